Context: an optimization exercise on an open-source flow, tuned for small area, a short achievable clock period and few clock cycles per item. The choices shown serve that exercise and are no tape-out recipe. Only simulation tests tie the RTL to the original design; equivalence was not proved. Runs are listed by start time; runs that overlapped did not see each other's results, and the first one shown may already differ from the original design. Some runs may be left out. An edit can pass the tests and still lose a function that they never use.

[flow/design.v]
`timescale 1ns / 1ps
package gtp_pkg;
  localparam int unsigned CordW = 48;
  localparam int unsigned ZW    = 26;
  localparam int unsigned SqW   = 42;
  localparam int unsigned DistW = 21;
  typedef struct packed {
    logic signed [19:0] pos_x;
    logic signed [19:0] pos_y;
    logic signed [15:0] quat_x;
    logic signed [15:0] quat_y;
    logic signed [15:0] quat_z;
    logic signed [15:0] quat_w;
  } in_t;
  typedef struct packed {
    logic        [15:0] forward_speed;
    logic signed [15:0] turn_rate;
    logic        [1:0]  mode;
  } out_t;
  typedef enum logic [1:0] {
    MODE_DRIVE   = 2'd0,
    MODE_TURN    = 2'd1,
    MODE_REACHED = 2'd2
  } mode_e;
  typedef enum logic [2:0] {
    REG_GOAL_X       = 3'd0,
    REG_GOAL_Y       = 3'd1,
    REG_GOAL_HEADING = 3'd2,
    REG_POS_TOL      = 3'd3,
    REG_HEAD_TOL     = 3'd4,
    REG_DIST_GAIN    = 3'd5,
    REG_TURN_GAIN    = 3'd6,
    REG_SPEED_LIMITS = 3'd7
  } reg_e;
  typedef enum logic [2:0] {
    ST_IDLE,
    ST_PROD,
    ST_SUM,
    ST_LAUNCH,
    ST_WAIT,
    ST_MUL1,
    ST_MUL2,
    ST_FIN
  } state_e;
  localparam logic TAG_YAW     = 1'b0;
  localparam logic TAG_BEARING = 1'b1;
  localparam logic signed [ZW-1:0] HalfTurn = 26'sd8388608;
  typedef struct packed {
    logic                    valid;
    logic                    tag;
    logic                    zero;
    logic signed [CordW-1:0] x;
    logic signed [CordW-1:0] y;
    logic signed [ZW-1:0]    z;
  } cell_t;
  function automatic logic signed [ZW-1:0] atan_at(input logic [4:0] idx);
    logic signed [ZW-1:0] a;
    unique case (idx)
      5'd0:    a = 26'sd2097152;
      5'd1:    a = 26'sd1238021;
      5'd2:    a = 26'sd654136;
      5'd3:    a = 26'sd332050;
      5'd4:    a = 26'sd166669;
      5'd5:    a = 26'sd83416;
      5'd6:    a = 26'sd41718;
      5'd7:    a = 26'sd20860;
      5'd8:    a = 26'sd10430;
      5'd9:    a = 26'sd5215;
      5'd10:   a = 26'sd2608;
      5'd11:   a = 26'sd1304;
      5'd12:   a = 26'sd652;
      5'd13:   a = 26'sd326;
      5'd14:   a = 26'sd163;
      5'd15:   a = 26'sd81;
      5'd16:   a = 26'sd41;
      5'd17:   a = 26'sd20;
      5'd18:   a = 26'sd10;
      5'd19:   a = 26'sd5;
      5'd20:   a = 26'sd3;
      5'd21:   a = 26'sd1;
      5'd22:   a = 26'sd1;
      default: a = 26'sd0;
    endcase
    atan_at = a;
  endfunction
endpackage
`timescale 1ns / 1ps
module go_to_pose_controller #(
  parameter int unsigned CORDIC_STEPS = 16
) (
  input  logic        clk_i,
  input  logic        rst_ni,
  input  logic        in_valid_i,
  output logic        in_stall_o,
  input  logic [103:0] in_data_i,
  output logic        out_valid_o,
  input  logic        out_stall_i,
  output logic [33:0]  out_data_o,
  input  logic        cfg_we_i,
  input  logic [2:0]  cfg_idx_i,
  input  logic [30:0] cfg_data_i
);
  logic [19:0] goal_x_q, goal_y_q;
  logic [15:0] goal_heading_q;
  logic [18:0] pos_tol_q;
  logic [14:0] head_tol_q;
  logic [15:0] dist_gain_q, turn_gain_q;
  logic [30:0] speed_lim_q;
  always_ff @(posedge clk_i or negedge rst_ni) begin
    if (!rst_ni) begin
      goal_x_q       <= 20'hFFBC2;
      goal_y_q       <= 20'hFFDEE;
      goal_heading_q <= 16'd16384;
      pos_tol_q      <= 19'd410;
      head_tol_q     <= 15'd1456;
      dist_gain_q    <= 16'd3686;
      turn_gain_q    <= 16'd6554;
      speed_lim_q    <= 31'd214763110;
    end else if (cfg_we_i) begin
      case (cfg_idx_i)
        3'd0: goal_x_q       <= cfg_data_i[19:0];
        3'd1: goal_y_q       <= cfg_data_i[19:0];
        3'd2: goal_heading_q <= cfg_data_i[15:0];
        3'd3: pos_tol_q      <= cfg_data_i[18:0];
        3'd4: head_tol_q     <= cfg_data_i[14:0];
        3'd5: dist_gain_q    <= cfg_data_i[15:0];
        3'd6: turn_gain_q    <= cfg_data_i[15:0];
        default: speed_lim_q <= cfg_data_i;
      endcase
    end
  end
  logic in_xfer;
  logic [22:1] vld;
  assign in_xfer = in_valid_i & ~in_stall_o;
  always_ff @(posedge clk_i or negedge rst_ni) begin
    if (!rst_ni) vld <= '0;
    else vld <= {vld[21:1], in_xfer};
  end
  logic [19:0] px, py;
  logic [15:0] qx, qy, qz, qw;
  assign {px, py, qx, qy, qz, qw} = in_data_i;
  logic [20:0] dxp, dxn, dyp, dyn;
  assign dxp = {goal_x_q[19], goal_x_q} - {px[19], px};
  assign dxn = {px[19], px} - {goal_x_q[19], goal_x_q};
  assign dyp = {goal_y_q[19], goal_y_q} - {py[19], py};
  assign dyn = {py[19], py} - {goal_y_q[19], goal_y_q};
  logic [19:0] adx_1, ady_1;
  logic bxn_1, byn_1, byz_1, bz_1;
  logic [15:0] qx_1, qy_1, qz_1, qw_1;
  always_ff @(posedge clk_i) begin
    adx_1 <= dxp[20] ? dxn[19:0] : dxp[19:0];
    ady_1 <= dyp[20] ? dyn[19:0] : dyp[19:0];
    bxn_1 <= dxp[20];
    byn_1 <= dyp[20];
    byz_1 <= (goal_y_q == py);
    bz_1  <= (goal_y_q == py) && (goal_x_q == px);
    qx_1 <= qx; qy_1 <= qy; qz_1 <= qz; qw_1 <= qw;
  end
  logic signed [24:0] a1_2, a2_2, b1_2, b2_2;
  logic [30:0] sa_2, sb_2;
  always_ff @(posedge clk_i) begin
    a1_2 <= 25'(signed'(qw_1) * signed'({1'b0, qz_1[7:0]})) + 25'(signed'(qx_1) * signed'({1'b0, qy_1[7:0]}));
    a2_2 <= 25'(signed'(qw_1) * signed'(qz_1[15:8])) + 25'(signed'(qx_1) * signed'(qy_1[15:8]));
    b1_2 <= 25'(signed'(qy_1) * signed'({1'b0, qy_1[7:0]})) + 25'(signed'(qz_1) * signed'({1'b0, qz_1[7:0]}));
    b2_2 <= 25'(signed'(qy_1) * signed'(qy_1[15:8])) + 25'(signed'(qz_1) * signed'(qz_1[15:8]));
    sa_2 <= 31'(adx_1 * adx_1[9:0]) + 31'(ady_1 * ady_1[9:0]);
    sb_2 <= 31'(adx_1 * adx_1[19:10]) + 31'(ady_1 * ady_1[19:10]);
  end
  logic signed [32:0] p1_3;
  logic [31:0] p2_3;
  logic [41:0] s_3;
  always_ff @(posedge clk_i) begin
    p1_3 <= 33'(a2_2) * 33'sd256 + 33'(a1_2);
    p2_3 <= 32'(32'(b2_2) << 8) + 32'(b1_2);
    s_3  <= 42'({sb_2, 10'd0}) + 42'(sa_2);
  end
  logic [30:0] yax_4;
  logic [31:0] yay_4;
  logic yxn_4, yyn_4, yyz_4, yz_4;
  always_ff @(posedge clk_i) begin
    yax_4 <= (p2_3 > 32'd134217728) ? 31'(p2_3 - 32'd134217728) : 31'(32'd134217728 - p2_3);
    yay_4 <= p1_3[32] ? 32'(-p1_3) : 32'(p1_3);
    yxn_4 <= (p2_3 > 32'd134217728);
    yyn_4 <= p1_3[32];
    yyz_4 <= (p1_3 == 33'd0);
    yz_4  <= (p1_3 == 33'd0) && (p2_3 == 32'd134217728);
  end
  logic b_d0_c;
  assign b_d0_c = bxn_1 ? (byn_1 | byz_1) : ~byn_1;
  logic [20:0] b_x_2;
  logic [21:0] b_y_2;
  logic [21:0] b_p0, b_n0;
  assign b_p0 = b_d0_c ? {2'd0, ady_1[19:0]} : {2'd0, adx_1[19:0]};
  assign b_n0 = b_d0_c ? {2'd0, adx_1[19:0]} : {2'd0, ady_1[19:0]};
  logic [0:0] b_dv_2;
  logic b_xn_2, b_z_2;
  always_ff @(posedge clk_i) begin
    b_x_2 <= {1'd0, adx_1[19:0]} + {1'd0, ady_1[19:0]};
    b_y_2 <= b_p0 - b_n0;
    b_dv_2 <= b_d0_c;
    b_xn_2 <= bxn_1;
    b_z_2 <= bz_1;
  end
  logic b_d_2;
  assign b_d_2 = ~b_y_2[21];
  logic [22:0] b_x_3;
  logic [22:0] b_oy_2;
  assign b_oy_2 = {{1{b_y_2[21]}}, b_y_2[21:0]} ^ {23{~b_d_2}};
  logic [21:0] b_y_3;
  logic [21:0] b_ox_2;
  assign b_ox_2 = {1'd0, b_x_2[20:0]} ^ {22{b_d_2}};
  logic [1:0] b_dv_3;
  logic b_xn_3, b_z_3;
  always_ff @(posedge clk_i) begin
    b_x_3 <= {{1'd0, b_x_2}, 1'd0} + b_oy_2 + {22'd0, ~b_d_2};
    b_y_3 <= {b_y_2[20:0], 1'd0} + b_ox_2 + {21'd0, b_d_2};
    b_dv_3 <= {b_d_2, b_dv_2};
    b_xn_3 <= b_xn_2;
    b_z_3 <= b_z_2;
  end
  logic b_d_3;
  assign b_d_3 = ~b_y_3[21];
  logic [24:0] b_x_4;
  logic [24:0] b_oy_3;
  assign b_oy_3 = {{3{b_y_3[21]}}, b_y_3[21:0]} ^ {25{~b_d_3}};
  logic [23:0] b_y_4;
  logic [23:0] b_ox_3;
  assign b_ox_3 = {1'd0, b_x_3[22:0]} ^ {24{b_d_3}};
  logic [2:0] b_dv_4;
  logic b_xn_4, b_z_4;
  always_ff @(posedge clk_i) begin
    b_x_4 <= {b_x_3[22:0], 2'd0} + b_oy_3 + {24'd0, ~b_d_3};
    b_y_4 <= {b_y_3[21:0], 2'd0} + b_ox_3 + {23'd0, b_d_3};
    b_dv_4 <= {b_d_3, b_dv_3};
    b_xn_4 <= b_xn_3;
    b_z_4 <= b_z_3;
  end
  logic b_d_4;
  assign b_d_4 = ~b_y_4[23];
  logic [27:0] b_x_5;
  logic [27:0] b_oy_4;
  assign b_oy_4 = {{4{b_y_4[23]}}, b_y_4[23:0]} ^ {28{~b_d_4}};
  logic [25:0] b_y_5;
  logic [25:0] b_ox_4;
  assign b_ox_4 = {1'd0, b_x_4[24:0]} ^ {26{b_d_4}};
  logic [3:0] b_dv_5;
  logic b_xn_5, b_z_5;
  always_ff @(posedge clk_i) begin
    b_x_5 <= {b_x_4[24:0], 3'd0} + b_oy_4 + {27'd0, ~b_d_4};
    b_y_5 <= {b_y_4[22:0], 3'd0} + b_ox_4 + {25'd0, b_d_4};
    b_dv_5 <= {b_d_4, b_dv_4};
    b_xn_5 <= b_xn_4;
    b_z_5 <= b_z_4;
  end
  logic b_d_5;
  assign b_d_5 = ~b_y_5[25];
  logic [31:0] b_x_6;
  logic [31:0] b_oy_5;
  assign b_oy_5 = {{6{b_y_5[25]}}, b_y_5[25:0]} ^ {32{~b_d_5}};
  logic [28:0] b_y_6;
  logic [28:0] b_ox_5;
  assign b_ox_5 = {1'd0, b_x_5[27:0]} ^ {29{b_d_5}};
  logic [4:0] b_dv_6;
  logic b_xn_6, b_z_6;
  always_ff @(posedge clk_i) begin
    b_x_6 <= {b_x_5[27:0], 4'd0} + b_oy_5 + {31'd0, ~b_d_5};
    b_y_6 <= {b_y_5[24:0], 4'd0} + b_ox_5 + {28'd0, b_d_5};
    b_dv_6 <= {b_d_5, b_dv_5};
    b_xn_6 <= b_xn_5;
    b_z_6 <= b_z_5;
  end
  logic b_d_6;
  assign b_d_6 = ~b_y_6[28];
  logic [36:0] b_x_7;
  logic [36:0] b_oy_6;
  assign b_oy_6 = {{8{b_y_6[28]}}, b_y_6[28:0]} ^ {37{~b_d_6}};
  logic [32:0] b_y_7;
  logic [32:0] b_ox_6;
  assign b_ox_6 = {1'd0, b_x_6[31:0]} ^ {33{b_d_6}};
  logic [5:0] b_dv_7;
  logic b_xn_7, b_z_7;
  always_ff @(posedge clk_i) begin
    b_x_7 <= {b_x_6[31:0], 5'd0} + b_oy_6 + {36'd0, ~b_d_6};
    b_y_7 <= {b_y_6[27:0], 5'd0} + b_ox_6 + {32'd0, b_d_6};
    b_dv_7 <= {b_d_6, b_dv_6};
    b_xn_7 <= b_xn_6;
    b_z_7 <= b_z_6;
  end
  logic b_d_7;
  assign b_d_7 = ~b_y_7[32];
  logic [42:0] b_x_8;
  logic [42:0] b_oy_7;
  assign b_oy_7 = {{10{b_y_7[32]}}, b_y_7[32:0]} ^ {43{~b_d_7}};
  logic [37:0] b_y_8;
  logic [37:0] b_ox_7;
  assign b_ox_7 = {1'd0, b_x_7[36:0]} ^ {38{b_d_7}};
  logic [6:0] b_dv_8;
  logic b_xn_8, b_z_8;
  always_ff @(posedge clk_i) begin
    b_x_8 <= {b_x_7[36:0], 6'd0} + b_oy_7 + {42'd0, ~b_d_7};
    b_y_8 <= {b_y_7[31:0], 6'd0} + b_ox_7 + {37'd0, b_d_7};
    b_dv_8 <= {b_d_7, b_dv_7};
    b_xn_8 <= b_xn_7;
    b_z_8 <= b_z_7;
  end
  logic b_d_8;
  assign b_d_8 = ~b_y_8[37];
  logic [45:0] b_x_9;
  logic [45:0] b_oy_8;
  assign b_oy_8 = {{12{b_y_8[37]}}, b_y_8[37:4]} ^ {46{~b_d_8}};
  logic [39:0] b_y_9;
  logic [39:0] b_ox_8;
  assign b_ox_8 = {1'd0, b_x_8[42:4]} ^ {40{b_d_8}};
  logic [7:0] b_dv_9;
  logic b_xn_9, b_z_9;
  always_ff @(posedge clk_i) begin
    b_x_9 <= {b_x_8[42:0], 3'd0} + b_oy_8 + {45'd0, ~b_d_8};
    b_y_9 <= {b_y_8[36:0], 3'd0} + b_ox_8 + {39'd0, b_d_8};
    b_dv_9 <= {b_d_8, b_dv_8};
    b_xn_9 <= b_xn_8;
    b_z_9 <= b_z_8;
  end
  logic b_d_9;
  assign b_d_9 = ~b_y_9[39];
  logic [45:0] b_x_10;
  logic [45:0] b_oy_9;
  assign b_oy_9 = {{14{b_y_9[39]}}, b_y_9[39:8]} ^ {46{~b_d_9}};
  logic [38:0] b_y_10;
  logic [38:0] b_ox_9;
  assign b_ox_9 = {1'd0, b_x_9[45:8]} ^ {39{b_d_9}};
  logic [8:0] b_dv_10;
  logic b_xn_10, b_z_10;
  always_ff @(posedge clk_i) begin
    b_x_10 <= b_x_9[45:0] + b_oy_9 + {45'd0, ~b_d_9};
    b_y_10 <= b_y_9[38:0] + b_ox_9 + {38'd0, b_d_9};
    b_dv_10 <= {b_d_9, b_dv_9};
    b_xn_10 <= b_xn_9;
    b_z_10 <= b_z_9;
  end
  logic b_d_10;
  assign b_d_10 = ~b_y_10[38];
  logic [45:0] b_x_11;
  logic [45:0] b_oy_10;
  assign b_oy_10 = {{16{b_y_10[38]}}, b_y_10[38:9]} ^ {46{~b_d_10}};
  logic [37:0] b_y_11;
  logic [37:0] b_ox_10;
  assign b_ox_10 = {1'd0, b_x_10[45:9]} ^ {38{b_d_10}};
  logic [9:0] b_dv_11;
  logic b_xn_11, b_z_11;
  always_ff @(posedge clk_i) begin
    b_x_11 <= b_x_10[45:0] + b_oy_10 + {45'd0, ~b_d_10};
    b_y_11 <= b_y_10[37:0] + b_ox_10 + {37'd0, b_d_10};
    b_dv_11 <= {b_d_10, b_dv_10};
    b_xn_11 <= b_xn_10;
    b_z_11 <= b_z_10;
  end
  logic b_d_11;
  assign b_d_11 = ~b_y_11[37];
  logic [45:0] b_x_12;
  logic [45:0] b_oy_11;
  assign b_oy_11 = {{18{b_y_11[37]}}, b_y_11[37:10]} ^ {46{~b_d_11}};
  logic [36:0] b_y_12;
  logic [36:0] b_ox_11;
  assign b_ox_11 = {1'd0, b_x_11[45:10]} ^ {37{b_d_11}};
  logic [10:0] b_dv_12;
  logic b_xn_12, b_z_12;
  always_ff @(posedge clk_i) begin
    b_x_12 <= b_x_11[45:0] + b_oy_11 + {45'd0, ~b_d_11};
    b_y_12 <= b_y_11[36:0] + b_ox_11 + {36'd0, b_d_11};
    b_dv_12 <= {b_d_11, b_dv_11};
    b_xn_12 <= b_xn_11;
    b_z_12 <= b_z_11;
  end
  logic b_d_12;
  assign b_d_12 = ~b_y_12[36];
  logic [45:0] b_x_13;
  logic [45:0] b_oy_12;
  assign b_oy_12 = {{20{b_y_12[36]}}, b_y_12[36:11]} ^ {46{~b_d_12}};
  logic [35:0] b_y_13;
  logic [35:0] b_ox_12;
  assign b_ox_12 = {1'd0, b_x_12[45:11]} ^ {36{b_d_12}};
  logic [11:0] b_dv_13;
  logic b_xn_13, b_z_13;
  always_ff @(posedge clk_i) begin
    b_x_13 <= b_x_12[45:0] + b_oy_12 + {45'd0, ~b_d_12};
    b_y_13 <= b_y_12[35:0] + b_ox_12 + {35'd0, b_d_12};
    b_dv_13 <= {b_d_12, b_dv_12};
    b_xn_13 <= b_xn_12;
    b_z_13 <= b_z_12;
  end
  logic b_d_13;
  assign b_d_13 = ~b_y_13[35];
  logic [45:0] b_x_14;
  logic [45:0] b_oy_13;
  assign b_oy_13 = {{22{b_y_13[35]}}, b_y_13[35:12]} ^ {46{~b_d_13}};
  logic [34:0] b_y_14;
  logic [34:0] b_ox_13;
  assign b_ox_13 = {1'd0, b_x_13[45:12]} ^ {35{b_d_13}};
  logic [12:0] b_dv_14;
  logic b_xn_14, b_z_14;
  always_ff @(posedge clk_i) begin
    b_x_14 <= b_x_13[45:0] + b_oy_13 + {45'd0, ~b_d_13};
    b_y_14 <= b_y_13[34:0] + b_ox_13 + {34'd0, b_d_13};
    b_dv_14 <= {b_d_13, b_dv_13};
    b_xn_14 <= b_xn_13;
    b_z_14 <= b_z_13;
  end
  logic b_d_14;
  assign b_d_14 = ~b_y_14[34];
  logic [45:0] b_x_15;
  logic [45:0] b_oy_14;
  assign b_oy_14 = {{24{b_y_14[34]}}, b_y_14[34:13]} ^ {46{~b_d_14}};
  logic [33:0] b_y_15;
  logic [33:0] b_ox_14;
  assign b_ox_14 = {1'd0, b_x_14[45:13]} ^ {34{b_d_14}};
  logic [13:0] b_dv_15;
  logic b_xn_15, b_z_15;
  always_ff @(posedge clk_i) begin
    b_x_15 <= b_x_14[45:0] + b_oy_14 + {45'd0, ~b_d_14};
    b_y_15 <= b_y_14[33:0] + b_ox_14 + {33'd0, b_d_14};
    b_dv_15 <= {b_d_14, b_dv_14};
    b_xn_15 <= b_xn_14;
    b_z_15 <= b_z_14;
  end
  logic b_d_15;
  assign b_d_15 = ~b_y_15[33];
  logic [32:0] b_y_16;
  logic [32:0] b_ox_15;
  assign b_ox_15 = {1'd0, b_x_15[45:14]} ^ {33{b_d_15}};
  logic [14:0] b_dv_16;
  logic b_xn_16, b_z_16;
  always_ff @(posedge clk_i) begin
    b_y_16 <= b_y_15[32:0] + b_ox_15 + {32'd0, b_d_15};
    b_dv_16 <= {b_d_15, b_dv_15};
    b_xn_16 <= b_xn_15;
    b_z_16 <= b_z_15;
  end
  logic [15:0] b_dall;
  assign b_dall = {~b_y_16[32], b_dv_16};
  logic y_d0_c;
  assign y_d0_c = yxn_4 ? (yyn_4 | yyz_4) : ~yyn_4;
  logic [32:0] y_x_5, y_y_5;
  logic [32:0] y_p0, y_n0;
  assign y_p0 = y_d0_c ? {1'd0, yay_4[31:0]} : {2'd0, yax_4[30:0]};
  assign y_n0 = y_d0_c ? {2'd0, yax_4[30:0]} : {1'd0, yay_4[31:0]};
  logic [0:0] y_dv_5;
  logic y_xn_5, y_z_5;
  always_ff @(posedge clk_i) begin
    y_x_5 <= {2'd0, yax_4[30:0]} + {1'd0, yay_4[31:0]};
    y_y_5 <= y_p0 - y_n0;
    y_dv_5 <= y_d0_c;
    y_xn_5 <= yxn_4;
    y_z_5 <= yz_4;
  end
  logic y_d_5;
  assign y_d_5 = ~y_y_5[32];
  logic [33:0] y_x_6;
  logic [33:0] y_oy_5;
  assign y_oy_5 = {{1{y_y_5[32]}}, y_y_5[32:0]} ^ {34{~y_d_5}};
  logic [33:0] y_y_6;
  logic [33:0] y_ox_5;
  assign y_ox_5 = {1'd0, y_x_5[32:0]} ^ {34{y_d_5}};
  logic [1:0] y_dv_6;
  logic y_xn_6, y_z_6;
  always_ff @(posedge clk_i) begin
    y_x_6 <= {y_x_5[32:0], 1'd0} + y_oy_5 + {33'd0, ~y_d_5};
    y_y_6 <= {y_y_5[32:0], 1'd0} + y_ox_5 + {33'd0, y_d_5};
    y_dv_6 <= {y_d_5, y_dv_5};
    y_xn_6 <= y_xn_5;
    y_z_6 <= y_z_5;
  end
  logic y_d_6;
  assign y_d_6 = ~y_y_6[33];
  logic [35:0] y_x_7;
  logic [35:0] y_oy_6;
  assign y_oy_6 = {{2{y_y_6[33]}}, y_y_6[33:0]} ^ {36{~y_d_6}};
  logic [34:0] y_y_7;
  logic [34:0] y_ox_6;
  assign y_ox_6 = {1'd0, y_x_6[33:0]} ^ {35{y_d_6}};
  logic [2:0] y_dv_7;
  logic y_xn_7, y_z_7;
  always_ff @(posedge clk_i) begin
    y_x_7 <= {y_x_6[33:0], 2'd0} + y_oy_6 + {35'd0, ~y_d_6};
    y_y_7 <= {y_y_6[32:0], 2'd0} + y_ox_6 + {34'd0, y_d_6};
    y_dv_7 <= {y_d_6, y_dv_6};
    y_xn_7 <= y_xn_6;
    y_z_7 <= y_z_6;
  end
  logic y_d_7;
  assign y_d_7 = ~y_y_7[34];
  logic [38:0] y_x_8;
  logic [38:0] y_oy_7;
  assign y_oy_7 = {{4{y_y_7[34]}}, y_y_7[34:0]} ^ {39{~y_d_7}};
  logic [36:0] y_y_8;
  logic [36:0] y_ox_7;
  assign y_ox_7 = {1'd0, y_x_7[35:0]} ^ {37{y_d_7}};
  logic [3:0] y_dv_8;
  logic y_xn_8, y_z_8;
  always_ff @(posedge clk_i) begin
    y_x_8 <= {y_x_7[35:0], 3'd0} + y_oy_7 + {38'd0, ~y_d_7};
    y_y_8 <= {y_y_7[33:0], 3'd0} + y_ox_7 + {36'd0, y_d_7};
    y_dv_8 <= {y_d_7, y_dv_7};
    y_xn_8 <= y_xn_7;
    y_z_8 <= y_z_7;
  end
  logic y_d_8;
  assign y_d_8 = ~y_y_8[36];
  logic [42:0] y_x_9;
  logic [42:0] y_oy_8;
  assign y_oy_8 = {{6{y_y_8[36]}}, y_y_8[36:0]} ^ {43{~y_d_8}};
  logic [39:0] y_y_9;
  logic [39:0] y_ox_8;
  assign y_ox_8 = {1'd0, y_x_8[38:0]} ^ {40{y_d_8}};
  logic [4:0] y_dv_9;
  logic y_xn_9, y_z_9;
  always_ff @(posedge clk_i) begin
    y_x_9 <= {y_x_8[38:0], 4'd0} + y_oy_8 + {42'd0, ~y_d_8};
    y_y_9 <= {y_y_8[35:0], 4'd0} + y_ox_8 + {39'd0, y_d_8};
    y_dv_9 <= {y_d_8, y_dv_8};
    y_xn_9 <= y_xn_8;
    y_z_9 <= y_z_8;
  end
  logic y_d_9;
  assign y_d_9 = ~y_y_9[39];
  logic [45:0] y_x_10;
  logic [45:0] y_oy_9;
  assign y_oy_9 = {{8{y_y_9[39]}}, y_y_9[39:2]} ^ {46{~y_d_9}};
  logic [41:0] y_y_10;
  logic [41:0] y_ox_9;
  assign y_ox_9 = {1'd0, y_x_9[42:2]} ^ {42{y_d_9}};
  logic [5:0] y_dv_10;
  logic y_xn_10, y_z_10;
  always_ff @(posedge clk_i) begin
    y_x_10 <= {y_x_9[42:0], 3'd0} + y_oy_9 + {45'd0, ~y_d_9};
    y_y_10 <= {y_y_9[38:0], 3'd0} + y_ox_9 + {41'd0, y_d_9};
    y_dv_10 <= {y_d_9, y_dv_9};
    y_xn_10 <= y_xn_9;
    y_z_10 <= y_z_9;
  end
  logic y_d_10;
  assign y_d_10 = ~y_y_10[41];
  logic [45:0] y_x_11;
  logic [45:0] y_oy_10;
  assign y_oy_10 = {{10{y_y_10[41]}}, y_y_10[41:6]} ^ {46{~y_d_10}};
  logic [40:0] y_y_11;
  logic [40:0] y_ox_10;
  assign y_ox_10 = {1'd0, y_x_10[45:6]} ^ {41{y_d_10}};
  logic [6:0] y_dv_11;
  logic y_xn_11, y_z_11;
  always_ff @(posedge clk_i) begin
    y_x_11 <= y_x_10[45:0] + y_oy_10 + {45'd0, ~y_d_10};
    y_y_11 <= y_y_10[40:0] + y_ox_10 + {40'd0, y_d_10};
    y_dv_11 <= {y_d_10, y_dv_10};
    y_xn_11 <= y_xn_10;
    y_z_11 <= y_z_10;
  end
  logic y_d_11;
  assign y_d_11 = ~y_y_11[40];
  logic [45:0] y_x_12;
  logic [45:0] y_oy_11;
  assign y_oy_11 = {{12{y_y_11[40]}}, y_y_11[40:7]} ^ {46{~y_d_11}};
  logic [39:0] y_y_12;
  logic [39:0] y_ox_11;
  assign y_ox_11 = {1'd0, y_x_11[45:7]} ^ {40{y_d_11}};
  logic [7:0] y_dv_12;
  logic y_xn_12, y_z_12;
  always_ff @(posedge clk_i) begin
    y_x_12 <= y_x_11[45:0] + y_oy_11 + {45'd0, ~y_d_11};
    y_y_12 <= y_y_11[39:0] + y_ox_11 + {39'd0, y_d_11};
    y_dv_12 <= {y_d_11, y_dv_11};
    y_xn_12 <= y_xn_11;
    y_z_12 <= y_z_11;
  end
  logic y_d_12;
  assign y_d_12 = ~y_y_12[39];
  logic [45:0] y_x_13;
  logic [45:0] y_oy_12;
  assign y_oy_12 = {{14{y_y_12[39]}}, y_y_12[39:8]} ^ {46{~y_d_12}};
  logic [38:0] y_y_13;
  logic [38:0] y_ox_12;
  assign y_ox_12 = {1'd0, y_x_12[45:8]} ^ {39{y_d_12}};
  logic [8:0] y_dv_13;
  logic y_xn_13, y_z_13;
  always_ff @(posedge clk_i) begin
    y_x_13 <= y_x_12[45:0] + y_oy_12 + {45'd0, ~y_d_12};
    y_y_13 <= y_y_12[38:0] + y_ox_12 + {38'd0, y_d_12};
    y_dv_13 <= {y_d_12, y_dv_12};
    y_xn_13 <= y_xn_12;
    y_z_13 <= y_z_12;
  end
  logic y_d_13;
  assign y_d_13 = ~y_y_13[38];
  logic [45:0] y_x_14;
  logic [45:0] y_oy_13;
  assign y_oy_13 = {{16{y_y_13[38]}}, y_y_13[38:9]} ^ {46{~y_d_13}};
  logic [37:0] y_y_14;
  logic [37:0] y_ox_13;
  assign y_ox_13 = {1'd0, y_x_13[45:9]} ^ {38{y_d_13}};
  logic [9:0] y_dv_14;
  logic y_xn_14, y_z_14;
  always_ff @(posedge clk_i) begin
    y_x_14 <= y_x_13[45:0] + y_oy_13 + {45'd0, ~y_d_13};
    y_y_14 <= y_y_13[37:0] + y_ox_13 + {37'd0, y_d_13};
    y_dv_14 <= {y_d_13, y_dv_13};
    y_xn_14 <= y_xn_13;
    y_z_14 <= y_z_13;
  end
  logic y_d_14;
  assign y_d_14 = ~y_y_14[37];
  logic [45:0] y_x_15;
  logic [45:0] y_oy_14;
  assign y_oy_14 = {{18{y_y_14[37]}}, y_y_14[37:10]} ^ {46{~y_d_14}};
  logic [36:0] y_y_15;
  logic [36:0] y_ox_14;
  assign y_ox_14 = {1'd0, y_x_14[45:10]} ^ {37{y_d_14}};
  logic [10:0] y_dv_15;
  logic y_xn_15, y_z_15;
  always_ff @(posedge clk_i) begin
    y_x_15 <= y_x_14[45:0] + y_oy_14 + {45'd0, ~y_d_14};
    y_y_15 <= y_y_14[36:0] + y_ox_14 + {36'd0, y_d_14};
    y_dv_15 <= {y_d_14, y_dv_14};
    y_xn_15 <= y_xn_14;
    y_z_15 <= y_z_14;
  end
  logic y_d_15;
  assign y_d_15 = ~y_y_15[36];
  logic [45:0] y_x_16;
  logic [45:0] y_oy_15;
  assign y_oy_15 = {{20{y_y_15[36]}}, y_y_15[36:11]} ^ {46{~y_d_15}};
  logic [35:0] y_y_16;
  logic [35:0] y_ox_15;
  assign y_ox_15 = {1'd0, y_x_15[45:11]} ^ {36{y_d_15}};
  logic [11:0] y_dv_16;
  logic y_xn_16, y_z_16;
  always_ff @(posedge clk_i) begin
    y_x_16 <= y_x_15[45:0] + y_oy_15 + {45'd0, ~y_d_15};
    y_y_16 <= y_y_15[35:0] + y_ox_15 + {35'd0, y_d_15};
    y_dv_16 <= {y_d_15, y_dv_15};
    y_xn_16 <= y_xn_15;
    y_z_16 <= y_z_15;
  end
  logic y_d_16;
  assign y_d_16 = ~y_y_16[35];
  logic [45:0] y_x_17;
  logic [45:0] y_oy_16;
  assign y_oy_16 = {{22{y_y_16[35]}}, y_y_16[35:12]} ^ {46{~y_d_16}};
  logic [34:0] y_y_17;
  logic [34:0] y_ox_16;
  assign y_ox_16 = {1'd0, y_x_16[45:12]} ^ {35{y_d_16}};
  logic [12:0] y_dv_17;
  logic y_xn_17, y_z_17;
  always_ff @(posedge clk_i) begin
    y_x_17 <= y_x_16[45:0] + y_oy_16 + {45'd0, ~y_d_16};
    y_y_17 <= y_y_16[34:0] + y_ox_16 + {34'd0, y_d_16};
    y_dv_17 <= {y_d_16, y_dv_16};
    y_xn_17 <= y_xn_16;
    y_z_17 <= y_z_16;
  end
  logic y_d_17;
  assign y_d_17 = ~y_y_17[34];
  logic [45:0] y_x_18;
  logic [45:0] y_oy_17;
  assign y_oy_17 = {{24{y_y_17[34]}}, y_y_17[34:13]} ^ {46{~y_d_17}};
  logic [33:0] y_y_18;
  logic [33:0] y_ox_17;
  assign y_ox_17 = {1'd0, y_x_17[45:13]} ^ {34{y_d_17}};
  logic [13:0] y_dv_18;
  logic y_xn_18, y_z_18;
  always_ff @(posedge clk_i) begin
    y_x_18 <= y_x_17[45:0] + y_oy_17 + {45'd0, ~y_d_17};
    y_y_18 <= y_y_17[33:0] + y_ox_17 + {33'd0, y_d_17};
    y_dv_18 <= {y_d_17, y_dv_17};
    y_xn_18 <= y_xn_17;
    y_z_18 <= y_z_17;
  end
  logic y_d_18;
  assign y_d_18 = ~y_y_18[33];
  logic [32:0] y_y_19;
  logic [32:0] y_ox_18;
  assign y_ox_18 = {1'd0, y_x_18[45:14]} ^ {33{y_d_18}};
  logic [14:0] y_dv_19;
  logic y_xn_19, y_z_19;
  always_ff @(posedge clk_i) begin
    y_y_19 <= y_y_18[32:0] + y_ox_18 + {32'd0, y_d_18};
    y_dv_19 <= {y_d_18, y_dv_18};
    y_xn_19 <= y_xn_18;
    y_z_19 <= y_z_18;
  end
  logic [15:0] y_dall;
  assign y_dall = {~y_y_19[32], y_dv_19};
  logic [2:0] sq_r1;
  logic [0:0] sq_q1;
  assign sq_r1 = {1'b0, s_3[41:40]} - 3'd1;
  assign sq_q1 = ~sq_r1[2];
  logic [3:0] sq_r2;
  logic [1:0] sq_q2;
  logic sq_r2_pos;
  assign sq_r2_pos = ~sq_r1[2];
  logic [4:0] sq_r2_sh;
  assign sq_r2_sh = {sq_r1, s_3[39:38]};
  assign sq_r2 = sq_r2_sh[3:0] + {{1{sq_r2_pos}}, sq_q1 ^ {1{sq_r2_pos}}, 1'b1, ~sq_r2_pos} + {3'd0, sq_r2_pos};
  assign sq_q2 = {sq_q1, ~sq_r2[3]};
  logic [4:0] sq_r3;
  logic [2:0] sq_q3;
  logic sq_r3_pos;
  assign sq_r3_pos = ~sq_r2[3];
  logic [5:0] sq_r3_sh;
  assign sq_r3_sh = {sq_r2, s_3[37:36]};
  assign sq_r3 = sq_r3_sh[4:0] + {{1{sq_r3_pos}}, sq_q2 ^ {2{sq_r3_pos}}, 1'b1, ~sq_r3_pos} + {4'd0, sq_r3_pos};
  assign sq_q3 = {sq_q2, ~sq_r3[4]};
  logic [4:0] sqr_4;
  logic [2:0] sqq_4;
  logic [35:0] sqd_4;
  always_ff @(posedge clk_i) begin
    sqr_4 <= sq_r3;
    sqq_4 <= sq_q3;
    sqd_4 <= s_3[35:0];
  end
  logic [5:0] sq_r4;
  logic [3:0] sq_q4;
  logic sq_r4_pos;
  assign sq_r4_pos = ~sqr_4[4];
  logic [6:0] sq_r4_sh;
  assign sq_r4_sh = {sqr_4, sqd_4[35:34]};
  assign sq_r4 = sq_r4_sh[5:0] + {{1{sq_r4_pos}}, sqq_4 ^ {3{sq_r4_pos}}, 1'b1, ~sq_r4_pos} + {5'd0, sq_r4_pos};
  assign sq_q4 = {sqq_4, ~sq_r4[5]};
  logic [6:0] sq_r5;
  logic [4:0] sq_q5;
  logic sq_r5_pos;
  assign sq_r5_pos = ~sq_r4[5];
  logic [7:0] sq_r5_sh;
  assign sq_r5_sh = {sq_r4, sqd_4[33:32]};
  assign sq_r5 = sq_r5_sh[6:0] + {{1{sq_r5_pos}}, sq_q4 ^ {4{sq_r5_pos}}, 1'b1, ~sq_r5_pos} + {6'd0, sq_r5_pos};
  assign sq_q5 = {sq_q4, ~sq_r5[6]};
  logic [7:0] sq_r6;
  logic [5:0] sq_q6;
  logic sq_r6_pos;
  assign sq_r6_pos = ~sq_r5[6];
  logic [8:0] sq_r6_sh;
  assign sq_r6_sh = {sq_r5, sqd_4[31:30]};
  assign sq_r6 = sq_r6_sh[7:0] + {{1{sq_r6_pos}}, sq_q5 ^ {5{sq_r6_pos}}, 1'b1, ~sq_r6_pos} + {7'd0, sq_r6_pos};
  assign sq_q6 = {sq_q5, ~sq_r6[7]};
  logic [7:0] sqr_5;
  logic [5:0] sqq_5;
  logic [29:0] sqd_5;
  always_ff @(posedge clk_i) begin
    sqr_5 <= sq_r6;
    sqq_5 <= sq_q6;
    sqd_5 <= sqd_4[29:0];
  end
  logic [8:0] sq_r7;
  logic [6:0] sq_q7;
  logic sq_r7_pos;
  assign sq_r7_pos = ~sqr_5[7];
  logic [9:0] sq_r7_sh;
  assign sq_r7_sh = {sqr_5, sqd_5[29:28]};
  assign sq_r7 = sq_r7_sh[8:0] + {{1{sq_r7_pos}}, sqq_5 ^ {6{sq_r7_pos}}, 1'b1, ~sq_r7_pos} + {8'd0, sq_r7_pos};
  assign sq_q7 = {sqq_5, ~sq_r7[8]};
  logic [9:0] sq_r8;
  logic [7:0] sq_q8;
  logic sq_r8_pos;
  assign sq_r8_pos = ~sq_r7[8];
  logic [10:0] sq_r8_sh;
  assign sq_r8_sh = {sq_r7, sqd_5[27:26]};
  assign sq_r8 = sq_r8_sh[9:0] + {{1{sq_r8_pos}}, sq_q7 ^ {7{sq_r8_pos}}, 1'b1, ~sq_r8_pos} + {9'd0, sq_r8_pos};
  assign sq_q8 = {sq_q7, ~sq_r8[9]};
  logic [10:0] sq_r9;
  logic [8:0] sq_q9;
  logic sq_r9_pos;
  assign sq_r9_pos = ~sq_r8[9];
  logic [11:0] sq_r9_sh;
  assign sq_r9_sh = {sq_r8, sqd_5[25:24]};
  assign sq_r9 = sq_r9_sh[10:0] + {{1{sq_r9_pos}}, sq_q8 ^ {8{sq_r9_pos}}, 1'b1, ~sq_r9_pos} + {10'd0, sq_r9_pos};
  assign sq_q9 = {sq_q8, ~sq_r9[10]};
  logic [10:0] sqr_6;
  logic [8:0] sqq_6;
  logic [23:0] sqd_6;
  always_ff @(posedge clk_i) begin
    sqr_6 <= sq_r9;
    sqq_6 <= sq_q9;
    sqd_6 <= sqd_5[23:0];
  end
  logic [11:0] sq_r10;
  logic [9:0] sq_q10;
  logic sq_r10_pos;
  assign sq_r10_pos = ~sqr_6[10];
  logic [12:0] sq_r10_sh;
  assign sq_r10_sh = {sqr_6, sqd_6[23:22]};
  assign sq_r10 = sq_r10_sh[11:0] + {{1{sq_r10_pos}}, sqq_6 ^ {9{sq_r10_pos}}, 1'b1, ~sq_r10_pos} + {11'd0, sq_r10_pos};
  assign sq_q10 = {sqq_6, ~sq_r10[11]};
  logic [12:0] sq_r11;
  logic [10:0] sq_q11;
  logic sq_r11_pos;
  assign sq_r11_pos = ~sq_r10[11];
  logic [13:0] sq_r11_sh;
  assign sq_r11_sh = {sq_r10, sqd_6[21:20]};
  assign sq_r11 = sq_r11_sh[12:0] + {{1{sq_r11_pos}}, sq_q10 ^ {10{sq_r11_pos}}, 1'b1, ~sq_r11_pos} + {12'd0, sq_r11_pos};
  assign sq_q11 = {sq_q10, ~sq_r11[12]};
  logic [13:0] sq_r12;
  logic [11:0] sq_q12;
  logic sq_r12_pos;
  assign sq_r12_pos = ~sq_r11[12];
  logic [14:0] sq_r12_sh;
  assign sq_r12_sh = {sq_r11, sqd_6[19:18]};
  assign sq_r12 = sq_r12_sh[13:0] + {{1{sq_r12_pos}}, sq_q11 ^ {11{sq_r12_pos}}, 1'b1, ~sq_r12_pos} + {13'd0, sq_r12_pos};
  assign sq_q12 = {sq_q11, ~sq_r12[13]};
  logic [13:0] sqr_7;
  logic [11:0] sqq_7;
  logic [17:0] sqd_7;
  always_ff @(posedge clk_i) begin
    sqr_7 <= sq_r12;
    sqq_7 <= sq_q12;
    sqd_7 <= sqd_6[17:0];
  end
  logic [14:0] sq_r13;
  logic [12:0] sq_q13;
  logic sq_r13_pos;
  assign sq_r13_pos = ~sqr_7[13];
  logic [15:0] sq_r13_sh;
  assign sq_r13_sh = {sqr_7, sqd_7[17:16]};
  assign sq_r13 = sq_r13_sh[14:0] + {{1{sq_r13_pos}}, sqq_7 ^ {12{sq_r13_pos}}, 1'b1, ~sq_r13_pos} + {14'd0, sq_r13_pos};
  assign sq_q13 = {sqq_7, ~sq_r13[14]};
  logic [15:0] sq_r14;
  logic [13:0] sq_q14;
  logic sq_r14_pos;
  assign sq_r14_pos = ~sq_r13[14];
  logic [16:0] sq_r14_sh;
  assign sq_r14_sh = {sq_r13, sqd_7[15:14]};
  assign sq_r14 = sq_r14_sh[15:0] + {{1{sq_r14_pos}}, sq_q13 ^ {13{sq_r14_pos}}, 1'b1, ~sq_r14_pos} + {15'd0, sq_r14_pos};
  assign sq_q14 = {sq_q13, ~sq_r14[15]};
  logic [16:0] sq_r15;
  logic [14:0] sq_q15;
  logic sq_r15_pos;
  assign sq_r15_pos = ~sq_r14[15];
  logic [17:0] sq_r15_sh;
  assign sq_r15_sh = {sq_r14, sqd_7[13:12]};
  assign sq_r15 = sq_r15_sh[16:0] + {{1{sq_r15_pos}}, sq_q14 ^ {14{sq_r15_pos}}, 1'b1, ~sq_r15_pos} + {16'd0, sq_r15_pos};
  assign sq_q15 = {sq_q14, ~sq_r15[16]};
  logic [16:0] sqr_8;
  logic [14:0] sqq_8;
  logic [11:0] sqd_8;
  always_ff @(posedge clk_i) begin
    sqr_8 <= sq_r15;
    sqq_8 <= sq_q15;
    sqd_8 <= sqd_7[11:0];
  end
  logic [17:0] sq_r16;
  logic [15:0] sq_q16;
  logic sq_r16_pos;
  assign sq_r16_pos = ~sqr_8[16];
  logic [18:0] sq_r16_sh;
  assign sq_r16_sh = {sqr_8, sqd_8[11:10]};
  assign sq_r16 = sq_r16_sh[17:0] + {{1{sq_r16_pos}}, sqq_8 ^ {15{sq_r16_pos}}, 1'b1, ~sq_r16_pos} + {17'd0, sq_r16_pos};
  assign sq_q16 = {sqq_8, ~sq_r16[17]};
  logic [18:0] sq_r17;
  logic [16:0] sq_q17;
  logic sq_r17_pos;
  assign sq_r17_pos = ~sq_r16[17];
  logic [19:0] sq_r17_sh;
  assign sq_r17_sh = {sq_r16, sqd_8[9:8]};
  assign sq_r17 = sq_r17_sh[18:0] + {{1{sq_r17_pos}}, sq_q16 ^ {16{sq_r17_pos}}, 1'b1, ~sq_r17_pos} + {18'd0, sq_r17_pos};
  assign sq_q17 = {sq_q16, ~sq_r17[18]};
  logic [19:0] sq_r18;
  logic [17:0] sq_q18;
  logic sq_r18_pos;
  assign sq_r18_pos = ~sq_r17[18];
  logic [20:0] sq_r18_sh;
  assign sq_r18_sh = {sq_r17, sqd_8[7:6]};
  assign sq_r18 = sq_r18_sh[19:0] + {{1{sq_r18_pos}}, sq_q17 ^ {17{sq_r18_pos}}, 1'b1, ~sq_r18_pos} + {19'd0, sq_r18_pos};
  assign sq_q18 = {sq_q17, ~sq_r18[19]};
  logic [19:0] sqr_9;
  logic [17:0] sqq_9;
  logic [5:0] sqd_9;
  always_ff @(posedge clk_i) begin
    sqr_9 <= sq_r18;
    sqq_9 <= sq_q18;
    sqd_9 <= sqd_8[5:0];
  end
  logic [20:0] sq_r19;
  logic [18:0] sq_q19;
  logic sq_r19_pos;
  assign sq_r19_pos = ~sqr_9[19];
  logic [21:0] sq_r19_sh;
  assign sq_r19_sh = {sqr_9, sqd_9[5:4]};
  assign sq_r19 = sq_r19_sh[20:0] + {{1{sq_r19_pos}}, sqq_9 ^ {18{sq_r19_pos}}, 1'b1, ~sq_r19_pos} + {20'd0, sq_r19_pos};
  assign sq_q19 = {sqq_9, ~sq_r19[20]};
  logic [21:0] sq_r20;
  logic [19:0] sq_q20;
  logic sq_r20_pos;
  assign sq_r20_pos = ~sq_r19[20];
  logic [22:0] sq_r20_sh;
  assign sq_r20_sh = {sq_r19, sqd_9[3:2]};
  assign sq_r20 = sq_r20_sh[21:0] + {{1{sq_r20_pos}}, sq_q19 ^ {19{sq_r20_pos}}, 1'b1, ~sq_r20_pos} + {21'd0, sq_r20_pos};
  assign sq_q20 = {sq_q19, ~sq_r20[21]};
  logic [22:0] sq_r21;
  logic [20:0] sq_q21;
  logic sq_r21_pos;
  assign sq_r21_pos = ~sq_r20[21];
  logic [23:0] sq_r21_sh;
  assign sq_r21_sh = {sq_r20, sqd_9[1:0]};
  assign sq_r21 = sq_r21_sh[22:0] + {{1{sq_r21_pos}}, sq_q20 ^ {20{sq_r21_pos}}, 1'b1, ~sq_r21_pos} + {22'd0, sq_r21_pos};
  assign sq_q21 = {sq_q20, ~sq_r21[22]};
  logic [22:0] sqr_10;
  logic [20:0] sqq_10;
  always_ff @(posedge clk_i) begin
    sqr_10 <= sq_r21;
    sqq_10 <= sq_q21;
  end
  logic near_11;
  logic [36:0] fp_11;
  always_ff @(posedge clk_i) begin
    near_11 <= (sqq_10 < 21'(pos_tol_q));
    fp_11 <= 37'(dist_gain_q) * 37'(sqq_10);
  end
  logic [24:0] fr_c;
  assign fr_c = 25'((fp_11 + 37'd2048) >> 12);
  logic near_12;
  logic [15:0] v_12;
  always_ff @(posedge clk_i) begin
    near_12 <= near_11;
    v_12 <= (fr_c > 25'(speed_lim_q[15:0])) ? speed_lim_q[15:0] : fr_c[15:0];
  end
  logic [23:0] b_t;
  assign b_t = 24'd12122543 + ({24{b_dall[0]}} & 24'd4194304) + ({24{b_dall[1]}} & 24'd2476042) + ({24{b_dall[2]}} & 24'd1308272) + ({24{b_dall[3]}} & 24'd664100) + ({24{b_dall[4]}} & 24'd333338) + ({24{b_dall[5]}} & 24'd166832) + ({24{b_dall[6]}} & 24'd83436) + ({24{b_dall[7]}} & 24'd41720) + ({24{b_dall[8]}} & 24'd20860) + ({24{b_dall[9]}} & 24'd10430) + ({24{b_dall[10]}} & 24'd5216) + ({24{b_dall[11]}} & 24'd2608) + ({24{b_dall[12]}} & 24'd1304) + ({24{b_dall[13]}} & 24'd652) + ({24{b_dall[14]}} & 24'd326) + ({24{b_dall[15]}} & 24'd162);
  logic [15:0] brg_c;
  assign brg_c = b_z_16 ? 16'd0 : {b_t[23] ^ b_xn_16, b_t[22:8]};
  logic near_13; logic [15:0] v_13;
  always_ff @(posedge clk_i) begin near_13 <= near_12; v_13 <= v_12; end
  logic near_14; logic [15:0] v_14;
  always_ff @(posedge clk_i) begin near_14 <= near_13; v_14 <= v_13; end
  logic near_15; logic [15:0] v_15;
  always_ff @(posedge clk_i) begin near_15 <= near_14; v_15 <= v_14; end
  logic near_16; logic [15:0] v_16;
  always_ff @(posedge clk_i) begin near_16 <= near_15; v_16 <= v_15; end
  logic [15:0] esel_17;
  logic near_17; logic [15:0] v_17;
  always_ff @(posedge clk_i) begin
    esel_17 <= near_16 ? goal_heading_q : brg_c;
    near_17 <= near_16; v_17 <= v_16;
  end
  logic near_18; logic [15:0] v_18; logic [15:0] esel_18;
  always_ff @(posedge clk_i) begin near_18 <= near_17; v_18 <= v_17; esel_18 <= esel_17; end
  logic near_19; logic [15:0] v_19; logic [15:0] esel_19;
  always_ff @(posedge clk_i) begin near_19 <= near_18; v_19 <= v_18; esel_19 <= esel_18; end
  logic [23:0] y_u;
  assign y_u = {esel_19, 8'hFF} + ({24{~y_z_19}} & 24'd4654673) + ({24{y_dall[0] & ~y_z_19}} & 24'd12582912) + ({24{y_dall[1] & ~y_z_19}} & 24'd14301174) + ({24{y_dall[2] & ~y_z_19}} & 24'd15468944) + ({24{y_dall[3] & ~y_z_19}} & 24'd16113116) + ({24{y_dall[4] & ~y_z_19}} & 24'd16443878) + ({24{y_dall[5] & ~y_z_19}} & 24'd16610384) + ({24{y_dall[6] & ~y_z_19}} & 24'd16693780) + ({24{y_dall[7] & ~y_z_19}} & 24'd16735496) + ({24{y_dall[8] & ~y_z_19}} & 24'd16756356) + ({24{y_dall[9] & ~y_z_19}} & 24'd16766786) + ({24{y_dall[10] & ~y_z_19}} & 24'd16772000) + ({24{y_dall[11] & ~y_z_19}} & 24'd16774608) + ({24{y_dall[12] & ~y_z_19}} & 24'd16775912) + ({24{y_dall[13] & ~y_z_19}} & 24'd16776564) + ({24{y_dall[14] & ~y_z_19}} & 24'd16776890) + ({24{y_dall[15] & ~y_z_19}} & 24'd16777054) + {y_xn_19, 23'd0};
  logic [15:0] err_20; logic near_20; logic [15:0] v_20;
  always_ff @(posedge clk_i) begin
    err_20 <= y_u[23:8];
    near_20 <= near_19; v_20 <= v_19;
  end
  logic [16:0] ae_c;
  assign ae_c = err_20[15] ? 17'(-{err_20[15], err_20}) : {1'b0, err_20};
  logic aligned_21, steep_21, near_21;
  logic [15:0] v_21;
  logic signed [32:0] t1_21;
  always_ff @(posedge clk_i) begin
    aligned_21 <= (ae_c < 17'(head_tol_q));
    steep_21   <= (ae_c > 17'd8192);
    near_21    <= near_20;
    v_21       <= v_20;
    t1_21      <= signed'({1'b0, turn_gain_q}) * signed'(err_20);
  end
  logic signed [52:0] t2_c;
  assign t2_c = 53'(t1_21) * 53'sd411775 + 53'sd2147483648;
  logic signed [20:0] tr_22;
  logic aligned_22, steep_22, near_22;
  logic [15:0] v_22;
  always_ff @(posedge clk_i) begin
    tr_22 <= t2_c[52:32];
    aligned_22 <= aligned_21; steep_22 <= steep_21; near_22 <= near_21; v_22 <= v_21;
  end
  logic signed [20:0] lim_s;
  logic [15:0] turn_c, fwd_c;
  logic [33:0] v5_c;
  logic [33:0] cmd_c;
  logic reached_q;
  always_comb begin
    lim_s = signed'({6'b0, speed_lim_q[30:16]});
    if (tr_22 > lim_s) turn_c = 16'(lim_s);
    else if (tr_22 < -lim_s) turn_c = 16'(-lim_s);
    else turn_c = 16'(tr_22);
    v5_c = (34'(v_22) + 34'd2) * 34'd52429;
    fwd_c = steep_22 ? v5_c[33:18] : v_22;
    if (reached_q || (near_22 && aligned_22)) cmd_c = {32'd0, 2'd2};
    else if (near_22) cmd_c = {16'd0, turn_c, 2'd1};
    else cmd_c = {fwd_c, turn_c, 2'd0};
  end
  logic [33:0] fifo_q [26];
  logic [4:0] wr_q, rd_q;
  logic [4:0] cnt_q, fcnt_q;
  logic push, pop, out_valid_q, stall_q;
  assign push = vld[22];
  assign pop  = out_valid_q & ~out_stall_i;
  logic [4:0] cnt_d, fcnt_d;
  assign cnt_d  = cnt_q + 5'(in_xfer) - 5'(pop);
  assign fcnt_d = fcnt_q + 5'(push) - 5'(pop);
  always_ff @(posedge clk_i or negedge rst_ni) begin
    if (!rst_ni) begin
      wr_q <= '0; rd_q <= '0; cnt_q <= '0; fcnt_q <= '0;
      out_valid_q <= 1'b0; stall_q <= 1'b0; reached_q <= 1'b0;
    end else begin
      if (push) begin
        wr_q <= (wr_q == 5'(25)) ? '0 : wr_q + 1'b1;
        if (cmd_c[1:0] == 2'd2) reached_q <= 1'b1;
      end
      if (pop) rd_q <= (rd_q == 5'(25)) ? '0 : rd_q + 1'b1;
      cnt_q <= cnt_d;
      fcnt_q <= fcnt_d;
      out_valid_q <= (fcnt_d != '0);
      stall_q <= (cnt_d >= 5'(26));
    end
  end
  always_ff @(posedge clk_i) begin
    if (push) fifo_q[wr_q] <= cmd_c;
  end
  assign in_stall_o  = stall_q;
  assign out_valid_o = out_valid_q;
  assign out_data_o  = fifo_q[rd_q];
endmodule
[flow/run.sh]
#!/bin/bash
# synth_recipe.tcl (not shown) runs the flow's synth.tcl, then flattens the netlist and writes it again
# the make line also repeats each setting of config.mk as NAME=value (left out here)
make -C /OpenROAD-flow-scripts/flow DESIGN_CONFIG=/design/flow/config.mk WORK_HOME=/design/flow/orfs CLKGATE_MAP_FILE= SYNTH_SCRIPT=/design/flow/synth_recipe.tcl finish
[flow/config.mk]
export PLATFORM = sky130hd
export DESIGN_NAME = go_to_pose_controller
export DESIGN_NICKNAME = go_to_pose_controller
export VERILOG_FILES = /design/flow/design.v
export SDC_FILE = /design/flow/constraint.sdc
export NUM_CORES = 4
export LEC_CHECK = 0
export CAP_MARGIN = 20
export CORE_MARGIN = 2
export CORE_UTILIZATION = 40
export SLEW_MARGIN = 20
[flow/constraint.sdc]
create_clock -name core_clock -period 12.0 [get_ports {clk_i}]
set_input_delay 2.4000 -clock core_clock [delete_from_list [all_inputs] [get_ports {clk_i}]]
set_output_delay 2.4000 -clock core_clock [all_outputs]
set_load 0.01 [all_outputs]
==> flow_metrics.env, run 1 <==
export IMPL_status="finished clean"
export IMPL_path_class="reg2reg"
export IMPL_drive_gt1_share_pct=5.62
export IMPL_cts_hold_buffers=0
export IMPL_gp_congestion=0.889
export IMPL_cts_buffer_depth=4
export IMPL_hp_start="b1_2[3]"
export IMPL_area_growth_syn_to_layout_pct=9.97
export IMPL_yosys_register_bits=4520
export IMPL_drc=0
export IMPL_path_buf_inv=3
export IMPL_holdPathEnd="p2_3[3]"
export IMPL_slowest_stage="dfxtp_1"
export IMPL_synth_top_cell_area_share_pct=20.7
export IMPL_r2r_end="sqr_8[15]"
export IMPL_timing_final_hold_violations=0
export IMPL_ys_seq_area_share_pct=30.2
export IMPL_critPathMaxFanout=17
export IMPL_final_cell_mix="3886 x inv_1, 3417 x ha_1, 3404 x dfxtp_1"
export IMPL_antenna_left=0
export IMPL_met3_length_um=38000
export IMPL_cts_resized=0
export IMPL_fin_worst_skew_ns=0.117
export IMPL_grt_max_degree=106
export IMPL_yosysTopAreaCell="dfxtp_1"
export IMPL_syn_nets=39100
export IMPL_fin_crit_sh_pct=77.0
export IMPL_cts_tree="built"
export IMPL_drtIter0Drc=13000
export IMPL_nets=39300
export IMPL_met2_length_um=407000
export IMPL_critPathArrivalTime_ns=10.18
export IMPL_path_delay_family="compound AO/OA/AOI/OAI gates"
export IMPL_critPathLaunch="sqr_7[13]"
export IMPL_drt_pass1_iter_count=6
export IMPL_max_stage_delay_ns=0.95
export IMPL_rows=334
export IMPL_top_layer="met5"
export IMPL_tightestPinTransition_ns=1.11
export IMPL_die_h_um=916
export IMPL_die_w_um=916
export IMPL_antenna_found_initial=34
export IMPL_r2r_cells=36
export IMPL_final_common_cell="inv_1"
export IMPL_vias=228000
export IMPL_portBuffers=178
export IMPL_routed_via_density=5.12
export IMPL_cts_buffers=528
export IMPL_wl_met1_um=378000
export IMPL_layout_min_cycle_time_ns=9.24
export IMPL_reg2reg_from="sqr_7[13]"
export IMPL_htree_levels=6
export IMPL_clock_sinks=4520
export IMPL_track_usage_pct=20.0
export IMPL_ys_warn_count=1
export IMPL_grt_ovfl_total=0
export IMPL_finalSetupTns_ns=0
export IMPL_relSlewSlack_pct=26.1
export IMPL_synth_distinct_cells=123
export IMPL_critPathMostFrequentCell="ha_1"
export IMPL_setup_viol=0
export IMPL_wl_per_cell_um=19.1
export IMPL_core_um2=828000
export IMPL_final_cells=44600
export IMPL_mappedNetlistArea_um2=332000
export IMPL_drv_cap=0
export IMPL_root_buffer="clkbuf_16"
export IMPL_dpl_hpwl_um=664000
export IMPL_path_clk_slew_ns=0.06
export IMPL_hold_path_class="reg2reg"
export IMPL_synth_edff_count=884
export IMPL_synth_area_leaders="dfxtp_1 21%, fa_1 16%, ha_1 13%"
export IMPL_final_max_slew_viol_count=0
export IMPL_synthCells=32900
export IMPL_end_kind="flip-flop"
export IMPL_dieArea_um2=838000
export IMPL_insertion_delay_ns=1.12
export IMPL_ys_flop_type="dfxtp_1"
export IMPL_critPathLaunchType="flip-flop"
export IMPL_worstPathRequired_ns=12.94
export IMPL_drt_wl_total_um=851000
export IMPL_grt_pass1_vias=237000
export IMPL_rsz0062_at_grt="false"
export IMPL_dp_cells=43600
export IMPL_post_cts_setup_buffer_count=0
export IMPL_synthArstFlopShare_pct=4.38
export IMPL_holdPathStages=0
export IMPL_start_util_pct=40.2
export IMPL_post_synth_cell_area_avg_um2=10.1
export IMPL_grt_pass1_wl_um=1340000
export IMPL_ioPinCount=179
export IMPL_fmax_mhz=108
export IMPL_r2r_slack_ns=2.76
## cells by family after synthesis
family	Yosys count	synth area share, %
mux	504	2.48
flops	4520	30.2
fa+ha+maj	6060	28.8
buf+inv	4680	5.30
compound gates	5673	11.0
simple gates	7010	10.4
xor+xnor	4459	11.8
## synth_stat cells, types with 104 or more instances
cell type and instances:
or3_1 130, dfxtp_1 3438, nand2b_1 395, fa_1 2643, xnor2_1 2876, inv_1 3886
o21ai_0 876, nor2b_1 323, a21o_1 872, and3_1 254, buf_1 157, nand3_1 493
mux2_2 180, clkbuf_1 594, and2_1 924, a211oi_1 194, o31ai_1 104, xor2_1 1575
o21bai_1 322, ha_1 3417, a21oi_1 1774, nand4_1 171, mux4_2 238, edfxtp_1 884
dfrtp_1 129, nor3_1 441, o21a_1 329, a31oi_1 189, nor2_1 1517, nand2_1 1932
## worst reg2reg max path, delay by kind of cell (launching register included)
family	cells	cell delay [ns]
multiplexers	1	0.37
buffers and inverters	3	0.50
AND/OR/NAND/NOR	7	1.55
adder cells (fa/ha/maj)	4	1.09
XOR/XNOR	2	0.28
flip-flops	1	0.95
AO/OA/AOI/OAI	19	4.42
## state kept, by name (all words and copies together), names as in the netlist, 41 cells and up
register and count:
fifo_q 884, b_x_10 46, b_x_11 46, b_x_12 46, b_x_13 46, b_x_14 46, b_x_9 46, y_x_10 46
y_x_11 46, y_x_12 46, y_x_13 46, y_x_14 46, y_x_15 46, y_x_16 46, y_x_17 46, b_x_8 43
y_x_9 43, s_3 42, y_y_10 42, y_y_11 41
## worst max-delay path by stage
stage                      to  slack, ns  cells past startpoint
finish              sqr_8[15]       2.76                     36
global route        sqr_8[15]       1.94                     34
CTS                 sqr_8[15]       2.74                     36
detailed placement  sqr_8[15]       2.75                     36
global placement    sqr_8[15]       2.41                     36
floorplan           sqr_8[15]       3.70                     39
## layer usage
metal,global-route usage (%),vias to the layer above
li1,-,111000
met1,26.2,111000
met2,34.6,4828
met3,2.39,1443
met4,5.92,4
met5,0,-
## per-stage QoR
| step | hold slack (ns) | worst slack, ns | util, % | instance area, µm² |
|---|---|---|---|---|
| after global placement | 0.310 | 2.41 | 42.0 | 347000 |
| after CTS | 0.244 | 2.74 | 44.1 | 365000 |
| after floorplan | 0.310 | 3.70 | - | 332000 |
| final | 0.253 | 2.76 | 44.2 | 366000 |
| after global routing | 0.236 | 1.94 | 44.2 | 366000 |
| after detailed placement | 0.312 | 2.75 | 42.0 | 347000 |
## final cells by class
class                           instances  area, µm²
Sequential cell                      4520     101000
Fill cell                           78500     462000
Clock inverter                        267       3690
Inverter                             3893      14600
Multi-Input combinational cell      23700     215000
Timing Repair Buffer                  443       3810
Tap cell                            11100      13900
Clock buffer                          685      14400
Antenna cell                            7       17.5
Testbench counts, summed over its fixed seeds: cycles 1,464, items 1,280.
Power of run 1 is left out: the tool's default activity adds up to more than one toggle a clock period on the data nets, which glitch-free logic cannot reach.
==> run 2: too many edits to list; what changed since run 1 <==
flow/design.v: 1020 -> 8518 lines; modules unchanged: 0
  go_to_pose_controller: edited, 933 -> 8431 lines, shown in part
==> module go_to_pose_controller, changes in run 2, first 46 of 8960 lines <==
@@ -44,105 +44,3532 @@
   end
   logic in_xfer;
-  logic [22:1] vld;
+  logic [20:1] vld;
   assign in_xfer = in_valid_i & ~in_stall_o;
   always_ff @(posedge clk_i or negedge rst_ni) begin
     if (!rst_ni) vld <= '0;
-    else vld <= {vld[21:1], in_xfer};
+    else vld <= {vld[19:1], in_xfer};
   end
   logic [19:0] px, py;
-  logic [15:0] qx, qy, qz, qw;
-  assign {px, py, qx, qy, qz, qw} = in_data_i;
-  logic [20:0] dxp, dxn, dyp, dyn;
-  assign dxp = {goal_x_q[19], goal_x_q} - {px[19], px};
-  assign dxn = {px[19], px} - {goal_x_q[19], goal_x_q};
-  assign dyp = {goal_y_q[19], goal_y_q} - {py[19], py};
-  assign dyn = {py[19], py} - {goal_y_q[19], goal_y_q};
-  logic [19:0] adx_1, ady_1;
-  logic bxn_1, byn_1, byz_1, bz_1;
+  assign px = in_data_i[103:84];
+  assign py = in_data_i[83:64];
+  logic [20:0] dx_1, dy_1;
   logic [15:0] qx_1, qy_1, qz_1, qw_1;
+  logic byz_1, bxz_1;
   always_ff @(posedge clk_i) begin
-    adx_1 <= dxp[20] ? dxn[19:0] : dxp[19:0];
-    ady_1 <= dyp[20] ? dyn[19:0] : dyp[19:0];
-    bxn_1 <= dxp[20];
-    byn_1 <= dyp[20];
+    dx_1 <= {goal_x_q[19], goal_x_q} - {px[19], px};
+    dy_1 <= {goal_y_q[19], goal_y_q} - {py[19], py};
+    bxz_1 <= (goal_x_q == px);
     byz_1 <= (goal_y_q == py);
-    bz_1  <= (goal_y_q == py) && (goal_x_q == px);
-    qx_1 <= qx; qy_1 <= qy; qz_1 <= qz; qw_1 <= qw;
+    {qx_1, qy_1, qz_1, qw_1} <= in_data_i[63:0];
   end
-  logic signed [24:0] a1_2, a2_2, b1_2, b2_2;
-  logic [30:0] sa_2, sb_2;
+  logic [19:0] adx_2, ady_2;
+  logic bxn_2, byn_2, byz_2, bz_2;
   always_ff @(posedge clk_i) begin
-    a1_2 <= 25'(signed'(qw_1) * signed'({1'b0, qz_1[7:0]})) + 25'(signed'(qx_1) * signed'({1'b0, qy_1[7:0]}));
-    a2_2 <= 25'(signed'(qw_1) * signed'(qz_1[15:8])) + 25'(signed'(qx_1) * signed'(qy_1[15:8]));
--- a/flow/config.mk
+++ b/flow/config.mk
@@ -8,4 +8,5 @@
 export CAP_MARGIN = 20
 export CORE_MARGIN = 2
-export CORE_UTILIZATION = 40
+export CORE_UTILIZATION = 55
 export SLEW_MARGIN = 20
+export SYNTH_MEMORY_MAX_BITS = 32768
==> run 2 against run 1 <==
Effect of this change: core utilization up 16 points; synthesized cell count down 4.5%; cell count shrank 12%.
==> flow_metrics.env, run 2 <==
export IMPL_hold_path_class="reg2reg"
export IMPL_yosys_register_bits=4817
export IMPL_core_um2=566000
export IMPL_relSlewSlack_pct=20.9
export IMPL_cts_buffer_depth=4
export IMPL_reg_top3="fifo_q: 714 flops, t2a_20: 49 flops, t2b_20: 49 flops"
export IMPL_synthCells=31400
export IMPL_cts_tree="built"
export IMPL_die_h_um=758
export IMPL_hp_start="y_xn_8"
export IMPL_critPathMaxFanout=22
export IMPL_holdPathEnd="y_xn_9"
export IMPL_synth_distinct_cells=113
export IMPL_layout_min_cycle_time_ns=7.82
export IMPL_r2r_slack_ns=4.18
export IMPL_dpl_hpwl_um=617000
export IMPL_drtIter0Drc=13200
export IMPL_ys_seq_area_share_pct=33.6
export IMPL_rsz0062_at_grt="false"
export IMPL_path_class="reg2reg"
export IMPL_drt_pass1_iter_count=7
export IMPL_fin_worst_skew_ns=0.0613
export IMPL_synthArstFlopShare_pct=4.07
export IMPL_end_kind="flip-flop"
export IMPL_drv_cap=0
export IMPL_routed_via_density=5.47
export IMPL_pre_cts_slack_ns=4.05
export IMPL_drt_wl_total_um=815000
export IMPL_nets=36300
export IMPL_htree_levels=6
export IMPL_cts_hold_buffers=0
export IMPL_ys_warn_count=1
export IMPL_grt_pass1_wl_um=1260000
export IMPL_clock_sinks=4817
export IMPL_fill_cells=48100
export IMPL_path_clk_slew_ns=0.06
export IMPL_grt_ovfl_total=0
export IMPL_reg2reg_from="t2a_20[9]"
export IMPL_critPathArrivalTime_ns=8.75
export IMPL_timing_final_hold_violations=0
export IMPL_wl_per_cell_um=20.7
export IMPL_tightestPinTransition_ns=1.18
export IMPL_dp_cells=38400
export IMPL_drive_gt1_share_pct=5.91
export IMPL_holdPathStages=0
export IMPL_drc=0
export IMPL_largest_reg_flops=714
export IMPL_regMostFlops="fifo_q"
export IMPL_die_w_um=758
export IMPL_insertion_delay_ns=1.06
export IMPL_finalSetupTns_ns=0
export IMPL_synth_top_cell_area_share_pct=24.8
export IMPL_synth_common_cells="3873 x dfxtp_1, 3116 x inv_1, 2838 x xnor2_1"
export IMPL_final_cells=39500
export IMPL_syn_nets=36200
export IMPL_synth_edff_count=748
export IMPL_area_growth_syn_to_layout_pct=9.32
export IMPL_start_util_pct=55.3
export IMPL_root_buffer="clkbuf_16"
export IMPL_ioPinCount=179
export IMPL_final_cell_mix="3821 x dfxtp_1, 3116 x inv_1, 2838 x xnor2_1"
export IMPL_gp_congestion=0.907
export IMPL_fin_crit_sh_pct=65.2
export IMPL_final_common_cell="dfxtp_1"
export IMPL_vias=216000
export IMPL_r2r_end="out_q[11]"
export IMPL_r2r_cells=27
export IMPL_cts_resized=0
export IMPL_status="finished clean"
export IMPL_portBuffers=178
export IMPL_yosysTopAreaCell="dfxtp_1"
export IMPL_fmax_mhz=128
export IMPL_setup_viol=0
export IMPL_mappedNetlistArea_um2=313000
export IMPL_final_max_slew_viol_count=0
export IMPL_critPathLaunchType="flip-flop"
export IMPL_cts_buffers=547
export IMPL_post_synth_cell_area_avg_um2=9.96
export IMPL_rows=276
export IMPL_grt_max_degree=98
export IMPL_synth_area_leaders="dfxtp_1 25%, fa_1 12%, ha_1 11%"
export IMPL_worstPathRequired_ns=12.93
export IMPL_post_cts_setup_buffer_count=0
export IMPL_antenna_left=0
export IMPL_dieArea_um2=575000
export IMPL_setup_slack_ns=4.18
export IMPL_post_synth_top_count_cell="dfxtp_1"
export IMPL_ys_flop_type="dfxtp_1"
export IMPL_grt_pass1_vias=220000
export IMPL_track_usage_pct=28.1
export IMPL_antenna_found_initial=37
-- run 2: worst max path at each step --
stage	from	end	cells past startpoint
after floorplan	t2a_20[15]	fifo_q[0][6]	26
after global placement	t2a_20[9]	fifo_q[10][3]	27
after detailed placement	t2a_20[9]	fifo_q[8][3]	27
after CTS	t2a_20[2]	fifo_q[7][3]	27
after global routing	t2a_20[9]	out_q[11]	27
final	t2a_20[9]	out_q[11]	27
-- run 2: through the flow --
step                      area (µm²)  hold WS [ns]  utilization [%]
after floorplan               313000         0.310                -
after global placement        323000         0.310             57.0
after detailed placement      323000         0.312             57.0
after CTS                     342000         0.292             60.4
after global routing          342000         0.293             60.4
final                         342000         0.304             60.4
-- run 2: critical path, stage by stage, from the launching register on --
cell       delay [ns]
dfxtp_1          0.30
ha_1             0.32
a21oi_1          0.21
o21ai_0          0.15
a221o_1          0.37
a311oi_1         0.33
o2111ai_1        0.40
and2_1           0.32
nand2_1          0.09
nand2_1          0.08
a21oi_1          0.18
xnor2_1          0.24
ha_1             0.33
a21o_1           0.18
a21o_1           0.17
a21o_1           0.17
a21o_1           0.16
a21o_1           0.17
a21o_1           0.16
a21o_1           0.17
a221oi_1         0.32
o21ai_0          0.14
nand3_1          0.52
and2_1           0.77
mux2i_1          0.17
o22ai_1          0.42
and2_1           0.65
a21o_1           0.21
-- run 2: per-layer routing --
layer	up-vias	wire [µm]	track usage, %
li1	105000	-	-
met1	104000	359000	36.8
met2	4819	386000	47.7
met3	1388	38000	3.45
met4	4	32700	10.2
met5	-	27	0
-- run 2: cell type report --
cell class	instances	area [µm²]	share of cell area [%]
inverters	3122	11700	3.43
well taps	7506	9390	2.75
multi-input cells	22600	193000	56.4
flip-flops and latches	4817	105000	30.7
clock buffers	727	15500	4.53
clock inverters	269	3720	1.09
repair buffers	405	3520	1.03
diodes	36	90.1	0.0264
-- run 2: kinds of logic after synthesis --
logic type	Yosys count	synth area share (%)
compound gates	5627	11.6
xor+xnor	4302	12.0
fa+ha+maj	4670	23.3
buf+inv	4016	4.83
flops	4817	33.6
mux	513	2.55
simple gates	7467	12.1
Testbench counts for the RTL of run 2, summed over its fixed seeds: cycles 1,448, items 1,280.
Power of run 2 is left out for the same reason.
==> run 3, diff against run 2 <==
==> flow/flow/run.sh (new file) <==
#!/bin/bash
# The standard layout (standard.sh), with one change: ABC maps the logic for the
# shortest delay (flow/abc_speed.script) instead of ORFS's default speed script.
# Registers, floorplan, power grid, placement, CTS and routing are the standard flow's.
set -euo pipefail
rm -rf scripts_fast
cp -r "$FLOW_HOME/scripts" scripts_fast
cp flow/abc_speed.script scripts_fast/abc_speed.script
bash standard.sh SCRIPTS_DIR="$PWD/scripts_fast" finish > flow_make.log 2>&1
==> flow/flow/abc_speed.script (new file) <==
&get -n
&st
&dch -f
&nf -p
&put
buffer -c
topo
stime -c
upsize -c
dnsize -c
==> flow/standard.sh (new file) <==
#!/bin/bash
# synth_recipe.tcl (not shown) runs the flow's synth.tcl, then flattens the netlist and writes it again
# the make line also repeats each setting of config.mk as NAME=value (left out here)
make -C /OpenROAD-flow-scripts/flow DESIGN_CONFIG=/design/flow/config.mk WORK_HOME=/design/flow/orfs CLKGATE_MAP_FILE= SYNTH_SCRIPT=/design/flow/synth_recipe.tcl "${@:-finish}"
removed: flow/run.sh
==> run 3 against run 2 <==
Effect of this change: still clean; synthesized area is 0.71% lower; synthesized cell count is 1.3% higher; count of clock-buffer cells in the layout fell by 6; global-route usage increased by 1.1 points; core utilization decreased by 0.15 points; first-iteration DRC count up 12%; worst setup slack gained 1.4 ns; sequential share of layout area grew 0.31 points; routed wire length is 4.1% higher; critical endpoint is now out_q[12]; highest routed layer unchanged.
==> flow_metrics.env, run 3 <==
export IMPL_status="finished clean"
export IMPL_routed_via_density=5.61
export IMPL_max_stage_delay_ns=0.66
export IMPL_post_cts_setup_buffer_count=0
export IMPL_synth_area_leaders="dfxtp_1 25%, fa_1 12%, ha_1 11%"
export IMPL_critical_path_cell_chain="ha_1 -> a311o_1 -> nor4b_1 -> o21ai_0 -> a21o_1 -> a211oi_1 -> o311ai_0 -> nand2_1 -> a21o_1 -> xor2_1 -> ha_1 -> nand4_1 -> a21oi_1 -> a2111oi_0 -> o211ai_1 -> o21bai_2 -> buf_4 -> o21ai_0 -> a21oi_2 -> mux2_2"
export IMPL_hold_path_class="reg2reg"
export IMPL_largest_reg_flops=714
export IMPL_wl_per_cell_um=21.4
export IMPL_portBuffers=178
export IMPL_track_usage_pct=29.2
export IMPL_final_common_cell="dfxtp_1"
export IMPL_layout_min_cycle_time_ns=6.40
export IMPL_antenna_found_initial=38
export IMPL_yosys_register_bits=4817
export IMPL_clock_sinks=4817
export IMPL_htree_levels=6
export IMPL_drc=0
export IMPL_rows=275
export IMPL_synthCells=31800
export IMPL_ys_warn_count=1
export IMPL_ys_flop_type="dfxtp_1"
export IMPL_dpl_hpwl_um=645000
export IMPL_drtIter0Drc=14900
export IMPL_reg_top3="fifo_q: 714 flops, t2a_20: 49 flops, t2b_20: 49 flops"
export IMPL_fin_worst_skew_ns=0.0557
export IMPL_path_class="reg2reg"
export IMPL_critPathArrivalTime_ns=7.31
export IMPL_cts_hold_buffers=0
export IMPL_syn_nets=36600
export IMPL_core_um2=562000
export IMPL_vias=223000
export IMPL_synth_distinct_cells=93
export IMPL_end_kind="flip-flop"
export IMPL_dieArea_um2=571000
export IMPL_holdPathEnd="y_dv_10[4]"
export IMPL_r2r_slack_ns=5.60
export IMPL_critPathMaxFanout=22
export IMPL_cts_resized=0
export IMPL_r2r_cells=20
export IMPL_root_buffer="clkbuf_16"
export IMPL_tightestPinTransition_ns=1.19
export IMPL_cts_buffer_depth=4
export IMPL_holdPathStages=0
export IMPL_worstPathRequired_ns=12.91
export IMPL_drive_gt1_share_pct=5.38
export IMPL_final_cell_mix="3811 x dfxtp_1, 2818 x nand2_1, 2743 x ha_1"
export IMPL_die_h_um=755
export IMPL_post_synth_top_count_cell="dfxtp_1"
export IMPL_ys_seq_area_share_pct=33.8
export IMPL_final_max_slew_viol_count=0
export IMPL_rsz0062_at_grt="false"
export IMPL_synth_edff_count=748
export IMPL_reg2reg_from="t2a_20[2]"
export IMPL_grt_ovfl_total=0
export IMPL_fin_crit_sh_pct=53.3
export IMPL_path_buf_inv=1
export IMPL_grt_max_degree=69
export IMPL_cts_buffers=537
export IMPL_synthArstFlopShare_pct=4.07
export IMPL_critPathLaunchType="flip-flop"
export IMPL_fill_cells=48600
export IMPL_r2r_end="out_q[12]"
export IMPL_hp_start="y_dv_9[4]"
export IMPL_synth_common_cells="3873 x dfxtp_1, 2819 x nand2_1, 2743 x ha_1"
export IMPL_insertion_delay_ns=1.06
export IMPL_setup_viol=0
export IMPL_drv_cap=0
export IMPL_mappedNetlistArea_um2=311000
export IMPL_grt_pass1_vias=227000
export IMPL_relSlewSlack_pct=20.8
export IMPL_drt_pass1_iter_count=8
export IMPL_post_synth_cell_area_avg_um2=9.76
export IMPL_synth_top_cell_area_share_pct=25.0
export IMPL_gp_congestion=0.941
export IMPL_ioPinCount=179
export IMPL_slowest_stage="a21oi_2"
export IMPL_cts_tree="built"
export IMPL_path_clk_slew_ns=0.06
export IMPL_area_growth_syn_to_layout_pct=9.02
export IMPL_yosysTopAreaCell="dfxtp_1"
export IMPL_timing_final_hold_violations=0
export IMPL_start_util_pct=55.3
export IMPL_nets=36600
export IMPL_finalSetupTns_ns=0
export IMPL_regMostFlops="fifo_q"
export IMPL_fmax_mhz=156
export IMPL_antenna_left=0
export IMPL_drt_wl_total_um=849000
export IMPL_die_w_um=755
export IMPL_path_delay_family="compound AO/OA/AOI/OAI gates"
export IMPL_grt_pass1_wl_um=1310000
[run 3: worst max-delay path by stage]
| stage | start | to | cells after the start |
|---|---|---|---|
| 3_3_place_gp | t2a_20[5] | fifo_q[14][4] | 23 |
| 5_1_grt | t2a_20[2] | out_q[12] | 20 |
| 6_report | t2a_20[2] | out_q[12] | 20 |
| 2_1_floorplan | in_data_i[66] | dy_1[19] | 15 |
| 4_1_cts | t2a_20[2] | out_q[2] | 20 |
| 3_5_place_dp | t2a_20[2] | out_q[2] | 20 |
[run 3: logic make-up (layout without fill, tap and decap cells)]
group | after synthesis | after routing | share of synthesized area [%]
flip-flops | 4817 | 4817 | 33.8
AND/OR/NAND/NOR | 7361 | 7361 | 11.3
adder cells (fa/ha/maj) | 4668 | 4668 | 23.5
other | 0 | 27 | 0
buffers and inverters | 3586 | 3951 | 4.35
AO/OA/AOI/OAI | 6364 | 6364 | 12.0
XOR/XNOR | 4658 | 4658 | 13.1
multiplexers | 374 | 374 | 1.96
[run 3: layer usage]
metal	part of all wire [%]	GRT usage, %	up-vias
li1	-	-	107000
met1	44	39.4	108000
met2	46	48.7	6180
met3	5.7	3.90	1492
met4	3.6	9.57	14
met5	0.011	0	-
[run 3: final cells by class]
| type | count | area, µm² | area share (%) |
|---|---|---|---|
| inverter | 2569 | 9640 | 2.85 |
| timing repair buffer | 408 | 3480 | 1.03 |
| sequential | 4817 | 105000 | 31.1 |
| clock buffer | 721 | 15100 | 4.46 |
| multi-input combinational | 23400 | 192000 | 56.8 |
| antenna | 27 | 67.6 | 0.0200 |
| tap | 7479 | 9360 | 2.76 |
| clock inverter | 253 | 3420 | 1.01 |
[run 3: through the flow]
| step | utilization [%] | setup slack, ns | cell area (µm²) | hold slack, ns | cells |
|---|---|---|---|---|---|
| finish | 60.3 | 5.60 | 339000 | 0.291 | 39700 |
| global route | 60.3 | 5.19 | 338000 | 0.307 | 39700 |
| CTS | 60.3 | 5.36 | 338000 | 0.283 | 39700 |
| detailed placement | 57.0 | 5.41 | 320000 | 0.312 | 38700 |
| global placement | 57.0 | 5.53 | 320000 | 0.310 | 38700 |
| floorplan | - | 6.83 | 311000 | 0.310 | 31800 |
Power of run 3 is left out for the same reason.
--- run 4: outline of the changes from run 3 ---
flow/design.v: 8518 -> 8008 lines; modules unchanged: 0
  go_to_pose_controller: edited, 8431 -> 7921 lines, shown in part
==> module go_to_pose_controller, changes in run 4, first 29 of 5337 lines <==
@@ -73,1453 +73,1175 @@
     bz_2  <= byz_1 & bxz_1;
   end
+  logic bp1_bn0, bp1_b10, bp1_b20;
+  assign bp1_bn0 = qz_1[1];
+  assign bp1_b10 = qz_1[0] ^ 1'b0;
+  assign bp1_b20 = (qz_1[1] & ~qz_1[0] & ~1'b0) | (~qz_1[1] & qz_1[0] & 1'b0);
+  logic [16:0] bp1_bx0;
+  assign bp1_bx0[0] = ((bp1_b10 & qw_1[0]) | (bp1_b20 & 1'b0)) ^ bp1_bn0;
+  assign bp1_bx0[1] = ((bp1_b10 & qw_1[1]) | (bp1_b20 & qw_1[0])) ^ bp1_bn0;
+  assign bp1_bx0[2] = ((bp1_b10 & qw_1[2]) | (bp1_b20 & qw_1[1])) ^ bp1_bn0;
+  assign bp1_bx0[3] = ((bp1_b10 & qw_1[3]) | (bp1_b20 & qw_1[2])) ^ bp1_bn0;
+  assign bp1_bx0[4] = ((bp1_b10 & qw_1[4]) | (bp1_b20 & qw_1[3])) ^ bp1_bn0;
+  assign bp1_bx0[5] = ((bp1_b10 & qw_1[5]) | (bp1_b20 & qw_1[4])) ^ bp1_bn0;
+  assign bp1_bx0[6] = ((bp1_b10 & qw_1[6]) | (bp1_b20 & qw_1[5])) ^ bp1_bn0;
+  assign bp1_bx0[7] = ((bp1_b10 & qw_1[7]) | (bp1_b20 & qw_1[6])) ^ bp1_bn0;
+  assign bp1_bx0[8] = ((bp1_b10 & qw_1[8]) | (bp1_b20 & qw_1[7])) ^ bp1_bn0;
+  assign bp1_bx0[9] = ((bp1_b10 & qw_1[9]) | (bp1_b20 & qw_1[8])) ^ bp1_bn0;
+  assign bp1_bx0[10] = ((bp1_b10 & qw_1[10]) | (bp1_b20 & qw_1[9])) ^ bp1_bn0;
+  assign bp1_bx0[11] = ((bp1_b10 & qw_1[11]) | (bp1_b20 & qw_1[10])) ^ bp1_bn0;
+  assign bp1_bx0[12] = ((bp1_b10 & qw_1[12]) | (bp1_b20 & qw_1[11])) ^ bp1_bn0;
+  assign bp1_bx0[13] = ((bp1_b10 & qw_1[13]) | (bp1_b20 & qw_1[12])) ^ bp1_bn0;
+  assign bp1_bx0[14] = ((bp1_b10 & qw_1[14]) | (bp1_b20 & qw_1[13])) ^ bp1_bn0;
+  assign bp1_bx0[15] = ((bp1_b10 & qw_1[15]) | (bp1_b20 & qw_1[14])) ^ bp1_bn0;
+  assign bp1_bx0[16] = ((bp1_b10 & qw_1[15]) | (bp1_b20 & qw_1[15])) ^ bp1_bn0;
+  logic bp1_bn1, bp1_b11, bp1_b21;
+  assign bp1_bn1 = qz_1[3];
+  assign bp1_b11 = qz_1[2] ^ qz_1[1];
+  assign bp1_b21 = (qz_1[3] & ~qz_1[2] & ~qz_1[1]) | (~qz_1[3] & qz_1[2] & qz_1[1]);
==> flow/flow/run.sh (replaced) <==
#!/bin/bash
# The standard layout (standard.sh) with two changes: ABC maps the logic for the
# shortest delay (flow/abc_speed.script) instead of ORFS's default speed script, and
# repair_timing aims for 7.5 ns of setup slack on the worst endpoints (TNS_END_PERCENT 10).
# Registers, floorplan, power grid, placement, CTS and routing are the standard flow's.
set -euo pipefail
rm -rf scripts_fast
cp -r "$FLOW_HOME/scripts" scripts_fast
cp flow/abc_speed.script scripts_fast/abc_speed.script
bash standard.sh SCRIPTS_DIR="$PWD/scripts_fast" SETUP_SLACK_MARGIN=7.5 TNS_END_PERCENT=10 finish > flow_make.log 2>&1
==> run 4 against run 3 <==
Effect of this change: still clean on timing, DRC and antenna; sequential cell count up 30; sequential share of layout area increased by 0.17 points; synthesized area fell by 1.4%; hold slack better by 0.028 ns; count of clock-buffer cells in the layout is 24 lower; via count up 1.4%; non-clock buffer count rose by 189; maximum frequency rose by 37%; first-iteration DRC count is 12% higher.
==> flow_metrics.env, run 4 <==
export IMPL_status="finished clean"
export IMPL_setup_viol=0
export IMPL_htree_levels=6
export IMPL_rsz0062_at_grt="true"
export IMPL_vias=226000
export IMPL_cts_tree="built"
export IMPL_synthArstFlopShare_pct=4.04
export IMPL_wl_per_cell_um=22.1
export IMPL_track_usage_pct=30.1
export IMPL_ioPinCount=179
export IMPL_grt_pass1_wl_um=1330000
export IMPL_ys_seq_area_share_pct=34.5
export IMPL_grt_max_degree=66
export IMPL_critPathLaunchType="flip-flop"
export IMPL_core_um2=556000
export IMPL_antenna_left=0
export IMPL_largest_reg_flops=714
export IMPL_critPathMaxFanout=1
export IMPL_timing_final_hold_violations=0
export IMPL_cts_buffers=537
export IMPL_drt_pass1_iter_count=6
export IMPL_grt_ovfl_total=0
export IMPL_fin_crit_sh_pct=39.0
export IMPL_dp_cells=38300
export IMPL_final_cell_mix="3815 x dfxtp_1, 3081 x xor2_1, 2782 x ha_1"
export IMPL_synthCells=31500
export IMPL_syn_nets=35900
export IMPL_portBuffers=178
export IMPL_cts_hold_buffers=0
export IMPL_root_buffer="clkbuf_16"
export IMPL_end_kind="output pin"
export IMPL_drtIter0Drc=16600
export IMPL_reg_top3="fifo_q: 714 flops, t2a_20: 51 flops, t2b_20: 50 flops"
export IMPL_critPathArrivalTime_ns=2.28
export IMPL_drt_wl_total_um=873000
export IMPL_yosys_register_bits=4847
export IMPL_dieArea_um2=563000
export IMPL_hold_path_class="reg2reg"
export IMPL_synth_distinct_cells=103
export IMPL_final_cells=39500
export IMPL_mappedNetlistArea_um2=306000
export IMPL_ys_warn_count=1
export IMPL_synth_common_cells="3903 x dfxtp_1, 3094 x xor2_1, 2811 x ha_1"
export IMPL_synth_edff_count=748
export IMPL_gp_congestion=0.943
export IMPL_fill_cells=47900
export IMPL_die_h_um=750
export IMPL_routed_via_density=5.72
export IMPL_cts_buffer_depth=4
export IMPL_grt_pass1_vias=226000
export IMPL_dpl_hpwl_um=674000
export IMPL_regMostFlops="fifo_q"
export IMPL_synth_top_cell_area_share_pct=25.5
export IMPL_max_stage_delay_ns=0.62
export IMPL_critical_path_cell_chain="clkdlybuf4s50_1"
export IMPL_start_util_pct=55.1
export IMPL_worstPathRequired_ns=9.60
export IMPL_relSlewSlack_pct=25.2
export IMPL_fmax_mhz=214
export IMPL_post_synth_cell_area_avg_um2=9.71
export IMPL_r2r_slack_ns=7.34
export IMPL_nets=36000
export IMPL_drive_gt1_share_pct=7.28
export IMPL_path_buf_inv=1
export IMPL_path_delay_family="buffers and inverters"
export IMPL_synth_area_leaders="dfxtp_1 26%, ha_1 11%, fa_1 9.4%"
export IMPL_fin_worst_skew_ns=0.0513
export IMPL_finalSetupTns_ns=0
export IMPL_tightestPinTransition_ns=1.12
export IMPL_yosysTopAreaCell="dfxtp_1"
export IMPL_setup_slack_ns=7.32
export IMPL_ys_flop_type="dfxtp_1"
export IMPL_final_common_cell="dfxtp_1"
export IMPL_final_max_slew_viol_count=0
export IMPL_insertion_delay_ns=1.10
export IMPL_layout_min_cycle_time_ns=4.68
export IMPL_pre_cts_slack_ns=5.72
export IMPL_slowest_stage="clkdlybuf4s50_1"
export IMPL_area_growth_syn_to_layout_pct=10.6
export IMPL_clock_sinks=4847
export IMPL_die_w_um=750
export IMPL_rows=274
export IMPL_post_synth_top_count_cell="dfxtp_1"
export IMPL_path_clk_slew_ns=0.06
export IMPL_drv_cap=0
export IMPL_drc=0
export IMPL_antenna_found_initial=66
export IMPL_path_class="reg2out"
[run 4: final cells by class]
type | count | area (µm²) | share of cell area [%]
multi-input combinational | 23600 | 191000 | 56.5
sequential | 4847 | 106000 | 31.2
clock buffer | 697 | 15000 | 4.42
tap | 7452 | 9320 | 2.75
inverter | 2023 | 7730 | 2.28
timing repair buffer | 597 | 5560 | 1.64
clock inverter | 278 | 4040 | 1.19
antenna | 43 | 108 | 0.0318
timing repair inverter | 1 | 5.00 | 0.00148
[run 4: cell families after synthesis]
group / count (synthesis) / share of synthesized area (%)
and+or+nand+nor: 6562 / 9.85
DFF: 4847 / 34.5
AOI/OAI and AO/OA: 7098 / 13.9
xor gates and xnor gates: 5266 / 15.1
adders and majority gates: 4249 / 20.9
muxes: 368 / 1.97
buffers and inverters: 3155 / 3.89
[run 4: what timing repair did]
item / 4_1_cts / 5_1_grt
resized for setup: 221 / 374
setup endpoints to repair: 611 / 810
pin swaps: 37 / 104
setup buffers: 44 / 129
gates cloned: 17 / 19
[run 4: stage by stage]
stage	util (%)	cell area [µm²]	hold WS [ns]
after floorplan	-	306000	0.310
after global placement	56.7	315000	0.310
after detailed placement	56.7	315000	0.312
after CTS	60.4	336000	0.314
after global routing	60.9	339000	0.320
final	61.0	339000	0.319
[run 4: worst register-to-register path, stage by stage, from the launching register on]
cell	delay [ns]
dfxtp_2	0.32
buf_4	0.47
ha_1	0.43
or3b_1	0.39
nor3_1	0.30
a31oi_1	0.20
o21ai_1	0.25
a31oi_1	0.18
nor3_1	0.20
nor2_1	0.09
o31ai_1	0.49
a31oi_1	0.29
o31a_1	0.37
nor3_1	0.19
xor2_1	0.35
[run 4: worst paths after layout]
| check | start | end | cells past startpoint |
|---|---|---|---|
| min in group asynchronous | rst_ni | cnt_q[4] | 1 |
| setup reg to reg | y_y_7[36] | y_x_8[42] | 14 |
| hold reg to reg | b_dv_8[0] | b_dv_9[0] | 0 |
| setup / recovery | out_q[3] | out_data_o[3] | 1 |
| max in group asynchronous | rst_ni | dist_gain_q[4] | 3 |
| hold / removal | b_dv_8[0] | b_dv_9[0] | 0 |
[run 4: layer usage]
metal / vias up / wire length, µm / global-route usage (%)
met5: - / 197 / 0.144
li1: 109000 / - / -
met1: 109000 / 388000 / 41.1
met3: 1564 / 56900 / 4.40
met4: 16 / 27900 / 9.35
met2: 7132 / 400000 / 49.2
Testbench counts for the RTL of run 4, summed over its fixed seeds: cycles 1,448, items 1,280.
Power of run 4 is left out for the same reason.
==> run 5, diff against run 4 <==
==> flow/flow/run.sh (replaced) <==
#!/bin/bash
# The standard layout (standard.sh) with two changes: ABC maps the logic for the
# shortest delay (flow/abc_speed.script) instead of ORFS's default speed script, and
# repair_timing aims for 8.5 ns of setup slack on the worst endpoints (TNS_END_PERCENT 10).
# Registers, floorplan, power grid, placement, CTS and routing are the standard flow's.
set -euo pipefail
rm -rf scripts_fast
cp -r "$FLOW_HOME/scripts" scripts_fast
cp flow/abc_speed.script scripts_fast/abc_speed.script
bash standard.sh SCRIPTS_DIR="$PWD/scripts_fast" SETUP_SLACK_MARGIN=8.5 TNS_END_PERCENT=10 finish > flow_make.log 2>&1
==> run 5 against run 4 <==
Effect of this change: design area increased by 4.1%; maximum frequency grew 2.3%; sequential cell count stayed put; worst setup slack better by 0.10 ns; core utilization rose by 2.5 points; via count up 2.1%; sequential share of layout area is 1.2 points lower; non-clock buffer count up 714; first-iteration DRC count rose by 0.81%; hold slack lost 0.012 ns; synthesized area unchanged.
==> flow_metrics.env, run 5 <==
export IMPL_htree_levels=6
export IMPL_critPathArrivalTime_ns=5.52
export IMPL_ioPinCount=179
export IMPL_fmax_mhz=218
export IMPL_ys_flop_type="dfxtp_1"
export IMPL_root_buffer="clkbuf_16"
export IMPL_synth_distinct_cells=103
export IMPL_timing_final_hold_violations=0
export IMPL_status="finished clean"
export IMPL_post_synth_cell_area_avg_um2=9.71
export IMPL_drv_cap=0
export IMPL_drt_pass1_iter_count=7
export IMPL_layout_min_cycle_time_ns=4.58
export IMPL_routed_via_density=5.74
export IMPL_area_growth_syn_to_layout_pct=15.1
export IMPL_die_h_um=750
export IMPL_tightestPinTransition_ns=1.14
export IMPL_synth_edff_count=748
export IMPL_grt_ovfl_total=0
export IMPL_final_cell_mix="3774 x dfxtp_1, 3063 x xor2_1, 2696 x ha_1"
export IMPL_insertion_delay_ns=1.10
export IMPL_largest_reg_flops=714
export IMPL_final_max_slew_viol_count=0
export IMPL_portBuffers=178
export IMPL_hold_path_class="reg2reg"
export IMPL_grt_pass1_wl_um=1330000
export IMPL_fill_cells=46300
export IMPL_cts_buffer_depth=4
export IMPL_grt_pass1_vias=227000
export IMPL_fin_worst_skew_ns=0.0842
export IMPL_end_kind="flip-flop"
export IMPL_start_util_pct=55.1
export IMPL_yosys_register_bits=4847
export IMPL_relSlewSlack_pct=23.3
export IMPL_critPathMaxFanout=17
export IMPL_antenna_left=0
export IMPL_path_class="reg2reg"
export IMPL_critPathLaunchType="flip-flop"
export IMPL_synth_area_leaders="dfxtp_1 26%, ha_1 11%, fa_1 9.4%"
export IMPL_synthCells=31500
export IMPL_drc=0
export IMPL_antenna_found_initial=63
export IMPL_syn_nets=35900
export IMPL_drtIter0Drc=16800
export IMPL_drive_gt1_share_pct=12.3
export IMPL_wl_per_cell_um=22.5
export IMPL_final_common_cell="dfxtp_1"
export IMPL_mappedNetlistArea_um2=306000
export IMPL_worstPathRequired_ns=12.94
export IMPL_track_usage_pct=30.2
export IMPL_synth_top_cell_area_share_pct=25.5
export IMPL_ys_seq_area_share_pct=34.5
export IMPL_rows=274
export IMPL_post_synth_top_count_cell="dfxtp_1"
export IMPL_reg_top3="fifo_q: 714 flops, t2a_20: 51 flops, t2b_20: 50 flops"
export IMPL_ys_warn_count=1
export IMPL_regMostFlops="fifo_q"
export IMPL_synth_common_cells="3903 x dfxtp_1, 3094 x xor2_1, 2811 x ha_1"
export IMPL_yosysTopAreaCell="dfxtp_1"
export IMPL_synthArstFlopShare_pct=4.04
export IMPL_nets=36700
export IMPL_grt_max_degree=102
export IMPL_drt_wl_total_um=904000
export IMPL_vias=231000
export IMPL_rsz0062_at_grt="true"
export IMPL_fin_crit_sh_pct=38.2
export IMPL_dieArea_um2=563000
export IMPL_finalSetupTns_ns=0
export IMPL_die_w_um=750
export IMPL_cts_buffers=533
export IMPL_cts_hold_buffers=0
export IMPL_dpl_hpwl_um=667000
export IMPL_core_um2=556000
export IMPL_setup_viol=0
export IMPL_cts_tree="built"
export IMPL_clock_sinks=4847
export IMPL_gp_congestion=0.941
export IMPL_path_clk_slew_ns=0.06
-- run 5: cell counts after synthesis --
Identical to the previous run, type by type.
-- run 5: path summary, 6_finish.rpt --
kind | start | endpoint | slack, ns | cells past startpoint
min in group asynchronous | rst_ni | vld[6] | 1.36 | 1
max reg2reg | qz_1[7] | p1b_2[14] | 7.42 | 14
max in group asynchronous | rst_ni | turn_gain_q[6] | 8.69 | 3
min reg2reg | y_dv_11[6] | y_dv_12[6] | 0.31 | 0
max | qz_1[7] | p1b_2[14] | 7.42 | 14
min | y_dv_11[6] | y_dv_12[6] | 0.31 | 0
-- run 5: worst max-delay path: stages (launching register included) --
cell and delay [ns]:
dfxtp_4 0.37, buf_12 0.16, ha_4 0.41, a22oi_1 0.15, xnor2_1 0.25, fa_2 0.49, fa_2 0.62, inv_2 0.06
fa_2 0.53, inv_1 0.05, fa_1 0.35, inv_1 0.07, fa_1 0.41, inv_1 0.08, fa_2 0.42
-- run 5: what timing repair did --
item                                    4_1_cts  5_1_grt
cloned                                       36       83
pin swaps                                   121      635
endpoints found under the setup margin     1875     2119
endpoints found under the hold margin         0        0
setup buffers                               137      678
gates resized for setup                     416     1627
-- run 5: layout make-up --
class / instances / area (µm²) / area share [%]
clock inverter: 270 / 3420 / 0.969
sequential: 4847 / 106000 / 30.0
timing repair buffer: 1311 / 13400 / 3.79
inverter: 2023 / 7890 / 2.24
clock buffer: 701 / 14700 / 4.17
timing repair inverter: 4 / 42.5 / 0.0121
multi-input combinational: 23600 / 198000 / 56.1
antenna: 45 / 113 / 0.0319
tap: 7452 / 9320 / 2.64
-- run 5: cell families after synthesis --
| kind of cell | Yosys count | share of synthesized area, % |
|---|---|---|
| buf+inv | 3155 | 3.89 |
| compound gates | 7098 | 13.9 |
| fa+ha+maj | 4249 | 20.9 |
| xor+xnor | 5266 | 15.1 |
| mux | 368 | 1.97 |
| simple gates | 6562 | 9.85 |
| flops | 4847 | 34.5 |
-- run 5: routing by layer --
layer	GRT usage, %	vias to the layer above	share of wire (%)
met2	50.2	7505	46
met5	0.144	-	0.022
met3	4.04	1996	6.4
li1	-	110000	-
met1	40.0	111000	42
met4	11.9	10	4.7
-- run 5: through the flow --
stage / cells / hold WS, ns / util [%] / cell area (µm²) / setup slack [ns]
6_report: 40200 / 0.306 / 63.5 / 353000 / 7.42
5_1_grt: 40200 / 0.317 / 63.4 / 353000 / 7.32
4_1_cts: 39400 / 0.311 / 60.8 / 338000 / 7.41
3_5_place_dp: 38300 / 0.312 / 57.0 / 317000 / 5.74
3_3_place_gp: 38300 / 0.310 / 57.0 / 317000 / 5.74
2_1_floorplan: 31500 / 0.310 / - / 308000 / 7.58
Power of run 5 is left out for the same reason.
==> run 6, diff against run 5 <==
==> flow/flow/run.sh (replaced) <==
#!/bin/bash
# The standard layout (standard.sh) with three changes: ABC maps the logic for the
# shortest delay (flow/abc_speed.script) instead of ORFS's default speed script;
# repair_timing aims for 8 ns of setup slack on the worst endpoints (TNS_END_PERCENT 10);
# and the buffers that buffer_ports puts on every input and output port are buf_4
# instead of the slow default delay buffer.
# Registers, floorplan, power grid, placement, CTS and routing are otherwise the standard flow's.
set -euo pipefail
rm -rf scripts_fast
cp -r "$FLOW_HOME/scripts" scripts_fast
cp flow/abc_speed.script scripts_fast/abc_speed.script
bash standard.sh SCRIPTS_DIR="$PWD/scripts_fast" SETUP_SLACK_MARGIN=8 TNS_END_PERCENT=10 \
  BUFFER_PORTS_ARGS="-buffer_cell sky130_fd_sc_hd__buf_4" finish > flow_make.log 2>&1
==> run 6 against run 5 <==
Effect of this change: still clean on timing, DRC and antenna; first-iteration DRC count fell by 1.9%; synthesized cell count did not move; sequential cell count did not move; core utilization fell by 2.0 points; hold slack got worse by 0.0088 ns; non-clock buffer count fell by 594; design area fell by 3.1%; routed wire length fell by 2.9%; sequential share of layout area rose by 0.93 points; critical path type unchanged; critical endpoint is now p1b_2[15]; highest routed layer unchanged.
==> flow_metrics.env, run 6 <==
export IMPL_status="finished clean"
export IMPL_cts_hold_buffers=0
export IMPL_rsz0062_at_grt="true"
export IMPL_critPathLaunchType="flip-flop"
export IMPL_synthArstFlopShare_pct=4.04
export IMPL_synth_top_cell_area_share_pct=25.5
export IMPL_synth_common_cells="3903 x dfxtp_1, 3094 x xor2_1, 2811 x ha_1"
export IMPL_dpl_hpwl_um=668000
export IMPL_ys_seq_area_share_pct=34.5
export IMPL_nets=36100
export IMPL_critPathMaxFanout=16
export IMPL_post_synth_cell_area_avg_um2=9.71
export IMPL_vias=227000
export IMPL_start_util_pct=55.1
export IMPL_drt_wl_total_um=878000
export IMPL_drv_cap=0
export IMPL_path_buf_inv=5
export IMPL_grt_pass1_wl_um=1330000
export IMPL_cts_buffers=535
export IMPL_grt_ovfl_total=0
export IMPL_end_kind="flip-flop"
export IMPL_yosys_register_bits=4847
export IMPL_synthCells=31500
export IMPL_timing_final_hold_violations=0
export IMPL_path_class="reg2reg"
export IMPL_path_delay_family="adder cells"
export IMPL_grt_max_degree=133
export IMPL_syn_nets=35900
export IMPL_final_common_cell="dfxtp_1"
export IMPL_area_growth_syn_to_layout_pct=11.5
export IMPL_fmax_mhz=216
export IMPL_wl_per_cell_um=22.1
export IMPL_antenna_left=0
export IMPL_grt_pass1_vias=226000
export IMPL_antenna_found_initial=48
export IMPL_dieArea_um2=563000
export IMPL_final_max_slew_viol_count=0
export IMPL_finalSetupTns_ns=0
export IMPL_root_buffer="clkbuf_16"
export IMPL_regMostFlops="fifo_q"
export IMPL_worstPathRequired_ns=12.96
export IMPL_routed_via_density=5.73
export IMPL_ioPinCount=179
export IMPL_clock_sinks=4847
export IMPL_drive_gt1_share_pct=9.08
export IMPL_yosysTopAreaCell="dfxtp_1"
export IMPL_die_h_um=750
export IMPL_cts_tree="built"
export IMPL_synth_edff_count=748
export IMPL_relSlewSlack_pct=16.1
export IMPL_portBuffers=178
export IMPL_slowest_stage="dfxtp_1"
export IMPL_cts_buffer_depth=4
export IMPL_rows=274
export IMPL_ys_warn_count=1
export IMPL_layout_min_cycle_time_ns=4.63
export IMPL_track_usage_pct=30.1
export IMPL_hold_path_class="reg2reg"
export IMPL_setup_viol=0
export IMPL_max_stage_delay_ns=0.88
export IMPL_synth_distinct_cells=103
export IMPL_path_clk_slew_ns=0.07
export IMPL_insertion_delay_ns=1.09
export IMPL_mappedNetlistArea_um2=306000
export IMPL_synth_area_leaders="dfxtp_1 26%, ha_1 11%, fa_1 9.4%"
export IMPL_die_w_um=750
export IMPL_largest_reg_flops=714
export IMPL_core_um2=556000
export IMPL_tightestPinTransition_ns=1.26
export IMPL_critPathArrivalTime_ns=5.58
export IMPL_drtIter0Drc=16500
export IMPL_drc=0
export IMPL_fin_worst_skew_ns=0.0687
export IMPL_drt_pass1_iter_count=7
export IMPL_critical_path_cell_chain="a22oi_1 -> xnor2_1 -> fa_1 -> inv_1 -> fa_1 -> inv_1 -> fa_2 -> inv_1 -> fa_2 -> inv_1 -> fa_1 -> inv_1 -> fa_2"
export IMPL_post_synth_top_count_cell="dfxtp_1"
export IMPL_ys_flop_type="dfxtp_1"
export IMPL_htree_levels=6
export IMPL_gp_congestion=0.942
export IMPL_final_cell_mix="3805 x dfxtp_1, 3078 x xor2_1, 2739 x ha_1"
export IMPL_fin_crit_sh_pct=38.5
export IMPL_critPathMostFrequentCell="inv_1"
export IMPL_reg_top3="fifo_q: 714 flops, t2a_20: 51 flops, t2b_20: 50 flops"
-- run 6: final cells by class --
type	count	area [µm²]
clock buffers	707	14900
repair inverters	1	8.76
inverters	2023	7760
repair buffers	717	6890
well taps	7452	9320
fillers	47400	214000
flip-flops and latches	4847	106000
diodes	51	128
multi-input cells	23600	193000
clock inverters	265	3560
-- run 6: routing by layer --
| metal | vias up | global-route usage, % | wire length (µm) |
|---|---|---|---|
| met2 | 7199 | 48.6 | 398000 |
| met3 | 1662 | 4.49 | 58300 |
| met5 | - | 0 | 421 |
| met1 | 109000 | 41.4 | 390000 |
| met4 | 10 | 10.1 | 31500 |
| li1 | 109000 | - | - |
-- run 6: metrics by stage --
| step | setup WS, ns | hold slack (ns) | area, µm² | std cells | util, % |
|---|---|---|---|---|---|
| final | 7.37 | 0.298 | 342000 | 39600 | 61.5 |
| after global routing | 7.26 | 0.303 | 342000 | 39600 | 61.5 |
| after CTS | 7.41 | 0.303 | 337000 | 39400 | 60.6 |
| after detailed placement | 5.73 | 0.312 | 315000 | 38200 | 56.7 |
| after global placement | 5.78 | 0.310 | 315000 | 38200 | 56.7 |
| after floorplan | 7.58 | 0.310 | 307000 | 31500 | - |
-- run 6: timing repair --
item / in CTS / in global routing
gates resized for setup: 384 / 608
cloned: 27 / 22
setup buffers: 132 / 192
endpoints found under the hold margin: 0 / 0
pin swaps: 103 / 189
endpoints found under the setup margin: 1118 / 1421
-- run 6: kinds of logic after synthesis --
family                     Yosys count  synth area share, %
and+or+nand+nor                   6562                 9.85
adders and majority gates         4249                 20.9
muxes                              368                 1.97
DFF                               4847                 34.5
AOI/OAI and AO/OA                 7098                 13.9
buffers and inverters             3155                 3.89
xor gates and xnor gates          5266                 15.1
-- run 6: path summary, 6_finish.rpt --
kind,slack (ns),start,to,depth (start not counted)
worst min-delay path,0.30,sqd_6[1],sqd_7[1],0
worst max-delay path,7.37,qw_1[10],p1b_2[15],13
max in group asynchronous,8.78,rst_ni,turn_gain_q[0],3
worst min register to register,0.30,sqd_6[1],sqd_7[1],0
worst max register to register,7.37,qw_1[10],p1b_2[15],13
min in group asynchronous,1.29,rst_ni,vld[2],1
Power of run 6 is left out for the same reason.
==> run 7, diff against run 6 <==
==> flow/flow/run.sh (replaced) <==
#!/bin/bash
# The standard layout (standard.sh) with three changes: ABC maps the logic for the
# shortest delay (flow/abc_speed.script) instead of ORFS's default speed script;
# repair_timing aims for 7.5 ns of setup slack on the worst endpoints (TNS_END_PERCENT 5);
# and the buffers that buffer_ports puts on every input and output port are buf_4
# instead of the slow default delay buffer.
# Registers, floorplan, power grid, placement, CTS and routing are otherwise the standard flow's.
set -euo pipefail
rm -rf scripts_fast
cp -r "$FLOW_HOME/scripts" scripts_fast
cp flow/abc_speed.script scripts_fast/abc_speed.script
bash standard.sh SCRIPTS_DIR="$PWD/scripts_fast" SETUP_SLACK_MARGIN=7.5 TNS_END_PERCENT=5 \
  BUFFER_PORTS_ARGS="-buffer_cell sky130_fd_sc_hd__buf_4" finish > flow_make.log 2>&1
==> run 7 against run 6 <==
Effect of this change: worst setup slack worse by 0.083 ns; critical path depth is 1 higher; synthesized cell count stayed put; register-to-register slack worse by 0.08 ns; design area is 1.3% lower; non-clock buffer count is 162 lower.
==> flow_metrics.env, run 7 <==
export IMPL_status="finished clean"
export IMPL_synth_xor_area_share_pct=15.1
export IMPL_largest_reg_flops=714
export IMPL_ioPinCount=179
export IMPL_fill_cells=47900
export IMPL_reg2reg_from="qy_1[1]"
export IMPL_synth_comb_area_leader="adder cells"
export IMPL_synth_simple_area_share_pct=9.85
export IMPL_post_synth_top_count_cell="dfxtp_1"
export IMPL_seq_area_um2=106000
export IMPL_gp_congestion=0.954
export IMPL_drv_cap=0
export IMPL_die_w_um=750
export IMPL_vias=226000
export IMPL_regMostFlops="fifo_q"
export IMPL_critPathLaunchType="flip-flop"
export IMPL_finalSetupTns_ns=0
export IMPL_grt_max_degree=109
export IMPL_portBuffers=178
export IMPL_critPathMaxFanout=36
export IMPL_die_h_um=750
export IMPL_fin_worst_skew_ns=0.0726
export IMPL_hold_path_class="reg2reg"
export IMPL_root_buffer="clkbuf_16"
export IMPL_critPathLaunch="qy_1[1]"
export IMPL_fmax_mhz=212
export IMPL_synth_edff_count=748
export IMPL_r2r_cells=14
export IMPL_tightestPinTransition_ns=1.20
export IMPL_synthArstFlopShare_pct=4.04
export IMPL_rsz0062_at_grt="true"
export IMPL_yosysTopAreaCell="dfxtp_1"
export IMPL_post_synth_cell_area_avg_um2=9.71
export IMPL_fin_crit_sh_pct=39.2
export IMPL_drtIter0Drc=17700
export IMPL_synth_compound_area_share_pct=13.9
export IMPL_dieArea_um2=563000
export IMPL_grt_pass1_wl_um=1340000
export IMPL_end_kind="flip-flop"
export IMPL_insertion_delay_ns=1.08
export IMPL_critPathArrivalTime_ns=5.65
export IMPL_rows=274
export IMPL_timing_final_hold_violations=0
export IMPL_core_um2=556000
export IMPL_multi_input_area_um2=191000
export IMPL_ys_warn_count=1
export IMPL_ys_flop_type="dfxtp_1"
export IMPL_relSlewSlack_pct=19.9
export IMPL_track_usage_pct=30.3
export IMPL_holdPathEnd="y_xn_12"
export IMPL_ys_seq_area_share_pct=34.5
export IMPL_muxShareOfSynthArea_pct=1.97
export IMPL_synth_distinct_cells=103
export IMPL_dpl_hpwl_um=665000
export IMPL_synth_common_cells="3903 x dfxtp_1, 3094 x xor2_1, 2811 x ha_1"
export IMPL_r2r_slack_ns=7.29
export IMPL_hp_start="y_xn_11"
export IMPL_drive_gt1_share_pct=7.36
export IMPL_synth_top_cell_area_share_pct=25.5
export IMPL_yosys_register_bits=4847
export IMPL_r2r_end="p1b_2[16]"
export IMPL_layout_min_cycle_time_ns=4.71
export IMPL_synthCells=31500
export IMPL_area_growth_syn_to_layout_pct=10.0
export IMPL_grt_ovfl_total=0
export IMPL_cts_buffer_depth=4
export IMPL_cts_hold_buffers=0
export IMPL_clock_sinks=4847
export IMPL_synth_fa_ha_area_share_pct=20.9
export IMPL_nets=35900
export IMPL_drc=0
export IMPL_routed_via_density=5.74
export IMPL_holdPathStages=0
export IMPL_synth_area_leaders="dfxtp_1 26%, ha_1 11%, fa_1 9.4%"
export IMPL_syn_nets=35900
export IMPL_setup_viol=0
export IMPL_drt_wl_total_um=881000
export IMPL_cts_tree="built"
export IMPL_final_cell_mix="3832 x dfxtp_1, 3083 x xor2_1, 2788 x ha_1"
export IMPL_final_max_slew_viol_count=0
export IMPL_path_clk_slew_ns=0.06
export IMPL_hold_ws_ns=0.275
export IMPL_grt_pass1_vias=225000
export IMPL_worstPathRequired_ns=12.95
export IMPL_path_class="reg2reg"
export IMPL_drt_pass1_iter_count=8
export IMPL_htree_levels=6
export IMPL_cts_buffers=543
export IMPL_antenna_found_initial=46
export IMPL_wl_per_cell_um=22.3
export IMPL_reg_top3="fifo_q: 714 flops, t2a_20: 51 flops, t2b_20: 50 flops"
export IMPL_antenna_left=0
export IMPL_start_util_pct=55.1
export IMPL_final_common_cell="dfxtp_1"
export IMPL_mappedNetlistArea_um2=306000
-- run 7: kinds of logic after synthesis --
logic type | Yosys count
AO/OA/AOI/OAI | 7098
XOR/XNOR | 5266
adder cells (fa/ha/maj) | 4249
buffers and inverters | 3155
flip-flops | 4847
multiplexers | 368
AND/OR/NAND/NOR | 6562
-- run 7: layout make-up --
type	count	area share (%)
Antenna cell	32	0.0238
Clock buffer	706	4.49
Clock inverter	287	1.09
Inverter	2023	2.28
Multi-Input combinational cell	23600	56.6
Sequential cell	4847	31.4
Tap cell	7452	2.77
Timing Repair Buffer	555	1.44
-- run 7: per-layer routing --
metal / vias up / global-route usage, % / routed length [µm]
li1: 108000 / - / -
met1: 109000 / 43.2 / 404000
met2: 7385 / 47.6 / 385000
met3: 1516 / 4.79 / 62200
met4: 18 / 9.18 / 29700
met5: - / 0 / 126
-- run 7: repair_timing --
item,4_1_cts,5_1_grt
pin swaps,21,48
gates cloned,10,16
setup buffers,39,88
endpoints found under the setup margin,624,836
resized for setup,172,267
-- run 7: worst max-delay path, cell delays in order (launching register included) --
cell     delay [ns]
dfxtp_2        0.32
buf_12         0.17
ha_2           0.67
a22oi_1        0.19
xnor2_1        0.21
fa_1           0.47
fa_1           0.54
inv_1          0.05
fa_1           0.51
inv_1          0.05
fa_1           0.35
inv_1          0.09
fa_2           0.43
inv_1          0.07
fa_1           0.40
-- run 7: per-stage QoR --
| stage | setup WS [ns] | cells | instance area [µm²] | util, % |
|---|---|---|---|---|
| finish | 7.29 | 39500 | 337000 | 60.7 |
| global route | 6.99 | 39400 | 337000 | 60.6 |
| CTS | 7.18 | 39300 | 335000 | 60.3 |
| detailed placement | 5.80 | 38300 | 315000 | 56.7 |
| global placement | 5.89 | 38300 | 315000 | 56.7 |
| floorplan | 7.25 | 31500 | 306000 | - |
-- run 7: worst max path at each step --
| stage | to | slack, ns | cells after the start |
|---|---|---|---|
| after floorplan | p1b_2[17] | 7.25 | 17 |
| after global placement | fifo_q[14][12] | 5.89 | 22 |
| after detailed placement | fifo_q[15][12] | 5.80 | 22 |
| after CTS | y_y_7[34] | 7.18 | 14 |
| after global routing | fifo_q[1][11] | 6.99 | 18 |
| final | p1b_2[16] | 7.29 | 14 |
Power of run 7 is left out for the same reason.

## re-timing with driven ports
Ports are ideal in the flow. The routed layouts listed here were re-timed in OpenROAD. Step 1, drivers: a clkbuf_16 drives clk_i and a buf_2 each remaining input, both assumed. Step 2, shift: input delay + t, output delay - t, t = (earliest + latest rising clock arrival at the registers) / 2. This alone moves slack from input paths to output paths. Slacks: no drivers / after step 1 / after step 2; pairs: no drivers / after step 1.
| run | shift t [ns] | setup slack, ns | hold WS [ns] | worst register clock-pin slew, ns | worst slew at a driven data input, ns |
|---|---|---|---|---|---|
| run 1 | 1.222 | 2.764 / 2.764 / 2.764 | 0.253 / 0.253 / 0.253 | 0.08 / 0.08 | 0.38 |
| run 2 | 1.161 | 4.181 / 4.181 / 4.181 | 0.304 / 0.304 / 0.304 | 0.07 / 0.07 | 0.31 |
| run 3 | 1.151 | 5.601 / 5.601 / 5.592 | 0.291 / 0.291 / 0.291 | 0.07 / 0.07 | 0.46 |
| run 4 | 1.209 | 7.317 / 7.176 / 6.363 | 0.319 / 0.319 / 0.319 | 0.07 / 0.07 | 0.25 |
| run 5 | 1.194 | 7.422 / 7.422 / 6.521 | 0.306 / 0.306 / 0.306 | 0.07 / 0.07 | 0.34 |
| run 6 | 1.184 | 7.375 / 7.375 / 7.023 | 0.298 / 0.298 / 0.298 | 0.07 / 0.07 | 0.28 |
| run 7 | 1.186 | 7.292 / 7.292 / 6.562 | 0.275 / 0.275 / 0.275 | 0.07 / 0.07 | 0.26 |
After both steps every run listed still meets setup and hold. The setup slack of run 4, which loses most, moves by -0.141 ns with the drivers and by -0.954 ns with both steps.
